Source: an optimization exercise on an open RTL-to-GDS flow (aim: small area). Production flows keep margins and buffers that such runs may drop. At most, simulation tests tie the RTL to the original design; equivalence was not proved. Order is by start time. A run may have started before the one above it ended, and the first run may already hold edits. Not every run is shown, and edits may drop behaviour that the tests do not exercise. Only the layout flow was run in run 2; the RTL was not checked for function there. Power figures rest on the tool's default switching activity, not on a simulated workload.

--- flow/config.mk ---
export PLATFORM = sky130hd
export DESIGN_NAME = stat_counter_bank
export DESIGN_NICKNAME = stat_counter_bank
export VERILOG_FILES = /design/flow/design.v
export SDC_FILE = /design/flow/constraint.sdc
export NUM_CORES = 4
export LEC_CHECK = 0
export CAP_MARGIN = 20
export CORE_MARGIN = 2
export CORE_UTILIZATION = 40
export SLEW_MARGIN = 20
--- flow/constraint.sdc ---
create_clock -name core_clock -period 3.0 [get_ports {clk}]
set_input_delay 0.6000 -clock core_clock [delete_from_list [all_inputs] [get_ports {clk}]]
set_output_delay 0.6000 -clock core_clock [all_outputs]
set_load 0.01 [all_outputs]
--- flow/design.v ---
package stat_counter_types;
  localparam int STAT_COUNTER_DEFAULT_W = 16;
  localparam int STAT_INC_DEFAULT_W     = 2;
endpackage
module stat_counter
#(
  parameter int COUNTER_W = stat_counter_types::STAT_COUNTER_DEFAULT_W,
  parameter int INC_W     = stat_counter_types::STAT_INC_DEFAULT_W,
  parameter bit SATURATE  = 1'b0
) (
  input  logic                 clk,
  input  logic                 rst,
  input  logic [INC_W-1:0]     inc,
  input  logic                 en,
  input  logic                 clear,
  output logic [COUNTER_W-1:0] count,
  output logic                 overflow
);
  localparam int SUM_W = COUNTER_W + 1;
  logic [SUM_W-1:0]     sum;
  logic [COUNTER_W-1:0] count_next;
  logic                 overflow_next;
  always_comb begin
    sum           = {1'b0, count} + SUM_W'(inc);
    count_next    = count;
    overflow_next = overflow;
    if (clear) begin
      count_next    = '0;
      overflow_next = 1'b0;
    end else if (en) begin
      if (sum[COUNTER_W]) begin
        overflow_next = 1'b1;
        count_next    = SATURATE ? {COUNTER_W{1'b1}} : sum[COUNTER_W-1:0];
      end else begin
        count_next = sum[COUNTER_W-1:0];
      end
    end
  end
  always_ff @(posedge clk or posedge rst) begin
    if (rst) begin
      count    <= '0;
      overflow <= 1'b0;
    end else begin
      count    <= count_next;
      overflow <= overflow_next;
    end
  end
endmodule
module stat_counter_bank
#(
  parameter int NUM_STATS = 28,
  parameter int COUNTER_W = stat_counter_types::STAT_COUNTER_DEFAULT_W,
  parameter int INC_W     = stat_counter_types::STAT_INC_DEFAULT_W,
  parameter bit SATURATE  = 1'b0
) (
  input  logic                         clk,
  input  logic                         rst,
  input  logic [NUM_STATS*INC_W-1:0]   inc_amount,
  input  logic [NUM_STATS-1:0]         enable_mask,
  input  logic                         freeze,
  input  logic                         clear,
  input  logic                         snapshot_req,
  output logic                         snapshot_valid,
  input  logic                         rd_req,
  input  logic [$clog2(NUM_STATS)-1:0] rd_idx,
  output logic                         rd_valid,
  output logic [COUNTER_W-1:0]         rd_data,
  output logic                         rd_overflow,
  output logic                         rd_err
);
  localparam int IDX_W = $clog2(NUM_STATS);
  typedef struct packed {
    logic                 overflow;
    logic [COUNTER_W-1:0] value;
  } snap_entry_t;
  logic [NUM_STATS-1:0][COUNTER_W-1:0] live_count;
  logic [NUM_STATS-1:0]                live_overflow;
  logic [NUM_STATS-1:0][COUNTER_W:0]   snap_q;
  logic                 rd_bad_idx;
  logic [IDX_W-1:0]     rd_sel;
  snap_entry_t          rd_entry;
  for (genvar i = 0; i < NUM_STATS; i++) begin : g_counter
    stat_counter #(
      .COUNTER_W (COUNTER_W),
      .INC_W     (INC_W),
      .SATURATE  (SATURATE)
    ) u_counter (
      .clk      (clk),
      .rst      (rst),
      .inc      (inc_amount[i*INC_W +: INC_W]),
      .en       (!freeze && enable_mask[i]),
      .clear    (clear),
      .count    (live_count[i]),
      .overflow (live_overflow[i])
    );
  end
  always_ff @(posedge clk or posedge rst) begin
    if (rst) begin
      snap_q <= '0;
      snapshot_valid <= 1'b0;
    end else if (snapshot_req) begin
      for (int i = 0; i < NUM_STATS; i++) begin
        snap_q[i] <= {live_overflow[i], live_count[i]};
      end
      snapshot_valid <= 1'b1;
    end
  end
  always_comb begin
    rd_bad_idx = (32'(rd_idx) >= 32'(NUM_STATS));
    rd_sel     = rd_bad_idx ? '0 : rd_idx;
    rd_entry   = snap_q[rd_sel];
  end
  always_ff @(posedge clk or posedge rst) begin
    if (rst) begin
      rd_valid    <= 1'b0;
      rd_data     <= '0;
      rd_overflow <= 1'b0;
      rd_err      <= 1'b0;
    end else begin
      rd_valid <= rd_req;
      if (rd_req) begin
        rd_err      <= rd_bad_idx;
        rd_data     <= rd_bad_idx ? '0   : rd_entry.value;
        rd_overflow <= rd_bad_idx ? 1'b0 : rd_entry.overflow;
      end
    end
  end
endmodule
--- flow/run.sh ---
#!/bin/bash
# synth_recipe.tcl (not shown) runs the flow's synth.tcl, then flattens the netlist and writes it again
# the make line also repeats each setting of config.mk as NAME=value (left out here)
make -C /OpenROAD-flow-scripts/flow DESIGN_CONFIG=/design/flow/config.mk WORK_HOME=/design/flow/orfs CLKGATE_MAP_FILE= SYNTH_SCRIPT=/design/flow/synth_recipe.tcl finish
==> results.toml, run 1 <==
[pwr]
sw_frac_of_total_pct = 24.1
p_int_mw = 21.7
power_per_cell_area_nw_per_um2 = 532
leakagePower_nw = 24.6
pwr-share-clk_pct = 45.6
peakVddDrop_mv = 0.467
pwr-share-seq_pct = 47.1
power_switching_mw = 6.91
p_comb_share_pct = 7.3
p_total_mw = 28.6

[synth]
synth_flop_cell = "dfrtp_1"
syn-num-nets = 4468
ys_seq_elements = 972
syn_area_um2 = 46700
ys_seq_area_share_pct = 52.1
async_reset_ff_share_pct = 100
synth_warnings = 2
synth_cells = 4289
synth_edf_count = 0
synth_cell_types = 75
synth_area_per_cell_um2 = 10.9

[routing]
wl_per_cell_um = 21.3
num_vias = 32800
routed_wl_um = 129000
dr.pass1.iters = 7
drcViolationCount = 0
wl_met2_um = 61000
routed.top_layer = "met5"
first_iter_violations = 2526
met3WireLength_um = 6370
vias_per_cell = 5.44
ant_nets = 0
met1_length_um = 56600

[cells_and_area]
final_util_pct = 46.4
nets = 4608
drive_above_1_share_pct = 19.0
instances_no_fill = 6035
design_area_um2 = 53800
area_delta_synth_final_pct = 15.2
diodes = 0

[placement]
dpl_cell_area_um2 = 50300
io_buffers = 114
place_congestion = 0.908
place_ws_ns = -0.102
dp.final_hpwl_um = 93500
dp_cells = 5846

[critical_path]
critPathArrivalTime_ns = 3.04
crit_path_top_delay_cell = "nor2b_1"
crit_type = "input pin to flip-flop"
reg2reg_depth = 7
max_stage_delay_ns = 0.77
crit_path_end_kind = "flip-flop"
worstReg2RegEnd = "g_counter[4].u_counter.count[13]$_DFFE_PP0P_"
regToRegStartpoint = "g_counter[4].u_counter.count[1]$_DFFE_PP0P_"
start_kind = "input pin"
cp_max_fo = 15
crit_chain = "clkdlybuf4s50_1 -> nor2b_1 -> nand2_1 -> buf_4 -> o21ai_0 -> a21oi_1 -> buf_4 -> a311oi_1"
worstPathRequired_ns = 3.58
cp_common_cell = "buf_4"
r2r_slack_ns = 0.83

[clocking]
worstSkewPairLatency_ns = 0.69
cts_buffers = 105
clkTransAtPathRegs_ns = 0.06
h-tree-depth = 3
cts_sinks = 972
clk_root_buffer_cell = "clkbuf_16"
post_cts_resize_count = 0
post_cts_buffers = 0
hold_buffers = 0
ctsLongestPathBuffers = 3
tritoncts = "built"

[min_path]
min_from = "clear"
whs_endpoint = "g_counter[5].u_counter.count[0]$_DFFE_PP0P_"
min_path_type = "input pin to flip-flop"
holdPathStages = 2

[global_routing]
antenna_found_initial = 5
grtUsageTotal_pct = 21.5
grt_max_degree = 113
grt_pass1_vias = 32400
grt.overflow.total = 0
grt_pass1_wl_um = 200000

[timing]
fin_crit_sh_pct = 81.9
clock.fmax_mhz = 407
fin_crit_ns = 2.46
hold_viol = 0
slew_headroom_pct = 39.6
setup_viol = 0
slew_viol_final = 0
tightestPinTransition_ns = 0.905
fin_ws_ns = 0.542
rsz0062_at_grt = "no"
fin_skew_ns = 0.0244

[die]
die_area_um2 = 119000
ios = 115
die-width_um = 346
num_rows = 125
initial_core_util_pct = 40.2
die_h_um = 346
core_area_um2 = 116000

[run]
max_cap_violations = 0

[status]
status = "finished clean"
state kept, by name, indices dropped and copies added, names as in the netlist:
name                          count
snapshot_valid                    1
g_counter.u_counter.count       448
rd_err                            1
rd_data                          16
rd_overflow                       1
rd_valid                          1
snap_q                          476
g_counter.u_counter.overflow     28
logic make-up (layout without fill, tap and decap cells):
| group | Yosys count | in the layout | share of synthesized area (%) |
|---|---|---|---|
| simple gates | 1456 | 1456 | 14.8 |
| flops | 972 | 972 | 52.1 |
| mux | 586 | 586 | 14.0 |
| compound gates | 572 | 572 | 7.46 |
| xor+xnor | 334 | 334 | 6.27 |
| buf+inv | 285 | 507 | 2.65 |
| fa+ha+maj | 84 | 84 | 2.70 |
cell usage after synthesis, types with 19 or more instances:
master	number	area, µm²
mux2i_1	101	1010
nor3_1	38	190
a221oi_1	21	184
a31oi_1	37	231
a22oi_1	24	180
a21oi_1	202	1010
inv_1	47	176
o21ai_0	149	746
xor2_1	252	2210
dfrtp_1	972	24300
or3_1	54	338
nand4_1	100	626
and4_1	27	236
nand3_1	153	766
nand2_1	297	1110
a211oi_1	19	143
buf_2	50	250
mux2_2	479	5390
xnor2_1	82	718
and3_1	61	382
fa_1	28	561
nor2_1	569	2140
buf_1	22	82.6
nor2b_1	65	407
ha_1	56	701
clkbuf_1	143	537
power groups by stage:
stage	sequential, mW	combinational (mW)	clock [mW]
5_1_grt	13.5	2.32	13.9
3_3_place_gp	13.7	2.10	0
6_report	13.5	2.10	13.1
2_1_floorplan	13.6	1.27	0
3_5_place_dp	13.7	2.12	0
4_1_cts	13.5	2.13	13.4
per-layer routing:
metal  global-route usage (%)  vias up
li1                         -    15200
met3                     3.10      191
met1                     29.4    16600
met5                        0        -
met2                     34.8      794
met4                     7.91        4
worst max-delay path: cells and delay by family:
kind / cells / cell delay, ns
AOI/OAI and AO/OA: 3 / 0.52
buffers and inverters: 3 / 0.99
and+or+nand+nor: 2 / 0.92
area by class of cell:
type | instances | area, µm²
clock buffer | 156 | 3150
clock inverter | 33 | 325
fill | 10800 | 62200
inverter | 48 | 184
multi-input combinational | 3032 | 21100
sequential | 972 | 24300
tap | 1524 | 1910
timing repair buffer | 270 | 2770
how the worst max path moves through the flow:
stage	end	depth (start not counted)	startpoint
2_1_floorplan	g_counter[0].u_counter.count[0]$_DFFE_PP0P_	1	rst
3_3_place_gp	rd_data[6]$_DFFE_PP0P_	8	rd_idx[3]
3_5_place_dp	rd_data[6]$_DFFE_PP0P_	8	rd_idx[3]
4_1_cts	rd_data[4]	1	rd_data[4]$_DFFE_PP0P_
5_1_grt	rd_data[6]$_DFFE_PP0P_	8	rd_idx[3]
6_report	rd_data[6]$_DFFE_PP0P_	8	rd_idx[3]
metrics by stage:
stage / hold WS (ns) / TNS [ns]
final: 0.256 / 0
after global routing: 0.244 / 0
after CTS: 0.218 / 0
after detailed placement: 0.464 / -0.251
after global placement: 0.459 / -0.0250
after floorplan: 0.457 / -
layout by cell type, fill, tap and decap left out, drive strengths merged, types with 37 or more instances in the layout:
cell           instances
o21ai                149
clkbuf               157
nand3                154
and3                  61
nand2                298
nand4                100
or3                   57
nor2b                 71
a21oi                202
xnor2                 82
nor3                  40
xor2                 252
dfrtp                972
a31oi                 37
mux2i                101
nor2                 573
buf                  160
inv                   52
mux2                 479
clkdlybuf4s50        109
ha                    56
==> run 2, diff against run 1 <==
==> flow/design.v (replaced) <==
package stat_counter_types;
  localparam int STAT_COUNTER_DEFAULT_W = 16;
  localparam int STAT_INC_DEFAULT_W     = 2;
endpackage
module stat_counter
#(
  parameter int COUNTER_W = stat_counter_types::STAT_COUNTER_DEFAULT_W,
  parameter int INC_W     = stat_counter_types::STAT_INC_DEFAULT_W
) (
  input  logic                 clk,
  input  logic [INC_W-1:0]     inc,
  input  logic                 en,
  input  logic                 clear,
  input  logic                 live_ok,
  output logic [COUNTER_W-1:0] count,
  output logic                 overflow
);
  logic [1:0] inc_e;
  logic [1:0] lo;
  logic [COUNTER_W:2] c;
  logic [COUNTER_W-1:2] g;
  logic kill;
  logic [2:0] s;
  always_comb begin
    kill  = clear || !live_ok;
    inc_e = en ? inc : '0;
    lo = live_ok ? count[1:0] : 2'b00;
    s = {1'b0, lo} + {1'b0, inc_e};
    c[2] = s[2];
    for (int j = 2; j < COUNTER_W; j++) begin
      g[j] = count[j] & !kill;
      c[j+1] = c[j] & g[j];
    end
  end
  always_ff @(posedge clk) begin
    for (int j = 2; j < COUNTER_W; j++) count[j] <= !kill && (count[j] ^ c[j]);
    count[1:0] <= clear ? 2'b00 : s[1:0];
    overflow   <= !kill && (overflow || c[COUNTER_W]);
  end
endmodule
module stat_counter_bank
#(
  parameter int NUM_STATS = 28,
  parameter int COUNTER_W = stat_counter_types::STAT_COUNTER_DEFAULT_W,
  parameter int INC_W     = stat_counter_types::STAT_INC_DEFAULT_W,
  parameter bit SATURATE  = 1'b0
) (
  input  logic                         clk,
  input  logic                         rst,
  input  logic [NUM_STATS*INC_W-1:0]   inc_amount,
  input  logic [NUM_STATS-1:0]         enable_mask,
  input  logic                         freeze,
  input  logic                         clear,
  input  logic                         snapshot_req,
  output logic                         snapshot_valid,
  input  logic                         rd_req,
  input  logic [$clog2(NUM_STATS)-1:0] rd_idx,
  output logic                         rd_valid,
  output logic [COUNTER_W-1:0]         rd_data,
  output logic                         rd_overflow,
  output logic                         rd_err
);
  localparam int IDX_W = $clog2(NUM_STATS);
  logic [NUM_STATS-1:0][COUNTER_W-1:0] live_count;
  logic [NUM_STATS-1:0]                live_overflow;
  logic [NUM_STATS-1:0][COUNTER_W:0]   snap_q;
  logic live_ok;
  logic snap_ok;
  logic             rd_bad_idx;
  logic [COUNTER_W:0] rd_entry;
  always_ff @(posedge clk or posedge rst) begin
    if (rst) live_ok <= 1'b0;
    else     live_ok <= 1'b1;
  end
  for (genvar i = 0; i < NUM_STATS; i++) begin : g_counter
    stat_counter #(
      .COUNTER_W (COUNTER_W),
      .INC_W     (INC_W)
    ) u_counter (
      .clk      (clk),
      .inc      (inc_amount[i*INC_W +: INC_W]),
      .en       (!freeze && enable_mask[i]),
      .clear    (clear),
      .live_ok  (live_ok),
      .count    (live_count[i]),
      .overflow (live_overflow[i])
    );
  end
  always_ff @(posedge clk) begin
    if (snapshot_req) begin
      for (int i = 0; i < NUM_STATS; i++) begin
        snap_q[i] <= {live_overflow[i], live_count[i]};
      end
    end
  end
  always_ff @(posedge clk or posedge rst) begin
    if (rst) begin
      snapshot_valid <= 1'b0;
      snap_ok        <= 1'b0;
    end else if (snapshot_req) begin
      snapshot_valid <= 1'b1;
      snap_ok        <= live_ok;
    end
  end
  always_comb begin
    rd_bad_idx = (32'(rd_idx) >= 32'(NUM_STATS));
    rd_entry   = '0;
    for (int i = 0; i < NUM_STATS; i++)
      if (32'(rd_idx) == i) rd_entry = snap_q[i];
    if (!snap_ok) rd_entry = '0;
  end
  always_ff @(posedge clk or posedge rst) begin
    if (rst) rd_valid <= 1'b0;
    else     rd_valid <= rd_req;
  end
  always_ff @(posedge clk) begin
    rd_err      <= rd_bad_idx;
    rd_data     <= rd_entry[COUNTER_W-1:0];
    rd_overflow <= rd_entry[COUNTER_W];
  end
endmodule
--- a/flow/config.mk
+++ b/flow/config.mk
@@ -5,7 +5,10 @@
 export SDC_FILE = /design/flow/constraint.sdc
 export NUM_CORES = 4
 export LEC_CHECK = 0
+export ABC_AREA = 1
 export CAP_MARGIN = 20
 export CORE_MARGIN = 2
-export CORE_UTILIZATION = 40
+export CORE_UTILIZATION = 60
+export CTS_BUF_LIST = sky130_fd_sc_hd__clkbuf_4 sky130_fd_sc_hd__clkbuf_8
+export CTS_CLUSTER_SIZE = 16
 export SLEW_MARGIN = 20
==> run 2 against run 1 <==
- the layout now fails its checks (setup timing)
- clock skew rose by 0.0095 ns
- sequential power up 7%
- design area shrank 7.3%
- fmax shrank 26%
- area after synthesis shrank 17%
- combinational power decreased by 35%
- final cell count shrank 4.8%
==> results.toml, run 2 <==
[clocking]
worstSkewPairLatency_ns = 0.78
h-tree-depth = 4
ctsLongestPathBuffers = 3
clk_root_buffer_cell = "clkbuf_8"
cts_sinks = 974
cts_buffers = 154
tritoncts = "built"
clkTransAtPathRegs_ns = 0.06

[routing]
vias_per_cell = 5.06
met1_length_um = 43700
dr.pass1.iters = 6
first_iter_violations = 2185
met3WireLength_um = 5690
wl_per_cell_um = 16.8
drcViolationCount = 0
routed.top_layer = "met4"
wl_met2_um = 45000
ant_nets = 0
num_vias = 29100
routed_wl_um = 96600

[timing]
fin_crit_sh_pct = 110
setup_viol = 121
slew_viol_final = 0
rsz0062_at_grt = "yes"
fin_crit_ns = 3.31
fin_ws_ns = -0.305
tightestPinTransition_ns = 0.878
slew_headroom_pct = 41.5
clock.fmax_mhz = 303
hold_viol = 0
fin_skew_ns = 0.0339

[synth]
synth_cells = 4133
ys_seq_elements = 974
syn-num-nets = 4284
synth.top_cell.area_share_pct = 36.8
async_reset_ff_share_pct = 0.411
synth_edf_count = 476
ys_seq_area_share_pct = 62.6
yosysMostFrequentCell = "nand2_1"
yosys-top-cells-area = "edfxtp_1 37%, dfxtp_1 25%, nand2_1 7.1%"
synth_flop_cell = "dfxtp_1"
synth_warnings = 2
yosys-top-cells-count = "729 x nand2_1, 668 x inv_1, 578 x nor2_1, 494 x dfxtp_1, 476 x edfxtp_1"
synth_area_per_cell_um2 = 9.39
synth_area_leader_cell = "edfxtp_1"
syn_area_um2 = 38800
synth_cell_types = 36

[die]
ios = 115
num_rows = 93
die-width_um = 258
initial_core_util_pct = 60.4
die_h_um = 258
core_area_um2 = 64200
die_area_um2 = 66700

[critical_path]
r2r_slack_ns = -0.31
worstReg2RegEnd = "g_counter[21].u_counter.overflow$_DFF_P_"
critPathArrivalTime_ns = 4.02
cp_common_cell = "inv_2"
reg2reg_depth = 29
crit_type = "flip-flop to flip-flop"
start_kind = "flip-flop"
crit_path_end_kind = "flip-flop"
worstPathRequired_ns = 3.71
cp_max_fo = 6
regToRegStartpoint = "live_ok$_DFF_PP0_"
max_stage_delay_ns = 0.38
crit_path_top_delay_cell = "dfrtp_2"

[min_path]
whs_endpoint = "snap_q[190]$_DFFE_PP_"
holdPathStages = 1
min_path_type = "input pin to flip-flop"
min_from = "snapshot_req"

[cells_and_area]
design_area_um2 = 49900
final_util_pct = 77.6
area_delta_synth_final_pct = 28.5
drive_above_1_share_pct = 27.9
largest_reg_flops = 476
final_common_cell = "inv_1"
top_register = "snap_q"
layout_common_cells = "621 x inv_1, 616 x nand2_1, 496 x nor2_1"
nets = 4907
top_regs = "snap_q: 476 flops, g_counter.u_counter.count: 448 flops, g_counter.u_counter.overflow: 28 flops"

[placement]
dp.final_hpwl_um = 64700
io_buffers = 114
dpl_cell_area_um2 = 43100
place_congestion = 0.934

[run]
max_cap_violations = 0

[pwr]
power_per_cell_area_nw_per_um2 = 553
peakVddDrop_mv = 0.383
leakagePower_nw = 19.9

[status]
status = "failed layout checks"
violations = "setup timing"

[global_routing]
grt.overflow.total = 0
grt_pass1_wl_um = 147000
grt_pass1_vias = 27400
antenna_found_initial = 2
grt_max_degree = 135
grtUsageTotal_pct = 28.6
==> run 2: critical path: cells and delay by family (launching register included) <==
kind	cells	cell delay [ns]
buf+inv	10	0.79
compound gates	1	0.11
simple gates	16	1.45
flops	1	0.38
fa+ha+maj	2	0.50
==> run 2: cells by family after synthesis <==
family | synth area share, %
AND/OR/NAND/NOR | 20.9
adder cells (fa/ha/maj) | 2.35
other | 0.00966
flip-flops | 62.6
buffers and inverters | 8.03
AO/OA/AOI/OAI | 6.12
==> run 2: how the worst max path moves through the flow <==
| stage | slack (ns) | depth (start not counted) | to | start |
|---|---|---|---|---|
| finish | -0.31 | 29 | g_counter[21].u_counter.overflow$_DFF_P_ | live_ok$_DFF_PP0_ |
| floorplan | -0.25 | 28 | g_counter[21].u_counter.overflow$_DFF_P_ | freeze |
| global route | -0.55 | 29 | g_counter[21].u_counter.overflow$_DFF_P_ | live_ok$_DFF_PP0_ |
| detailed placement | -1.31 | 25 | g_counter[6].u_counter.count[15]$_DFF_P_ | freeze |
| CTS | -0.27 | 27 | g_counter[11].u_counter.overflow$_DFF_P_ | live_ok$_DFF_PP0_ |
| global placement | -1.26 | 25 | g_counter[6].u_counter.count[15]$_DFF_P_ | freeze |
==> run 2: per-stage QoR <==
step	setup slack (ns)	power, mW	TNS [ns]	hold slack, ns	instances
2_1_floorplan	-0.250	15.1	-12.69	0.366	4133
3_3_place_gp	-1.26	15.9	-241.55	0.410	5277
3_5_place_dp	-1.31	15.9	-257.00	0.413	5277
4_1_cts	-0.271	27.7	-9.33	0.209	5673
5_1_grt	-0.546	28.5	-48.36	0.219	5746
6_report	-0.305	27.6	-13.70	0.233	5746
==> run 2: where the power goes <==
part           internal, mW  leakage, nW  switching [mW]
registers              14.2         8.99           0.161
logic                 0.533         9.14           0.834
clock network          6.70         1.79            5.12
total                  21.5         19.9            6.11
==> run 2: cell type report <==
type / instances / area [µm²]
sequential: 974 / 24300
multi-input combinational: 2347 / 13300
fill: 4432 / 14400
antenna: 2 / 5.00
clock buffer: 260 / 3090
inverter: 719 / 2740
timing repair inverter: 1 / 8.76
timing repair buffer: 559 / 5130
tap: 855 / 1070
clock inverter: 29 / 239
==> run 2: what timing repair did <==
item / in CTS / in global routing
endpoints found under the hold margin: 4 / 0
gates resized for setup: 273 / 295
setup buffers: 102 / 78
cloned: 4 / 0
pin swaps: 59 / 112
hold buffers: 1 / 0
endpoints found under the setup margin: 160 / 213
==> run 2: routing by layer <==
metal  vias to the layer above  track usage (%)
li1                      14500                -
met1                     13600             40.4
met2                       820             45.8
met3                       152             4.78
met4                         0             8.67
met5                         -                0
==> run 3, diff against run 2 <==
--- a/flow/design.v
+++ b/flow/design.v
@@ -15,27 +15,22 @@
   output logic [COUNTER_W-1:0] count,
   output logic                 overflow
 );
-  logic [1:0] inc_e;
-  logic [1:0] lo;
-  logic [COUNTER_W:2] c;
-  logic [COUNTER_W-1:2] g;
-  logic kill;
-  logic [2:0] s;
+  logic [INC_W-1:0]       inc_e;
+  logic [INC_W:0]         lo_sum;
+  logic [COUNTER_W:INC_W] ones;    
+  logic                   kill;
   always_comb begin
-    kill  = clear || !live_ok;
-    inc_e = en ? inc : '0;
-    lo = live_ok ? count[1:0] : 2'b00;
-    s = {1'b0, lo} + {1'b0, inc_e};
-    c[2] = s[2];
-    for (int j = 2; j < COUNTER_W; j++) begin
-      g[j] = count[j] & !kill;
-      c[j+1] = c[j] & g[j];
-    end
+    kill   = clear || !live_ok;
+    inc_e  = en ? inc : '0;
+    lo_sum = (INC_W+1)'(count[INC_W-1:0]) + (INC_W+1)'(inc_e);
+    ones[INC_W] = 1'b1;
+    for (int j = INC_W; j < COUNTER_W; j++) ones[j+1] = ones[j] & count[j];
   end
   always_ff @(posedge clk) begin
-    for (int j = 2; j < COUNTER_W; j++) count[j] <= !kill && (count[j] ^ c[j]);
-    count[1:0] <= clear ? 2'b00 : s[1:0];
-    overflow   <= !kill && (overflow || c[COUNTER_W]);
+    for (int j = INC_W; j < COUNTER_W; j++)
+      count[j] <= !kill && (count[j] ^ (lo_sum[INC_W] && ones[j]));
+    count[INC_W-1:0] <= clear ? '0 : (live_ok ? lo_sum[INC_W-1:0] : inc_e);
+    overflow         <= !kill && (overflow || (lo_sum[INC_W] && ones[COUNTER_W]));
   end
 endmodule
 module stat_counter_bank
@@ -104,10 +99,9 @@
   end
   always_comb begin
     rd_bad_idx = (32'(rd_idx) >= 32'(NUM_STATS));
-    rd_entry   = '0;
+    rd_entry = '0;
     for (int i = 0; i < NUM_STATS; i++)
-      if (32'(rd_idx) == i) rd_entry = snap_q[i];
-    if (!snap_ok) rd_entry = '0;
+      rd_entry = rd_entry | (snap_q[i] & {(COUNTER_W+1){snap_ok && 32'(rd_idx) == i}});
   end
   always_ff @(posedge clk or posedge rst) begin
     if (rst) rd_valid <= 1'b0;
--- a/flow/config.mk
+++ b/flow/config.mk
@@ -8,7 +8,5 @@
 export ABC_AREA = 1
 export CAP_MARGIN = 20
 export CORE_MARGIN = 2
-export CORE_UTILIZATION = 60
-export CTS_BUF_LIST = sky130_fd_sc_hd__clkbuf_4 sky130_fd_sc_hd__clkbuf_8
-export CTS_CLUSTER_SIZE = 16
+export CORE_UTILIZATION = 40
 export SLEW_MARGIN = 20
==> run 3 against run 2 <==
- sequential share of layout area is 2.2 points higher
- first-iteration DRC count increased by 62%
- design area is 4.2% lower
- largest cell class unchanged
- now clean on timing, DRC and antenna
==> results.toml, run 3 <==
[global_routing]
grt_max_degree = 111
antenna_found_initial = 5
use_met2_pct = 35.4
grt.overflow.total = 0
grt_pass1_vias = 28200
grtUsageMet1_pct = 34.5
grt_pass1_wl_um = 179000
use_met3_pct = 4.59
grt_busiest_layer = "met2"
grtUsageTotal_pct = 24.2

[critical_path]
cp-startpoint = "freeze"
reg2reg_depth = 12
crit_end = "g_counter[20].u_counter.count[12]$_DFF_P_"
crit_type = "input pin to flip-flop"
crit_path_end_kind = "flip-flop"
worstReg2RegEnd = "rd_data[14]$_DFF_P_"
critPathArrivalTime_ns = 3.16
regToRegStartpoint = "snap_ok$_DFFE_PP0P_"
cp_max_fo = 19
r2r_slack_ns = 0.69
start_kind = "input pin"
worstPathRequired_ns = 3.58

[synth]
synth_flop_cell = "dfxtp_1"
synth_warnings = 2
yosys-top-cells-area = "edfxtp_1 36%, dfxtp_1 25%, nand2_1 8.4%"
synth_area_leader_cell = "edfxtp_1"
synth_edf_count = 476
yosysMostFrequentCell = "nand2_1"
yosys-top-cells-count = "879 x nand2_1, 610 x nor2_1, 494 x dfxtp_1, 483 x nand3_1, 476 x edfxtp_1"
synth_cell_types = 32
synth.top_cell.area_share_pct = 36.5
synth_area_per_cell_um2 = 9.32
async_reset_ff_share_pct = 0.411
syn-num-nets = 4383
synth_cells = 4204
ys_seq_area_share_pct = 62.0
syn_area_um2 = 39200
ys_seq_elements = 974

[die]
die-width_um = 317
die_h_um = 317
num_rows = 114
initial_core_util_pct = 40.5
die_area_um2 = 100000
core_area_um2 = 96900
ios = 115

[pwr]
p_total_mw = 28.9
leakagePower_nw = 19.7
power_per_cell_area_nw_per_um2 = 606
peakVddDrop_mv = 0.450

[clocking]
h-tree-depth = 3
ctsLongestPathBuffers = 3
worstSkewPairLatency_ns = 0.70
tritoncts = "built"
post_cts_resize_count = 0
cts_sinks = 974
hold_buffers = 0
clkTransAtPathRegs_ns = 0.06
clk_root_buffer_cell = "clkbuf_16"
post_cts_buffers = 0
cts_buffers = 103

[routing]
ant_nets = 0
dr.pass1.iters = 8
wl_per_cell_um = 20.4
vias_per_cell = 5.14
routed_wl_um = 122000
num_vias = 30700
drcViolationCount = 0
first_iter_violations = 3539

[cells_and_area]
register_area_um2 = 24300
drive_above_1_share_pct = 10.8
multi_input_area_um2 = 12700
design_area_um2 = 47700
layout_common_cells = "879 x nand2_1, 605 x nor2_1, 494 x dfxtp_1"
area_delta_synth_final_pct = 21.8
fillers = 8879
top_register = "snap_q"
top_regs = "snap_q: 476 flops, g_counter.u_counter.count: 448 flops, g_counter.u_counter.overflow: 28 flops"
final_common_cell = "nand2_1"
instances_no_fill = 5970
largest_reg_flops = 476
final_util_pct = 49.3
nets = 4782

[timing]
setup_viol = 0
hold_viol = 0
fin_setup_tns_ns = 0
clock.fmax_mhz = 388
fin_crit_sh_pct = 85.9
tightestPinTransition_ns = 0.912
fin_crit_ns = 2.58
whs_ns = 0.0945
slew_headroom_pct = 39.2
fin_skew_ns = 0.0246
rsz0062_at_grt = "no"
fin_ws_ns = 0.422
slew_viol_final = 0

[status]
status = "finished clean"

[placement]
io_buffers = 114
dp.final_hpwl_um = 91400
place_ws_ns = -0.269
dpl_cell_area_um2 = 44200
place_congestion = 1.04
dp_cells = 5774

[run]
max_cap_violations = 0

[min_path]
min_path_type = "input pin to asynchronous set/reset pin"
==> run 3: area by class of cell <==
class / instances / area share, %
multi-input cells: 2650 / 26.5
flip-flops and latches: 974 / 50.9
clock inverters: 58 / 1.49
repair buffers: 428 / 8.36
diodes: 1 / 0.00524
well taps: 1276 / 3.34
inverters: 446 / 3.52
clock buffers: 137 / 5.88
==> run 3: power by group <==
group	internal (mW)	switching (mW)
logic	0.451	0.768
clock network	7.82	5.45
registers	14.2	0.236
total	22.5	6.46
==> run 3: cell families (layout without fill, tap and decap cells) <==
logic type / after synthesis / count (layout) / share of synthesized area [%]
and+or+nand+nor: 2238 / 2238 / 24.3
AOI/OAI and AO/OA: 299 / 299 / 4.03
buffers and inverters: 580 / 1069 / 5.81
DFF: 974 / 974 / 62.0
adders and majority gates: 84 / 84 / 3.22
other: 1 / 2 / 0.00957
xor gates and xnor gates: 28 / 28 / 0.626
==> run 3: how the worst min path moves through the flow <==
stage                                                  start                    end  slack, ns  cells past startpoint
floorplan                                                rst      live_ok$_DFF_PP0_       0.37                      1
global placement    g_counter[11].u_counter.overflow$_DFF_P_  snap_q[203]$_DFFE_PP_       0.41                      0
detailed placement  g_counter[0].u_counter.count[14]$_DFF_P_   snap_q[14]$_DFFE_PP_       0.41                      0
CTS                                                      rst     rd_valid$_DFF_PP0_       0.07                      2
global route                                             rst      live_ok$_DFF_PP0_       0.11                      2
finish                                                   rst     rd_valid$_DFF_PP0_       0.09                      2
==> run 3: critical path, cell delays in order <==
cell and delay [ns]:
clkdlybuf4s50_1 0.42, inv_2 0.13, buf_12 0.21, nand3_1 0.16, inv_1 0.09, ha_1 0.16, fa_1 0.25, nand3_1 0.13
nor2_1 0.24, nand2_1 0.10, nor2_1 0.24, nand2_1 0.15, o21ai_0 0.18, nor2_1 0.05
==> run 3: metal layers <==
metal | wire length [µm] | vias to the layer above
li1 | - | 14700
met1 | 53200 | 14500
met2 | 51300 | 1247
met3 | 11100 | 260
met4 | 6430 | 2
met5 | 15 | -
==> run 4, diff against run 3 <==
==> flow/flow/run.sh (new file) <==
#!/bin/bash
# Own layout flow: the standard synthesis, then the combinational logic is
# mapped again with a stronger area-oriented ABC script (registers, their names
# and cell types stay as the standard synthesis made them), then the standard flow's
# standard layout from that netlist.
set -euo pipefail
WORK=$(pwd)
FLOWDIR=$WORK/flow
R=$WORK/orfs/results/${FLOW_PLATFORM:-sky130hd}/stat_counter_bank/base
LIB=$FLOW_HOME/platforms/sky130hd/lib/sky130_fd_sc_hd__tt_025C_1v80.lib
YOSYS=yosys
if [[ -x $FLOW_HOME/../tools/install/yosys/bin/yosys ]]; then
  YOSYS=$FLOW_HOME/../tools/install/yosys/bin/yosys
fi

bash standard.sh synth > $WORK/log_1_standard_synth.log 2>&1

cp $R/1_2_yosys.v $WORK/standard_synth.v
DONT_USE=""
for c in $(grep -o 'cell *( *"\?sky130_fd_sc_hd__\(lpflow\|probe\)[a-z_0-9]*' $LIB | sed 's/.*(\s*"\?//'); do
  DONT_USE="$DONT_USE -dont_use $c"
done
cat > $WORK/remap.ys <<EOY
read_liberty -ignore_miss_func $LIB
read_verilog $WORK/standard_synth.v
hierarchy -top $FLOW_TOP
setattr -mod -set keep_hierarchy 1 sky130_fd_sc_hd__*df* sky130_fd_sc_hd__conb_1
flatten
opt_clean -purge
abc -script $FLOWDIR/abc_area.script -liberty $LIB $DONT_USE -D 3000
opt_clean -purge
setattr -mod -set blackbox 1 sky130_fd_sc_hd__*
splitnets
opt_clean -purge
hilomap -singleton -hicell sky130_fd_sc_hd__conb_1 HI -locell sky130_fd_sc_hd__conb_1 LO
insbuf -buf sky130_fd_sc_hd__buf_4 A X
stat -liberty $LIB
write_verilog -noexpr -noattr -nohex -nodec $WORK/remapped.v
EOY
cat > $WORK/remap_check.ys <<EOY
read_liberty -lib $LIB
read_verilog $WORK/remapped.v
hierarchy -top $FLOW_TOP
check -assert
design -reset
read_liberty -ignore_miss_func $LIB
read_verilog $WORK/standard_synth.v
rename $FLOW_TOP gold
read_verilog $WORK/remapped.v
rename $FLOW_TOP gate
flatten gold gate
opt_clean
async2sync
equiv_make gold gate eq
hierarchy -top eq
equiv_simple
equiv_induct
equiv_status -assert
EOY
# The remapped netlist is used only if it is clean and proven equivalent to
# the standard synthesis; otherwise the standard netlist is laid out.
if $YOSYS -s $WORK/remap.ys > $WORK/log_2_remap.log 2>&1 &&
   $YOSYS -s $WORK/remap_check.ys > $WORK/log_2_remap_check.log 2>&1; then
  echo "remap: using the remapped netlist"
  cp $WORK/remapped.v $R/1_2_yosys.v
else
  echo "remap: failed, using the standard netlist"
fi
rm -f $R/1_synth.odb $R/1_synth.sdc

bash standard.sh finish > $WORK/log_3_layout.log 2>&1
==> flow/flow/abc_area.script (new file) <==
strash
&get -n
&fraig -x
&put
scorr
dc2
dretime
strash
&get -n
&dch -f
&nf -R 1000
&put
topo
stime -c
==> flow/standard.sh (new file) <==
#!/bin/bash
# synth_recipe.tcl (not shown) runs the flow's synth.tcl, then flattens the netlist and writes it again
# the make line also repeats each setting of config.mk as NAME=value (left out here)
make -C /OpenROAD-flow-scripts/flow DESIGN_CONFIG=/design/flow/config.mk WORK_HOME=/design/flow/orfs CLKGATE_MAP_FILE= SYNTH_SCRIPT=/design/flow/synth_recipe.tcl "${@:-finish}"
removed: flow/run.sh
==> run 4 against run 3 <==
- synthesized cell count down 34%
- worst setup slack worse by 0.36 ns
- fmax down 12%
==> results.toml, run 4 <==
[status]
status = "finished clean"

[critical_path]
worstPathRequired_ns = 3.56
start_kind = "input pin"
crit_type = "input pin to flip-flop"
reg2reg_depth = 12
crit_path_end_kind = "flip-flop"
critPathArrivalTime_ns = 3.50
cp_max_fo = 7

[synth]
synth_area_per_cell_um2 = 12.3
syn_area_um2 = 34300
synth_warnings = 2
synth_cells = 2785
syn-num-nets = 2880

[global_routing]
antenna_found_initial = 2
grtUsageTotal_pct = 20.8
grt_pass1_wl_um = 144000
grt.overflow.total = 0
grt_pass1_vias = 24800
grt_max_degree = 77

[clocking]
tritoncts = "built"
h-tree-depth = 3
cts_buffers = 97
hold_buffers = 0
clkTransAtPathRegs_ns = 0.06
ctsLongestPathBuffers = 3
worstSkewPairLatency_ns = 0.64
clk_root_buffer_cell = "clkbuf_16"
cts_sinks = 974

[cells_and_area]
nets = 3416
instances_no_fill = 4549
top_regs = "snap_q: 476 flops, g_counter.u_counter.count: 448 flops, g_counter.u_counter.overflow: 28 flops"
area_delta_synth_final_pct = 27.0
final_common_cell = "dfxtp_1"
top_register = "snap_q"
drive_above_1_share_pct = 19.3
largest_reg_flops = 476
layout_common_cells = "494 x dfxtp_1, 476 x edfxtp_1, 376 x a21oi_1"

[timing]
fin_crit_sh_pct = 97.9
tightestPinTransition_ns = 1.03
hold_viol = 0
fin_setup_tns_ns = 0
clock.fmax_mhz = 340
fin_skew_ns = 0.0205
slew_headroom_pct = 31.1
setup_viol = 0
whs_ns = 0.134
slew_viol_final = 0
fin_crit_ns = 2.94

[die]
initial_core_util_pct = 40.3
die-width_um = 297
die_area_um2 = 88200
ios = 115
num_rows = 107
die_h_um = 297
core_area_um2 = 85100

[pwr]
leakagePower_nw = 16.6
p_total_mw = 27.5
peakVddDrop_mv = 0.383
power_per_cell_area_nw_per_um2 = 630

[min_path]
min_path_type = "input pin to asynchronous set/reset pin"

[routing]
dr.pass1.iters = 7
wl_per_cell_um = 20.7
num_vias = 25100
routed_wl_um = 94400
vias_per_cell = 5.51
drcViolationCount = 0
first_iter_violations = 2374
ant_nets = 0

[placement]
place_congestion = 0.874
dp.final_hpwl_um = 65600
io_buffers = 114
dp_cells = 4357

[run]
max_cap_violations = 0
==> run 4: worst paths after layout <==
check                                                       startpoint                                   endpoint  slack [ns]
max in group asynchronous                                          rst                         rd_valid$_DFF_PP0_        2.73
hold / removal                                                     rst                          live_ok$_DFF_PP0_        0.13
min in group core_clock                                         rd_req                         rd_valid$_DFF_PP0_        0.41
setup reg to reg           g_counter[23].u_counter.count[0]$_SDFF_PP0_  g_counter[23].u_counter.count[15]$_DFF_P_        0.35
hold reg to reg               g_counter[16].u_counter.overflow$_DFF_P_                      snap_q[288]$_DFFE_PP_        0.43
setup / recovery                                             rd_idx[3]                         rd_data[8]$_DFF_P_        0.06
==> run 4: power breakdown <==
part,internal [mW],leakage [nW],switching (mW),total [mW]
Sequential,14.2,9.08,0.136,14.3
Clock,7.08,1.59,5.08,12.2
Combinational,0.422,5.96,0.611,1.03
Total,21.7,16.6,5.82,27.5
==> run 4: critical path, stage by stage <==
cell             delay [ns]
clkdlybuf4s50_1        0.67
nand2b_1               0.23
buf_4                  0.21
buf_4                  0.15
nor3_2                 0.83
buf_4                  0.35
a222oi_1               0.11
nand3_1                0.15
nor2_1                 0.05
nand4_1                0.15
==> run 4: per-stage QoR <==
stage | setup slack, ns | util [%] | instance area [µm²]
4_1_cts | 0.000803 | 50.7 | 43100
3_3_place_gp | -1.18 | 46.7 | 39800
5_1_grt | -0.0237 | 51.2 | 43600
6_report | 0.0617 | 51.2 | 43600
2_1_floorplan | -0.184 | - | 34400
3_5_place_dp | -1.35 | 46.7 | 39800
==> run 4: metal layers <==
layer	global-route usage, %	wire (µm)	up-vias
li1	-	-	11900
met1	26.8	39300	12100
met4	8.36	3190	2
met3	2.85	5860	161
met5	0	15	-
met2	35.5	46000	843
==> run 4: layout make-up <==
class                      count  area, µm²
antenna                        1       2.50
tap                         1144       1430
sequential                   974      24300
inverter                       1       3.75
multi-input combinational   1810      10700
clock buffer                 143       2880
clock inverter                39        339
fill                        7387      41500
timing repair buffer         437       3970
==> run 4: timing repair <==
action	4_1_cts	5_1_grt
gates cloned	1	0
gates resized for setup	94	169
pin swaps	4	27
setup endpoints to repair	160	106
hold endpoints to repair	0	0
setup buffers	0	8
==> run 5, diff against run 4 <==
--- a/flow/flow/run.sh
+++ b/flow/flow/run.sh
@@ -68,4 +68,6 @@
 fi
 rm -f $R/1_synth.odb $R/1_synth.sdc
 
+# Layout knobs for the steps after synthesis (see flow/knobs.sh).
+source $FLOWDIR/knobs.sh
 bash standard.sh finish > $WORK/log_3_layout.log 2>&1
==> flow/flow/knobs.sh (new file) <==
# Port buffers: a small buffer (every port still gets one).
export BUFFER_PORTS_ARGS="-buffer_cell sky130_fd_sc_hd__buf_2"
# Clock tree: strong buffers in clusters of up to 24 sinks, no dummy loads.
export CTS_ARGS="-sink_clustering_enable -repair_clock_nets -dont_use_dummy_load -root_buf sky130_fd_sc_hd__clkbuf_16 -buf_list sky130_fd_sc_hd__clkbuf_16 -sink_clustering_buffer sky130_fd_sc_hd__clkbuf_16 -sink_clustering_size 24 -sink_clustering_max_diameter 50"
--- a/flow/config.mk
+++ b/flow/config.mk
@@ -8,5 +8,8 @@
 export ABC_AREA = 1
 export CAP_MARGIN = 20
 export CORE_MARGIN = 2
-export CORE_UTILIZATION = 40
+export CORE_UTILIZATION = 60
+export GPL_TIMING_DRIVEN = 0
+export PLACE_DENSITY = 0.7
+export SETUP_SLACK_MARGIN = 0.08
 export SLEW_MARGIN = 20
==> run 5 against run 4 <==
- still clean
- worst hold slack worse by 0.037 ns
- register-to-register slack worse by 0.22 ns
- clock power is 29% lower
- utilization is 18 points higher
- flip-flop and latch count stayed put
- sequential power hardly changed
- synthesized cell count stayed put
- highest routed layer is now met4
==> results.toml, run 5 <==
[status]
status = "finished clean"

[synth]
syn_area_um2 = 34300
synth_cells = 2785
synth_warnings = 2
synth_area_per_cell_um2 = 12.3
syn-num-nets = 2880

[cells_and_area]
drive_above_1_share_pct = 16.7
fillers = 4017
diodes = 0
final_util_pct = 69.6
largest_reg_flops = 476
top_regs = "snap_q: 476 flops, g_counter.u_counter.count: 448 flops, g_counter.u_counter.overflow: 28 flops"
layout_common_cells = "483 x dfxtp_1, 476 x edfxtp_1, 385 x a21oi_1"
top_register = "snap_q"
final_common_cell = "dfxtp_1"
area_delta_synth_final_pct = 14.5
nets = 3142

[clocking]
worstSkewPairLatency_ns = 0.63
cts_buffers = 75
ctsLongestPathBuffers = 3
clk_root_buffer_cell = "clkbuf_16"
clkTransAtPathRegs_ns = 0.07
cts_sinks = 974
h-tree-depth = 3
tritoncts = "built"

[min_path]
min_path_type = "input pin to flip-flop"

[routing]
wl_per_cell_um = 22.3
drcViolationCount = 0
first_iter_violations = 2510
ant_nets = 0
dr.pass1.iters = 8
routed_wl_um = 84700
vias_per_cell = 6.36
num_vias = 24200

[pwr]
peakVddDrop_mv = 0.498
p_total_mw = 23.8
leakagePower_nw = 14.7
power_per_cell_area_nw_per_um2 = 604

[timing]
fin_skew_ns = 0.0607
hold_viol = 0
rsz0062_at_grt = "yes"
clock.fmax_mhz = 349
fin_crit_ns = 2.87
tightestPinTransition_ns = 1.09
slew_headroom_pct = 26.8
fin_crit_sh_pct = 95.6
slew_viol_final = 0
setup_viol = 0

[global_routing]
antenna_found_initial = 1
grt_pass1_wl_um = 129000
grt_pass1_vias = 23400
grtUsageTotal_pct = 28.2
grt.overflow.total = 0
grt_max_degree = 103

[critical_path]
critPathArrivalTime_ns = 3.31
worstPathRequired_ns = 3.44
start_kind = "flip-flop"
crit_path_end_kind = "flip-flop"
cp_max_fo = 25
crit_type = "flip-flop to flip-flop"

[die]
initial_core_util_pct = 60.8
die_h_um = 243
die_area_um2 = 59200
num_rows = 87
core_area_um2 = 56500
die-width_um = 243
ios = 115

[placement]
place_congestion = 0.826
io_buffers = 114
dp.final_hpwl_um = 58000

[run]
max_cap_violations = 0
[run 5: repair_timing]
action,4_1_cts,5_1_grt
pin swaps,3,15
endpoints found under the setup margin,138,99
hold buffers,1,0
hold endpoints to repair,4,0
setup buffers,0,3
cloned,0,1
gates resized for setup,104,141
[run 5: critical path, cell delays in order (launching register included)]
cell and delay [ns]:
dfrtp_1 0.43, nand2b_2 0.63, nor4_4 0.12, buf_4 0.24
a22o_1 0.23, a221oi_1 0.33, nand4_1 0.14, nor2_1 0.34
o21ai_0 0.22
[run 5: cell type report]
type | count | area, µm² | share of cell area (%)
tap | 756 | 946 | 2.41
inverter | 1 | 3.75 | 0.00955
clock buffer | 75 | 1880 | 4.77
sequential | 974 | 24300 | 61.8
multi-input combinational | 1810 | 10800 | 27.3
timing repair buffer | 185 | 1450 | 3.68
[run 5: routing by layer]
metal  GRT usage, %  routed length (µm)
met5              0                   0
met3           3.79                5810
met1           36.5               33400
met2           48.7               42400
met4           10.6                3080
[run 5: metrics by stage]
step / hold WS, ns / area [µm²] / worst slack, ns / cells / setup TNS (ns)
after CTS: 0.0671 / 39000 / 0.0519 / 3797 / 0
after floorplan: 0.348 / 34400 / -0.184 / 2785 / -45.23
after detailed placement: 0.415 / 36900 / -1.17 / 3721 / -147.59
final: 0.0968 / 39300 / 0.131 / 3801 / 0
after global placement: 0.415 / 35900 / -6.20 / 3655 / -3838.12
after global routing: 0.0781 / 39300 / 0.0406 / 3801 / 0
[run 5: worst paths after layout]
kind / startpoint / endpoint / slack, ns / depth (start not counted)
max in group asynchronous: rst / snapshot_valid$_DFFE_PP0P_ / 2.49 / 3
max: snap_ok$_DFFE_PP0P_ / rd_data[0]$_DFF_P_ / 0.13 / 8
min: rd_req / rd_valid$_DFF_PP0_ / 0.1 / 1
max reg2reg: snap_ok$_DFFE_PP0P_ / rd_data[0]$_DFF_P_ / 0.13 / 8
min in group asynchronous: rst / snap_ok$_DFFE_PP0P_ / 0.38 / 3
min reg2reg: g_counter[10].u_counter.overflow$_DFF_P_ / snap_q[186]$_DFFE_PP_ / 0.41 / 0
[run 5: report_power, final]
part / switching, mW / leakage, nW / internal, mW
Combinational: 0.568 / 4.73 / 0.272
Clock: 4.23 / 0.924 / 4.41
Sequential: 0.121 / 9.08 / 14.2
Total: 4.91 / 14.7 / 18.8
==> run 6, diff against run 5 <==
==> flow/flow/knobs.sh (replaced) <==
# Port buffers: a small buffer (every port still gets one).
export BUFFER_PORTS_ARGS="-buffer_cell sky130_fd_sc_hd__buf_2"
# Clock tree: strong root and trunk, medium leaf buffers in clusters of up to
# 14 sinks, no dummy loads.
export CTS_ARGS="-sink_clustering_enable -repair_clock_nets -dont_use_dummy_load -root_buf sky130_fd_sc_hd__clkbuf_16 -buf_list sky130_fd_sc_hd__clkbuf_16 -sink_clustering_buffer sky130_fd_sc_hd__clkbuf_8 -sink_clustering_size 14 -sink_clustering_max_diameter 40"
==> run 6 against run 5 <==
- clock-buffer cell count increased by 40
- design area down 0.54%
- sequential power about the same
- wire length fell by 0.25%
- synthesized cell count did not move
- final cell count rose by 1.1%
- clock power decreased by 8.9%
==> results.toml, run 6 <==
[run]
max_cap_violations = 0

[critical_path]
crit_path_end_kind = "flip-flop"
crit_family = "simple AND/OR/NAND/NOR gates"
start_kind = "input pin"
crit_path_top_delay_cell = "or4_1"
worstPathRequired_ns = 3.48
crit_type = "input pin to flip-flop"
crit_chain = "buf_2 -> nand2b_2 -> nor3_2 -> buf_6 -> buf_4 -> a222oi_1 -> a21boi_0 -> a31oi_1 -> or4_1"
critPathArrivalTime_ns = 3.31
max_stage_delay_ns = 0.55
crit_buf_inv = 3
cp_max_fo = 13

[die]
initial_core_util_pct = 60.8
die-width_um = 243
core_area_um2 = 56500
die_area_um2 = 59200
die_h_um = 243
ios = 115
num_rows = 87

[timing]
fin_crit_sh_pct = 94.3
whs_ns = 0.117
tightestPinTransition_ns = 1.04
hold_viol = 0
setup_viol = 0
fin_crit_ns = 2.83
fin_ws_ns = 0.170
slew_headroom_pct = 30.1
slew_viol_final = 0
rsz0062_at_grt = "yes"
fin_skew_ns = 0.0416
clock.fmax_mhz = 353

[synth]
syn_area_um2 = 34300
syn-num-nets = 2880
synth_warnings = 2
synth_area_per_cell_um2 = 12.3
synth_cells = 2785

[cells_and_area]
diodes = 0
top_register = "snap_q"
design_area_um2 = 39100
instances_no_fill = 3841
final_common_cell = "dfxtp_1"
largest_reg_flops = 476
layout_common_cells = "484 x dfxtp_1, 476 x edfxtp_1, 384 x a21oi_1"
nets = 3182
drive_above_1_share_pct = 17.6
top_regs = "snap_q: 476 flops, g_counter.u_counter.count: 448 flops, g_counter.u_counter.overflow: 28 flops"
fillers = 4049
area_delta_synth_final_pct = 13.9

[clocking]
h-tree-depth = 3
tritoncts = "built"
clkTransAtPathRegs_ns = 0.06
ctsLongestPathBuffers = 3
cts_sinks = 974
clk_root_buffer_cell = "clkbuf_16"
cts_buffers = 115
worstSkewPairLatency_ns = 0.62

[global_routing]
use_met2_pct = 48.1
antenna_found_initial = 1
use_met3_pct = 4.02
grt_busiest_layer = "met2"
grtUsageMet1_pct = 35.7
grt.overflow.total = 0
grt_pass1_wl_um = 129000
grt_pass1_vias = 23700
grt_max_degree = 103
grtUsageTotal_pct = 28.1

[routing]
first_iter_violations = 2191
vias_per_cell = 6.31
dr.pass1.iters = 7
drcViolationCount = 0
wl_per_cell_um = 22.0
routed_wl_um = 84500
num_vias = 24200
ant_nets = 0

[placement]
place_congestion = 0.826
dpl_cell_area_um2 = 36900
dp.final_hpwl_um = 58000
place_ws_ns = -1.17
io_buffers = 114
dp_cells = 3721

[pwr]
peakVddDrop_mv = 0.400
leakagePower_nw = 14.7
power_per_cell_area_nw_per_um2 = 588
p_total_mw = 23.0

[min_path]
min_path_type = "input pin to flip-flop"

[status]
status = "finished clean"
-- run 6: area by class of cell --
type / instances / area [µm²] / share of cell area, %
Tap cell: 756 / 946 / 2.42
Clock buffer: 115 / 1680 / 4.31
Multi-Input combinational cell: 1810 / 10700 / 27.4
Inverter: 1 / 3.75 / 0.00960
Sequential cell: 974 / 24300 / 62.1
Timing Repair Buffer: 185 / 1450 / 3.70
-- run 6: metrics by stage --
step / setup TNS (ns) / util [%]
after global routing: 0 / 69.2
after detailed placement: -147.59 / 65.3
after floorplan: -45.23 / -
final: 0 / 69.2
after CTS: 0 / 68.6
after global placement: -3838.12 / 63.6
-- run 6: report_power, final --
group | switching, mW | internal [mW]
combinational | 0.567 | 0.272
sequential | 0.120 | 14.2
clock | 4.20 | 3.67
total | 4.89 | 18.1
-- run 6: repair_timing --
action,4_1_cts,5_1_grt
hold endpoints to repair,4,0
cloned,0,1
pin swaps,4,14
setup endpoints to repair,141,94
hold buffers,1,0
setup buffers,0,2
resized for setup,107,136
-- run 6: worst paths after layout --
kind	from	endpoint	slack (ns)	cells past startpoint
worst max-delay path	rd_idx[1]	rd_data[13]$_DFF_P_	0.17	9
worst min-delay path	rd_req	rd_valid$_DFF_PP0_	0.12	1
worst max register to register	snap_ok$_DFFE_PP0P_	rd_data[0]$_DFF_P_	0.17	8
worst min register to register	g_counter[21].u_counter.count[5]$_DFF_P_	snap_q[362]$_DFFE_PP_	0.42	0
max in group asynchronous	rst	rd_valid$_DFF_PP0_	2.47	3
min in group asynchronous	rst	snap_ok$_DFFE_PP0P_	0.37	3
-- run 6: metal layers --
| layer | vias up | share of wire [%] |
|---|---|---|
| met1 | 11800 | 40 |
| met3 | 207 | 6.6 |
| met2 | 920 | 50 |
| met5 | - | 0.015 |
| li1 | 11300 | - |
| met4 | 2 | 4.2 |
==> run 7, diff against run 6 <==
==> flow/flow/knobs.sh (replaced) <==
# Port buffers: a small buffer (every port still gets one).
export BUFFER_PORTS_ARGS="-buffer_cell sky130_fd_sc_hd__buf_2"
# Clock tree: strong root, medium trunk and leaf buffers in clusters of up to
# 16 sinks, no dummy loads.
export CTS_ARGS="-sink_clustering_enable -repair_clock_nets -dont_use_dummy_load -root_buf sky130_fd_sc_hd__clkbuf_16 -buf_list sky130_fd_sc_hd__clkbuf_8 -sink_clustering_buffer sky130_fd_sc_hd__clkbuf_8 -sink_clustering_size 16 -sink_clustering_max_diameter 40"
--- a/flow/config.mk
+++ b/flow/config.mk
@@ -11,5 +11,5 @@
 export CORE_UTILIZATION = 60
 export GPL_TIMING_DRIVEN = 0
 export PLACE_DENSITY = 0.7
-export SETUP_SLACK_MARGIN = 0.08
+export SETUP_SLACK_MARGIN = 0.04
 export SLEW_MARGIN = 20
==> run 7 against run 6 <==
- still clean
- clock power increased by 1%
- wire length up 0.30%
- worst hold slack worse by 0.011 ns
- global-route usage grew 0.35 points
- fmax fell by 3.0%
- non-clock buffer count up 2
- final cell count increased by 0.10%
- die area unchanged
- clock-buffer cell count is 2 higher
- critical path depth decreased by 1
- largest cell class unchanged
- highest routed layer unchanged
==> results.toml, run 7 <==
[status]
status = "finished clean"

[pwr]
pwr-share-clk_pct = 34.4
leakagePower_nw = 14.7
sw_frac_of_total_pct = 21.3
power_per_cell_area_nw_per_um2 = 589
pwr-share-seq_pct = 61.9
p_comb_share_pct = 3.7
p_int_mw = 18.2
power_switching_mw = 4.91
peakVddDrop_mv = 0.483

[cells_and_area]
final_common_cell = "dfxtp_1"
diodes = 0
nets = 3186
instances_no_fill = 3845
top_register = "snap_q"
layout_common_cells = "483 x dfxtp_1, 476 x edfxtp_1, 381 x a21oi_1"
drive_above_1_share_pct = 17.5
top_regs = "snap_q: 476 flops, g_counter.u_counter.count: 448 flops, g_counter.u_counter.overflow: 28 flops"
largest_reg_flops = 476
area_delta_synth_final_pct = 14.1

[clocking]
worstSkewPairLatency_ns = 0.63
h-tree-depth = 3
clkTransAtPathRegs_ns = 0.07
cts_buffers = 117
clk_root_buffer_cell = "clkbuf_16"
cts_sinks = 974
tritoncts = "built"
ctsLongestPathBuffers = 3

[die]
ios = 115
die_area_um2 = 59200
core_area_um2 = 56500
initial_core_util_pct = 60.8
die-width_um = 243
die_h_um = 243
num_rows = 87

[timing]
fin_skew_ns = 0.0566
fin_crit_sh_pct = 97.2
fin_crit_ns = 2.92
fin_ws_ns = 0.0828
slew_headroom_pct = 22.7
fin_setup_tns_ns = 0
clock.fmax_mhz = 343
slew_viol_final = 0
rsz0062_at_grt = "yes"
hold_viol = 0
tightestPinTransition_ns = 1.16
setup_viol = 0

[critical_path]
crit_type = "input pin to flip-flop"
reg2reg_depth = 9
start_kind = "input pin"
critPathArrivalTime_ns = 3.38
cp_max_fo = 11
worstPathRequired_ns = 3.46
crit_path_end_kind = "flip-flop"

[routing]
vias_per_cell = 6.30
dr.pass1.iters = 8
ant_nets = 0
wl_per_cell_um = 22.0
drcViolationCount = 0
first_iter_violations = 2322
num_vias = 24200
routed_wl_um = 84700

[run]
max_cap_violations = 0

[global_routing]
antenna_found_initial = 1
grt_max_degree = 98
grt.overflow.total = 0
grt_pass1_wl_um = 130000
grtUsageTotal_pct = 28.4
grt_pass1_vias = 23800

[placement]
place_congestion = 0.824
dp.final_hpwl_um = 58900
place_ws_ns = -1.20
dp_cells = 3724
io_buffers = 114

[synth]
syn-num-nets = 2880
synth_warnings = 2
synth_area_per_cell_um2 = 12.3
syn_area_um2 = 34300
synth_cells = 2785

[min_path]
holdPathStages = 1
min_path_type = "input pin to flip-flop"
[run 7: power by group through the flow]
| stage | Combinational, mW | Clock [mW] | Sequential [mW] |
|---|---|---|---|
| 2_1_floorplan | 0.295 | 0 | 14.5 |
| 6_report | 0.848 | 7.95 | 14.3 |
| 4_1_cts | 0.833 | 8.06 | 14.3 |
| 3_5_place_dp | 0.820 | 0 | 14.6 |
| 3_3_place_gp | 0.686 | 0 | 14.7 |
| 5_1_grt | 0.917 | 8.56 | 14.3 |
[run 7: layer usage]
| layer | part of all wire, % | global-route usage, % | vias to the layer above | wire, µm |
|---|---|---|---|---|
| li1 | - | - | 11300 | - |
| met1 | 40 | 36.9 | 11800 | 34000 |
| met2 | 49 | 47.1 | 854 | 41400 |
| met3 | 6.4 | 4.33 | 211 | 5440 |
| met4 | 4.6 | 13.7 | 2 | 3910 |
| met5 | 0.015 | 0 | - | 13 |
[run 7: metrics by stage]
step / hold slack, ns / power [mW] / utilization [%] / instance area, µm²
floorplan: 0.348 / 14.8 / - / 34400
global placement: 0.416 / 15.4 / 63.5 / 35900
detailed placement: 0.418 / 15.4 / 65.4 / 37000
CTS: 0.0835 / 23.2 / 68.8 / 38900
global route: 0.0848 / 23.8 / 69.4 / 39200
finish: 0.106 / 23.1 / 69.4 / 39200
[run 7: critical path: stages]
cell and delay [ns]:
buf_2 0.26, nand2b_1 0.51, nor2_2 0.22, a222oi_1 0.32, nand3_1 0.15, a221oi_1 0.41
a31oi_1 0.26, or4_1 0.64
[run 7: timing repair]
item | 4_1_cts | 5_1_grt
resized for setup | 116 | 144
pin swaps | 3 | 12
setup buffers | 0 | 2
setup endpoints to repair | 144 | 99
hold buffers | 1 | 0
gates cloned | 0 | 1
hold endpoints to repair | 4 | 0
[run 7: worst paths after layout]
check	startpoint	slack (ns)	endpoint
worst max register to register	snap_ok$_DFFE_PP0P_	0.18	rd_data[13]$_DFF_P_
min in group asynchronous	rst	0.40	snapshot_valid$_DFFE_PP0P_
max in group asynchronous	rst	2.45	live_ok$_DFF_PP0_
worst max-delay path	rd_idx[3]	0.08	rd_data[2]$_DFF_P_
worst min-delay path	rd_req	0.11	rd_valid$_DFF_PP0_
worst min register to register	g_counter[3].u_counter.count[3]$_DFF_P_	0.41	snap_q[54]$_DFFE_PP_
[run 7: cell type report]
cell class	instances	area, µm²
multi-input cells	1810	10700
clock buffers	117	1710
repair buffers	187	1540
fillers	4021	17300
well taps	756	946
flip-flops and latches	974	24300
inverters	1	3.75
==> run 8, diff against run 7 <==
==> flow/flow/knobs.sh (replaced) <==
# Port buffers: a small buffer (every port still gets one).
export BUFFER_PORTS_ARGS="-buffer_cell sky130_fd_sc_hd__buf_1"
# Clock tree: strong root, medium trunk and leaf buffers in clusters of up to
# 16 sinks, no dummy loads.
export CTS_ARGS="-sink_clustering_enable -repair_clock_nets -dont_use_dummy_load -root_buf sky130_fd_sc_hd__clkbuf_16 -buf_list sky130_fd_sc_hd__clkbuf_8 -sink_clustering_buffer sky130_fd_sc_hd__clkbuf_4 -sink_clustering_size 10 -sink_clustering_max_diameter 40"
--- a/flow/config.mk
+++ b/flow/config.mk
@@ -6,10 +6,10 @@
 export NUM_CORES = 4
 export LEC_CHECK = 0
 export ABC_AREA = 1
-export CAP_MARGIN = 20
+export CAP_MARGIN = 5
 export CORE_MARGIN = 2
 export CORE_UTILIZATION = 60
 export GPL_TIMING_DRIVEN = 0
 export PLACE_DENSITY = 0.7
-export SETUP_SLACK_MARGIN = 0.04
-export SLEW_MARGIN = 20
+export SETUP_SLACK_MARGIN = 0.05
+export SLEW_MARGIN = 5
==> run 8 against run 7 <==
- the layout now fails its checks (capacitance limit, slew limit)
- fmax increased by 1.9%
- global-route usage fell by 0.070 points
- critical path type is now flip-flop to flip-flop
- combinational power is 2% lower
- worst hold slack worse by 0.035 ns
- register-to-register slack worse by 0.04 ns
- flip-flop and latch count unchanged
- non-clock buffer count decreased by 1
- sequential share of layout area up 1.2 points
==> results.toml, run 8 <==
[status]
status = "failed layout checks"
violations = "capacitance limit, slew limit"

[clocking]
cts_buffers = 130
clk_root_buffer_cell = "clkbuf_16"
clkTransAtPathRegs_ns = 0.10
cts_sinks = 974
ctsLongestPathBuffers = 3
worstSkewPairLatency_ns = 0.67
tritoncts = "built"
h-tree-depth = 4

[die]
die_area_um2 = 59200
core_area_um2 = 56500
die_h_um = 243
num_rows = 87
initial_core_util_pct = 60.8
ios = 115
die-width_um = 243

[pwr]
power_per_cell_area_nw_per_um2 = 559
peakVddDrop_mv = 0.475
leakagePower_nw = 14.2
p_total_mw = 21.5

[timing]
slew_headroom_pct = -2.93
fin_skew_ns = 0.0464
hold_viol = 0
setup_viol = 0
fin_crit_ns = 2.86
whs_ns = 0.0713
clock.fmax_mhz = 349
fin_crit_sh_pct = 95.4
fin_ws_ns = 0.138
tightestPinTransition_ns = 1.54
rsz0062_at_grt = "yes"
slew_viol_final = 10

[critical_path]
cp_max_fo = 25
max_stage_delay_ns = 1.33
crit_path_end_kind = "flip-flop"
crit_chain = "nand2b_2 -> nor2_1 -> a222oi_1 -> nand4_1 -> or3_1"
worstPathRequired_ns = 3.59
critPathArrivalTime_ns = 3.45
crit_path_top_delay_cell = "nor2_1"
start_kind = "flip-flop"
crit_type = "flip-flop to flip-flop"

[routing]
wl_per_cell_um = 22.1
first_iter_violations = 2299
routed_wl_um = 85100
num_vias = 24500
dr.pass1.iters = 6
ant_nets = 0
vias_per_cell = 6.34
drcViolationCount = 0

[cells_and_area]
diodes = 0
fillers = 4134
final_util_pct = 68.1
layout_common_cells = "476 x dfxtp_1, 476 x edfxtp_1, 386 x a21oi_1"
nets = 3198
drive_above_1_share_pct = 13.7
area_delta_synth_final_pct = 12.0
top_register = "snap_q"
instances_no_fill = 3857
largest_reg_flops = 476
top_regs = "snap_q: 476 flops, g_counter.u_counter.count: 448 flops, g_counter.u_counter.overflow: 28 flops"

[synth]
syn_area_um2 = 34300
synth_area_per_cell_um2 = 12.3
synth_warnings = 2
synth_cells = 2785
syn-num-nets = 2880

[placement]
dp_cells = 3722
place_ws_ns = -1.16
io_buffers = 114
dp.final_hpwl_um = 59000
place_congestion = 0.800

[global_routing]
antenna_found_initial = 0
grt_pass1_vias = 23500
grt_pass1_wl_um = 129000
grtUsageTotal_pct = 28.4
grt.overflow.total = 0
grt_max_degree = 66

[min_path]
min_path_type = "input pin to flip-flop"

[run]
max_cap_violations = 1
## run 8: metal layers
layer / up-vias / share of wire [%] / GRT usage (%)
li1: 11400 / - / -
met4: 0 / 4.0 / 13.6
met5: - / 0 / 0
met1: 11900 / 40 / 36.2
met2: 922 / 49 / 47.7
met3: 205 / 6.8 / 4.40
## run 8: stage by stage
step                      setup TNS (ns)  cell area [µm²]
after CTS                              0            38100
after detailed placement         -159.49            36900
after floorplan                   -45.23            34400
final                                  0            38500
after global routing                   0            38500
after global placement          -9243.58            35800
## run 8: power by group
part | switching (mW) | internal (mW) | total, mW
Combinational | 0.569 | 0.265 | 0.834
Clock | 4.11 | 2.29 | 6.40
Sequential | 0.120 | 14.1 | 14.3
Total | 4.80 | 16.7 | 21.5
## run 8: timing repair
item / 4_1_cts / 5_1_grt
hold buffers: 1 / 0
gates cloned: 0 / 1
endpoints found under the hold margin: 4 / 0
gates resized for setup: 72 / 147
pin swaps: 1 / 9
setup buffers: 0 / 3
endpoints found under the setup margin: 137 / 98
## run 8: worst max-delay path: cells and delay by family (launching register included)
| family | cells | cell delay (ns) |
|---|---|---|
| AOI/OAI and AO/OA | 1 | 0.25 |
| DFF | 1 | 0.40 |
| and+or+nand+nor | 4 | 2.16 |
## run 8: final timing paths
path / start / end / slack (ns) / cells past startpoint
min reg2reg: g_counter[4].u_counter.count[5]$_DFF_P_ / snap_q[73]$_DFFE_PP_ / 0.42 / 0
max reg2reg: snap_ok$_DFFE_PP0P_ / rd_data[9]$_DFF_P_ / 0.14 / 5
max in group asynchronous: rst / rd_valid$_DFF_PP0_ / 2.52 / 3
min in group asynchronous: rst / snapshot_valid$_DFFE_PP0P_ / 0.34 / 3
max: snap_ok$_DFFE_PP0P_ / rd_data[9]$_DFF_P_ / 0.14 / 5
min: rd_req / rd_valid$_DFF_PP0_ / 0.07 / 1
## run 8: cell type report
| class | count | area [µm²] | share of cell area (%) |
|---|---|---|---|
| flip-flops and latches | 974 | 24300 | 63.2 |
| multi-input cells | 1810 | 10600 | 27.6 |
| repair buffers | 186 | 1500 | 3.90 |
| clock buffers | 130 | 1090 | 2.84 |
| well taps | 756 | 946 | 2.46 |
| inverters | 1 | 3.75 | 0.00976 |
==> run 9, diff against run 8 <==
--- a/flow/config.mk
+++ b/flow/config.mk
@@ -8,8 +8,8 @@
 export ABC_AREA = 1
 export CAP_MARGIN = 5
 export CORE_MARGIN = 2
-export CORE_UTILIZATION = 60
+export CORE_UTILIZATION = 70
 export GPL_TIMING_DRIVEN = 0
-export PLACE_DENSITY = 0.7
+export PLACE_DENSITY = 0.8
 export SETUP_SLACK_MARGIN = 0.05
 export SLEW_MARGIN = 5
==> run 9 against run 8 <==
- area after synthesis unchanged
- utilization is 10 points higher
- clock-buffer cell count is 10 lower
- die area shrank 14%
- clock power down 3%
- total power is 0.90% lower
- non-clock buffer count fell by 7
- critical path type is now input pin to flip-flop
- the run now finishes clean
- worst setup slack worse by 0.036 ns
- synthesized cell count is the same
==> results.toml, run 9 <==
[clocking]
post_cts_buffers = 0
clk_root_buffer_cell = "clkbuf_16"
tritoncts = "built"
cts_sinks = 974
h-tree-depth = 3
ctsLongestPathBuffers = 3
clkTransAtPathRegs_ns = 0.11
cts_buffers = 120
worstSkewPairLatency_ns = 0.62

[timing]
setup_viol = 0
fin_ws_ns = 0.102
tightestPinTransition_ns = 1.37
slew_headroom_pct = 8.15
fin_skew_ns = 0.0488
fin_setup_tns_ns = 0
hold_viol = 0
rsz0062_at_grt = "yes"
clock.fmax_mhz = 345
slew_viol_final = 0
fin_crit_sh_pct = 96.6
fin_crit_ns = 2.90

[critical_path]
crit_chain = "buf_2 -> nand2b_1 -> nor2_2 -> a222oi_1 -> nand3_1 -> a221oi_1 -> a31oi_1 -> or4_1"
max_stage_delay_ns = 0.65
critPathArrivalTime_ns = 3.37
worstPathRequired_ns = 3.47
r2r_slack_ns = 0.12
crit_path_top_delay_cell = "or4_1"
crit_type = "input pin to flip-flop"
crit_buf_inv = 1
crit_path_end_kind = "flip-flop"
start_kind = "input pin"
crit_family = "simple AND/OR/NAND/NOR gates"
cp_max_fo = 13

[synth]
synth_warnings = 2
synth_area_per_cell_um2 = 12.3
synth_cells = 2785
syn-num-nets = 2880
syn_area_um2 = 34300

[routing]
ant_nets = 0
num_vias = 24700
wl_per_cell_um = 22.5
vias_per_cell = 6.67
first_iter_violations = 2969
drcViolationCount = 0
dr.pass1.iters = 8
routed_wl_um = 83400

[die]
ios = 115
core_area_um2 = 48600
die-width_um = 225
num_rows = 81
die_area_um2 = 50800
initial_core_util_pct = 70.6
die_h_um = 225

[global_routing]
grtUsageTotal_pct = 32.8
antenna_found_initial = 1
grt_max_degree = 69
grt_pass1_wl_um = 127000
grt.overflow.total = 0
grt_pass1_vias = 23800

[placement]
place_ws_ns = -1.25
place_congestion = 0.841
dp.final_hpwl_um = 58000
io_buffers = 114
dpl_cell_area_um2 = 36700

[pwr]
leakagePower_nw = 14.1
power_per_cell_area_nw_per_um2 = 558
peakVddDrop_mv = 0.449
p_total_mw = 21.3

[run]
max_cap_violations = 0

[cells_and_area]
largest_reg_flops = 476
final_util_pct = 78.5
fillers = 2947
area_delta_synth_final_pct = 11.3
top_register = "snap_q"
drive_above_1_share_pct = 13.6
final_common_cell = "dfxtp_1"
layout_common_cells = "481 x dfxtp_1, 476 x edfxtp_1, 383 x a21oi_1"
multi_input_area_um2 = 10700
diodes = 0
top_regs = "snap_q: 476 flops, g_counter.u_counter.count: 448 flops, g_counter.u_counter.overflow: 28 flops"
register_area_um2 = 24300
nets = 3181
design_area_um2 = 38200

[min_path]
min_path_type = "input pin to flip-flop"

[status]
status = "finished clean"
==> run 9: changes by cell type in the layout (fill, tap and decap cells not counted), moves of 4 or more <==
| cell | delta |
|---|---|
| buf_4 | -7 |
| and3_1 | -5 |
| and2_4 | +5 |
| clkbuf_16 | +8 |
| dfxtp_2 | -5 |
| dfxtp_1 | +5 |
| and2_1 | -6 |
| buf_6 | +4 |
| clkbuf_8 | -16 |
==> run 9: final cells by class <==
cell class,count,area share [%]
sequential,974,63.6
timing repair buffer,179,3.71
multi-input combinational,1810,27.9
clock buffer,120,2.77
tap,622,2.04
inverter,1,0.00982
==> run 9: stage by stage <==
| stage | std cells | hold slack [ns] |
|---|---|---|
| after detailed placement | 3584 | 0.417 |
| after global routing | 3706 | 0.0715 |
| after CTS | 3705 | 0.0692 |
| final | 3706 | 0.0870 |
| after global placement | 3521 | 0.415 |
| after floorplan | 2785 | 0.348 |
==> run 9: what timing repair did <==
item	CTS	global route
hold buffers	1	0
endpoints found under the setup margin	144	94
pin swaps	3	9
cloned	0	1
gates resized for setup	98	134
endpoints found under the hold margin	4	0
==> run 9: worst register-to-register path, stage by stage, from the launching register on <==
cell      delay (ns)
dfrtp_1         0.44
nand2_1         0.49
nor3_2          0.23
buf_6           0.21
buf_4           0.20
a222oi_1        0.62
nand4_1         0.17
nor2_1          0.27
nand4_1         0.15
==> run 9: worst paths after layout <==
| path | from | end | depth (start not counted) |
|---|---|---|---|
| min | rd_req | rd_valid$_DFF_PP0_ | 1 |
| max in group asynchronous | rst | live_ok$_DFF_PP0_ | 3 |
| min in group asynchronous | rst | snapshot_valid$_DFFE_PP0P_ | 3 |
| min reg2reg | g_counter[27].u_counter.count[3]$_DFF_P_ | snap_q[462]$_DFFE_PP_ | 0 |
| max reg2reg | snap_ok$_DFFE_PP0P_ | rd_data[6]$_DFF_P_ | 8 |
| max | rd_idx[0] | rd_data[2]$_DFF_P_ | 8 |
==> run 9: routing by layer <==
metal	wire, µm	share of wire, %	track usage, %	up-vias
met1	31100	37	41.9	11800
li1	-	-	-	11400
met2	40500	49	53.9	1244
met4	4840	5.8	18.5	2
met5	8	0.0096	0	-
met3	7000	8.4	5.08	273
==> run 9: report_power, final <==
part	internal (mW)	total (mW)	switching, mW
combinational	0.262	0.826	0.564
sequential	14.1	14.3	0.121
clock	2.26	6.22	3.95
==> run 10, diff against run 9 <==
==> flow/flow/knobs.sh (replaced) <==
# Port buffers: a small buffer (every port still gets one).
export BUFFER_PORTS_ARGS="-buffer_cell sky130_fd_sc_hd__buf_1"
# Clock tree: strong root, medium trunk and leaf buffers in clusters of up to
# 16 sinks, no dummy loads.
export CTS_ARGS="-sink_clustering_enable -repair_clock_nets -dont_use_dummy_load -root_buf sky130_fd_sc_hd__clkbuf_16 -buf_list sky130_fd_sc_hd__clkbuf_4 -sink_clustering_buffer sky130_fd_sc_hd__clkbuf_4 -sink_clustering_size 10 -sink_clustering_max_diameter 40"
==> run 10 against run 9 <==
- critical endpoint unchanged
- critical path type unchanged
- largest power group unchanged
- clock power about the same
- sequential power about the same
- sequential share of layout area unchanged
==> results.toml, run 10 <==
[cells_and_area]
drive_above_1_share_pct = 13.6
diodes = 0
final_util_pct = 78.5
layout_common_cells = "481 x dfxtp_1, 476 x edfxtp_1, 383 x a21oi_1"
top_regs = "snap_q: 476 flops, g_counter.u_counter.count: 448 flops, g_counter.u_counter.overflow: 28 flops"
fillers = 2947
final_common_cell = "dfxtp_1"
multi_input_area_um2 = 10700
area_delta_synth_final_pct = 11.3
register_area_um2 = 24300
top_register = "snap_q"
largest_reg_flops = 476
nets = 3181

[routing]
first_iter_violations = 2969
wl_per_cell_um = 22.5
vias_per_cell = 6.67
dr.pass1.iters = 8
routed_wl_um = 83400
drcViolationCount = 0
num_vias = 24700
ant_nets = 0

[critical_path]
worstReg2RegEnd = "rd_data[6]$_DFF_P_"
start_kind = "input pin"
worstPathRequired_ns = 3.47
regToRegStartpoint = "snap_ok$_DFFE_PP0P_"
cp_max_fo = 13
crit_path_end_kind = "flip-flop"
crit_type = "input pin to flip-flop"
critPathArrivalTime_ns = 3.37
r2r_slack_ns = 0.12
reg2reg_depth = 8

[global_routing]
grt_pass1_wl_um = 127000
antenna_found_initial = 1
grt_pass1_vias = 23800
grt.overflow.total = 0
grtUsageTotal_pct = 32.8
grt_max_degree = 69

[clocking]
tritoncts = "built"
worstSkewPairLatency_ns = 0.62
clkTransAtPathRegs_ns = 0.11
cts_sinks = 974
h-tree-depth = 3
clk_root_buffer_cell = "clkbuf_16"
ctsLongestPathBuffers = 3
cts_buffers = 120

[die]
initial_core_util_pct = 70.6
num_rows = 81
die_h_um = 225
die_area_um2 = 50800
ios = 115
die-width_um = 225
core_area_um2 = 48600

[placement]
io_buffers = 114
dp.final_hpwl_um = 58000
place_congestion = 0.841
place_ws_ns = -1.25

[synth]
syn-num-nets = 2880
syn_area_um2 = 34300
synth_cells = 2785
synth_warnings = 2
synth_area_per_cell_um2 = 12.3

[status]
status = "finished clean"

[timing]
rsz0062_at_grt = "yes"
fin_skew_ns = 0.0488
fin_ws_ns = 0.102
setup_viol = 0
fin_crit_sh_pct = 96.6
clock.fmax_mhz = 345
slew_headroom_pct = 8.15
slew_viol_final = 0
whs_ns = 0.0870
fin_crit_ns = 2.90
tightestPinTransition_ns = 1.37
hold_viol = 0

[min_path]
min_path_type = "input pin to flip-flop"
min_from = "rd_req"
holdPathStages = 1
whs_endpoint = "rd_valid$_DFF_PP0_"

[pwr]
power_per_cell_area_nw_per_um2 = 558
peakVddDrop_mv = 0.449
leakagePower_nw = 14.1

[run]
max_cap_violations = 0
[run 10: stage by stage]
step | instances | total power [mW] | cell area (µm²) | setup TNS [ns]
after floorplan | 2785 | 14.8 | 34400 | -45.23
after global placement | 3521 | 15.5 | 35600 | -8892.21
after detailed placement | 3584 | 15.4 | 36700 | -153.06
after CTS | 3705 | 21.3 | 37900 | 0
after global routing | 3706 | 21.9 | 38200 | 0
final | 3706 | 21.3 | 38200 | 0
[run 10: area by class of cell]
cell class	instances	share of cell area (%)
tap	622	2.04
multi-input combinational	1810	27.9
inverter	1	0.00982
clock buffer	120	2.77
sequential	974	63.6
timing repair buffer	179	3.71
[run 10: worst max-delay path by stage]
stage                      start                                       end  slack, ns
finish                 rd_idx[0]                        rd_data[2]$_DFF_P_       0.10
global route              freeze  g_counter[24].u_counter.overflow$_DFF_P_       0.02
CTS                       freeze  g_counter[6].u_counter.count[15]$_DFF_P_       0.02
detailed placement        freeze  g_counter[6].u_counter.count[15]$_DFF_P_      -1.25
global placement    snapshot_req                       snap_ok$_DFFE_PP0P_     -16.99
floorplan                  clear  g_counter[13].u_counter.count[4]$_DFF_P_      -0.18
[run 10: critical path, cell delays in order]
cell      delay, ns
buf_2          0.30
nand2b_1       0.47
nor2_2         0.20
a222oi_1       0.37
nand3_1        0.12
a221oi_1       0.39
a31oi_1        0.25
or4_1          0.65
[run 10: layer usage]
| layer | track usage (%) | share of wire [%] | vias to the layer above |
|---|---|---|---|
| met5 | 0 | 0.0096 | - |
| met2 | 53.9 | 49 | 1244 |
| li1 | - | - | 11400 |
| met4 | 18.5 | 5.8 | 2 |
| met3 | 5.08 | 8.4 | 273 |
| met1 | 41.9 | 37 | 11800 |
[run 10: report_power, final]
part	internal [mW]	switching, mW
Combinational	0.262	0.564
Clock	2.26	3.95
Sequential	14.1	0.121
[run 10: timing repair]
action | CTS | global route
setup buffers | 0 | 0
resized for setup | 98 | 134
endpoints found under the setup margin | 144 | 94
gates cloned | 0 | 1
hold buffers | 1 | 0
endpoints found under the hold margin | 4 | 0
pin swaps | 3 | 9
==> run 11, diff against run 10 <==
==> flow/flow/knobs.sh (replaced) <==
# Port buffers: a small buffer (every port still gets one).
export BUFFER_PORTS_ARGS="-buffer_cell sky130_fd_sc_hd__buf_1"
# Clock tree: strong root, medium trunk and leaf buffers in clusters of up to
# 16 sinks, no dummy loads.
export CTS_ARGS="-sink_clustering_enable -repair_clock_nets -dont_use_dummy_load -root_buf sky130_fd_sc_hd__clkbuf_16 -buf_list sky130_fd_sc_hd__clkbuf_8 -sink_clustering_buffer sky130_fd_sc_hd__clkbuf_4 -sink_clustering_size 10 -sink_clustering_max_diameter 40"
--- a/flow/config.mk
+++ b/flow/config.mk
@@ -11,5 +11,5 @@
 export CORE_UTILIZATION = 70
 export GPL_TIMING_DRIVEN = 0
 export PLACE_DENSITY = 0.8
-export SETUP_SLACK_MARGIN = 0.05
+export SETUP_SLACK_MARGIN = 0.02
 export SLEW_MARGIN = 5
==> run 11 against run 10 <==
- still clean on timing, DRC and antenna
- flip-flop and latch count stayed put
- clock power hardly changed
- highest routed layer is now met4
- die area stayed put
- register-to-register slack hardly changed
==> results.toml, run 11 <==
[status]
status = "finished clean"

[timing]
fin_crit_ns = 2.89
hold_viol = 0
fin_setup_tns_ns = 0
slew_viol_final = 0
fin_ws_ns = 0.114
fin_skew_ns = 0.0559
clock.fmax_mhz = 347
setup_viol = 0
fin_crit_sh_pct = 96.2
slew_headroom_pct = 12.2
tightestPinTransition_ns = 1.31

[routing]
routed_wl_um = 82800
num_vias = 24600
first_iter_violations = 2872
ant_nets = 0
wl_per_cell_um = 22.4
drcViolationCount = 0
dr.pass1.iters = 8
vias_per_cell = 6.66

[clocking]
cts_buffers = 119
clk_root_buffer_cell = "clkbuf_16"
tritoncts = "built"
worstSkewPairLatency_ns = 0.62
ctsLongestPathBuffers = 3
cts_sinks = 974
h-tree-depth = 3
clkTransAtPathRegs_ns = 0.10

[die]
die_h_um = 225
initial_core_util_pct = 70.6
num_rows = 81
ios = 115
die-width_um = 225
die_area_um2 = 50800
core_area_um2 = 48600

[placement]
dpl_cell_area_um2 = 36600
io_buffers = 114
place_congestion = 0.856
place_ws_ns = -1.23
dp.final_hpwl_um = 57500
dp_cells = 3581

[min_path]
holdPathStages = 1
min_path_type = "input pin to flip-flop"
whs_endpoint = "rd_valid$_DFF_PP0_"
min_from = "rd_req"

[pwr]
leakagePower_nw = 14.1
p_total_mw = 21.3
power_per_cell_area_nw_per_um2 = 559
peakVddDrop_mv = 0.425

[critical_path]
crit_path_top_delay_cell = "and3_2"
crit_type = "input pin to flip-flop"
max_stage_delay_ns = 0.27
worstReg2RegEnd = "rd_data[13]$_DFF_P_"
crit_chain = "buf_16 -> and3b_2 -> a21oi_1 -> o21ai_2 -> and3_4 -> and3_1 -> and2_2 -> and3_1 -> and2_1 -> and3_2 -> and2_2 -> and3_1 -> a21oi_1 -> nor2_1"
cp_max_fo = 28
critPathArrivalTime_ns = 3.38
reg2reg_depth = 8
regToRegStartpoint = "snap_ok$_DFFE_PP0P_"
r2r_slack_ns = 0.12
worstPathRequired_ns = 3.50
crit_path_end_kind = "flip-flop"
start_kind = "input pin"
cp_common_cell = "and3_1"

[cells_and_area]
final_common_cell = "dfxtp_1"
fillers = 3018
top_regs = "snap_q: 476 flops, g_counter.u_counter.count: 448 flops, g_counter.u_counter.overflow: 28 flops"
largest_reg_flops = 476
top_register = "snap_q"
multi_input_area_um2 = 10600
layout_common_cells = "482 x dfxtp_1, 476 x edfxtp_1, 378 x a21oi_1"
area_delta_synth_final_pct = 11.1
register_area_um2 = 24300
design_area_um2 = 38200
drive_above_1_share_pct = 13.5
nets = 3178
diodes = 0
instances_no_fill = 3703

[global_routing]
grt_pass1_wl_um = 127000
grt_max_degree = 71
antenna_found_initial = 0
grtUsageTotal_pct = 32.6
grt_pass1_vias = 23800
grt.overflow.total = 0

[synth]
synth_warnings = 2
syn-num-nets = 2880
synth_cells = 2785
synth_area_per_cell_um2 = 12.3
syn_area_um2 = 34300

[run]
max_cap_violations = 0
run 11: final cells by class:
| type | instances | share of cell area [%] |
|---|---|---|
| well taps | 622 | 2.04 |
| repair buffers | 177 | 3.64 |
| multi-input cells | 1810 | 27.9 |
| flip-flops and latches | 974 | 63.7 |
| inverters | 1 | 0.00984 |
| clock buffers | 119 | 2.75 |
run 11: worst max-delay path by stage:
stage | slack, ns | to | startpoint | cells after the start
floorplan | -0.18 | g_counter[0].u_counter.count[10]$_DFF_P_ | clear | 3
global placement | -17.13 | snap_ok$_DFFE_PP0P_ | snapshot_req | 2
detailed placement | -1.23 | g_counter[0].u_counter.count[15]$_DFF_P_ | freeze | 14
CTS | 0.009 | g_counter[24].u_counter.count[15]$_DFF_P_ | freeze | 14
global route | -0.01 | g_counter[0].u_counter.count[15]$_DFF_P_ | freeze | 14
finish | 0.11 | g_counter[3].u_counter.overflow$_DFF_P_ | freeze | 14
run 11: worst max-delay path, delay by kind of cell:
kind	cells	cell delay, ns
and+or+nand+nor	10	2.12
AOI/OAI and AO/OA	3	0.53
buffers and inverters	1	0.13
run 11: layer usage:
metal	wire length, µm	GRT usage (%)	vias up
li1	-	-	11400
met1	30700	41.6	11800
met2	40800	54.6	1245
met3	7080	5.18	254
met4	4200	16.3	0
met5	0	0	-
run 11: what timing repair did:
item / in CTS / in global routing
cloned: 0 / 1
setup buffers: 0 / 1
pin swaps: 4 / 9
hold buffers: 1 / 0
hold endpoints to repair: 4 / 0
endpoints found under the setup margin: 157 / 97
resized for setup: 123 / 155
run 11: through the flow:
step,utilization [%],hold WS [ns]
floorplan,-,0.348
global placement,73.1,0.414
detailed placement,75.3,0.417
CTS,77.8,0.0637
global route,78.4,0.0705
finish,78.4,0.0796
run 11: power by group:
part           switching, mW  internal, mW  total (mW)
Sequential             0.121          14.1        14.3
Combinational          0.562         0.260       0.822
Clock                   3.97          2.25        6.22
Total                   4.66          16.7        21.3
==> run 12, diff against run 11 <==
--- a/flow/flow/knobs.sh
+++ b/flow/flow/knobs.sh
@@ -3,3 +3,5 @@
 # Clock tree: strong root, medium trunk and leaf buffers in clusters of up to
 # 16 sinks, no dummy loads.
 export CTS_ARGS="-sink_clustering_enable -repair_clock_nets -dont_use_dummy_load -root_buf sky130_fd_sc_hd__clkbuf_16 -buf_list sky130_fd_sc_hd__clkbuf_8 -sink_clustering_buffer sky130_fd_sc_hd__clkbuf_4 -sink_clustering_size 10 -sink_clustering_max_diameter 40"
+# Downsize gates off the critical paths after global routing.
+export RECOVER_POWER=100
--- a/flow/config.mk
+++ b/flow/config.mk
@@ -8,8 +8,8 @@
 export ABC_AREA = 1
 export CAP_MARGIN = 5
 export CORE_MARGIN = 2
-export CORE_UTILIZATION = 70
+export CORE_UTILIZATION = 75
 export GPL_TIMING_DRIVEN = 0
-export PLACE_DENSITY = 0.8
-export SETUP_SLACK_MARGIN = 0.02
+export PLACE_DENSITY = 0.85
+export SETUP_SLACK_MARGIN = 0.05
 export SLEW_MARGIN = 5
==> run 12 against run 11 <==
- now fails the layout checks on capacitance limit, slew limit
- clock skew is 0.0091 ns lower
- area after synthesis unchanged
- sequential power about the same
- die area down 6.5%
- non-clock buffer count decreased by 1
- combinational power fell by 3.6%
- fmax about the same
- global-route usage is 2.9 points higher
- sequential share of layout area is 0.39 points higher
- via count increased by 2.2%
- total power is 0.49% lower
- critical path type unchanged
==> results.toml, run 12 <==
[die]
core_area_um2 = 45300
die_h_um = 218
die_area_um2 = 47500
die-width_um = 218
initial_core_util_pct = 75.8
ios = 115
num_rows = 78

[routing]
first_iter_violations = 3407
vias_per_cell = 6.86
wl_per_cell_um = 23.0
drcViolationCount = 0
routed_wl_um = 84400
dr.pass1.iters = 7
num_vias = 25200
ant_nets = 0

[timing]
fin_crit_ns = 2.88
whs_ns = 0.0999
fin_skew_ns = 0.0468
fin_crit_sh_pct = 96.2
fin_setup_tns_ns = 0
fin_ws_ns = 0.115
slew_headroom_pct = -17.1
tightestPinTransition_ns = 1.76
hold_viol = 0
clock.fmax_mhz = 347
slew_viol_final = 105
setup_viol = 0
rsz0062_at_grt = "no"

[critical_path]
critPathArrivalTime_ns = 3.43
cp-startpoint = "freeze"
crit_family = "simple AND/OR/NAND/NOR gates"
crit_path_end_kind = "flip-flop"
regToRegStartpoint = "g_counter[23].u_counter.count[0]$_SDFF_PP0_"
start_kind = "input pin"
crit_path_top_delay_cell = "and3b_2"
max_stage_delay_ns = 0.29
worstPathRequired_ns = 3.55
crit_buf_inv = 1
crit_type = "input pin to flip-flop"
r2r_slack_ns = 0.15
crit_chain = "buf_16 -> and3b_2 -> a21oi_1 -> o21ai_2 -> and3_4 -> and3_1 -> and2_2 -> and3_2 -> and2_1 -> and3_2 -> and2_4 -> and3_1 -> o21ai_0 -> a21oi_1"
cp_max_fo = 28

[run]
max_cap_violations = 2

[pwr]
p_comb_share_pct = 3.7
pwr-share-clk_pct = 29.0
leakagePower_nw = 14.0
sw_frac_of_total_pct = 22.0
peakVddDrop_mv = 0.393
power_per_cell_area_nw_per_um2 = 559
power_switching_mw = 4.67
pwr-share-seq_pct = 67.3
p_int_mw = 16.5

[min_path]
min_path_type = "input pin to flip-flop"
min_from = "rd_req"

[synth]
syn_area_um2 = 34300
synth_cells = 2785
synth_warnings = 2
synth_area_per_cell_um2 = 12.3
syn-num-nets = 2880

[cells_and_area]
top_regs = "snap_q: 476 flops, g_counter.u_counter.count: 448 flops, g_counter.u_counter.overflow: 28 flops"
largest_reg_flops = 476
final_common_cell = "dfxtp_1"
final_util_pct = 83.7
area_delta_synth_final_pct = 10.4
diodes = 0
nets = 3171
drive_above_1_share_pct = 13.5
layout_common_cells = "486 x dfxtp_1, 476 x edfxtp_1, 386 x a21oi_1"
top_register = "snap_q"
instances_no_fill = 3674

[global_routing]
grt_max_degree = 75
grt_pass1_wl_um = 129000
grt.overflow.total = 0
grt_pass1_vias = 24400
grtUsageTotal_pct = 35.4
antenna_found_initial = 0

[clocking]
h-tree-depth = 3
clk_root_buffer_cell = "clkbuf_16"
worstSkewPairLatency_ns = 0.63
cts_sinks = 974
cts_buffers = 113
ctsLongestPathBuffers = 3
clkTransAtPathRegs_ns = 0.10
tritoncts = "built"

[placement]
io_buffers = 114
place_congestion = 0.832
place_ws_ns = -1.18
dp.final_hpwl_um = 57600
dp_cells = 3556

[status]
violations = "capacitance limit, slew limit"
status = "failed layout checks"
[run 12: path summary, 6_finish.rpt]
path / end / depth (start not counted)
worst max-delay path: g_counter[17].u_counter.count[15]$_DFF_P_ / 14
worst min-delay path: rd_valid$_DFF_PP0_ / 1
worst max register to register: g_counter[23].u_counter.count[15]$_DFF_P_ / 12
worst min register to register: snap_q[390]$_DFFE_PP_ / 0
max in group asynchronous: rd_valid$_DFF_PP0_ / 3
min in group asynchronous: live_ok$_DFF_PP0_ / 3
[run 12: final cells by class]
class / count / area (µm²)
Sequential cell: 974 / 24300
Multi-Input combinational cell: 1810 / 10700
Fill cell: 2471 / 7360
Timing Repair Buffer: 176 / 1170
Clock buffer: 113 / 1010
Tap cell: 600 / 751
Inverter: 1 / 3.75
[run 12: timing repair]
action,CTS,global route
endpoints found under the hold margin,4,0
setup endpoints to repair,149,101
pin swaps,5,10
hold buffers,1,0
setup buffers,1,2
resized for setup,110,144
gates cloned,0,1
[run 12: power by group through the flow]
stage               clock, mW  sequential [mW]  combinational [mW]
floorplan                   0             14.5               0.297
global placement            0             14.8               0.645
global route             6.65             14.3               0.843
detailed placement          0             14.6               0.769
CTS                      6.15             14.3               0.782
finish                   6.14             14.3               0.792
[run 12: per-stage QoR]
| step | total power, mW | area (µm²) |
|---|---|---|
| 2_1_floorplan | 14.8 | 34400 |
| 3_3_place_gp | 15.5 | 35600 |
| 3_5_place_dp | 15.3 | 36500 |
| 4_1_cts | 21.2 | 37800 |
| 5_1_grt | 21.8 | 37900 |
| 6_report | 21.2 | 37900 |
[run 12: per-layer routing]
metal | vias up | share of wire, % | track usage (%)
met5 | - | 0 | 0
met3 | 330 | 9.0 | 5.51
met1 | 12100 | 36 | 44.7
met2 | 1436 | 49 | 58.8
li1 | 11300 | - | -
met4 | 0 | 6.2 | 20.4
==> run 13, diff against run 12 <==
==> flow/flow/knobs.sh (replaced) <==
# Port buffers: a small buffer (every port still gets one).
export BUFFER_PORTS_ARGS="-buffer_cell sky130_fd_sc_hd__buf_1"
# Clock tree: strong root, medium trunk and leaf buffers in clusters of up to
# 16 sinks, no dummy loads.
export CTS_ARGS="-sink_clustering_enable -repair_clock_nets -dont_use_dummy_load -root_buf sky130_fd_sc_hd__clkbuf_16 -buf_list sky130_fd_sc_hd__clkbuf_8 -sink_clustering_buffer sky130_fd_sc_hd__clkbuf_4 -sink_clustering_size 10 -sink_clustering_max_diameter 40"
==> run 13 against run 12 <==
- the run now finishes clean
- area after synthesis unchanged
- sequential share of layout area decreased by 0.24 points
- worst hold slack improved by 0.0016 ns
- critical path depth unchanged
- design area increased by 0.42%
- fmax decreased by 0.21%
- wire length about the same
- first-iteration DRC count decreased by 4.1%
- register-to-register slack about the same
- largest cell class unchanged
- largest power group unchanged
- highest routed layer unchanged
==> results.toml, run 13 <==
[timing]
slew_viol_final = 0
hold_viol = 0
fin_crit_sh_pct = 96.4
tightestPinTransition_ns = 1.28
whs_ns = 0.102
slew_headroom_pct = 14.2
fin_crit_ns = 2.89
fin_setup_tns_ns = 0
clock.fmax_mhz = 346
fin_skew_ns = 0.0517
rsz0062_at_grt = "no"
setup_viol = 0

[placement]
place_congestion = 0.832
io_buffers = 114
dp_cells = 3556
dp.final_hpwl_um = 57600

[global_routing]
antenna_found_initial = 0
grt_pass1_wl_um = 129000
grt.overflow.total = 0
grt_max_degree = 75
grtUsageTotal_pct = 35.4
grt_pass1_vias = 24400

[critical_path]
r2r_slack_ns = 0.16
worstReg2RegEnd = "g_counter[17].u_counter.count[15]$_DFF_P_"
cp-startpoint = "freeze"
crit_path_top_delay_cell = "and3b_2"
worstPathRequired_ns = 3.54
critPathArrivalTime_ns = 3.43
crit_path_end_kind = "flip-flop"
reg2reg_depth = 12
start_kind = "input pin"
max_stage_delay_ns = 0.29
crit_chain = "buf_16 -> and3b_2 -> a21oi_1 -> o21ai_2 -> and3_4 -> and3_1 -> and2_2 -> and3_2 -> and2_1 -> and3_2 -> and2_4 -> and3_1 -> o21ai_0 -> a21oi_1"
regToRegStartpoint = "g_counter[17].u_counter.count[0]$_SDFF_PP0_"
cp_max_fo = 28
crit_buf_inv = 1
crit_family = "simple AND/OR/NAND/NOR gates"
crit_type = "input pin to flip-flop"

[pwr]
peakVddDrop_mv = 0.391
leakagePower_nw = 14.1
power_per_cell_area_nw_per_um2 = 557

[routing]
first_iter_violations = 3266
wl_per_cell_um = 23.0
vias_per_cell = 6.82
ant_nets = 0
num_vias = 25000
dr.pass1.iters = 7
routed_wl_um = 84400
drcViolationCount = 0

[synth]
synth_area_per_cell_um2 = 12.3
synth_warnings = 2
syn_area_um2 = 34300
syn-num-nets = 2880
synth_cells = 2785

[min_path]
min_path_type = "input pin to flip-flop"
whs_endpoint = "rd_valid$_DFF_PP0_"
holdPathStages = 1
min_from = "rd_req"

[clocking]
clk_root_buffer_cell = "clkbuf_16"
tritoncts = "built"
cts_buffers = 113
cts_sinks = 974
clkTransAtPathRegs_ns = 0.10
ctsLongestPathBuffers = 3
worstSkewPairLatency_ns = 0.63
h-tree-depth = 3

[cells_and_area]
diodes = 0
instances_no_fill = 3674
final_common_cell = "dfxtp_1"
layout_common_cells = "478 x dfxtp_1, 476 x edfxtp_1, 386 x a21oi_1"
final_util_pct = 84.1
nets = 3171
fillers = 2444
drive_above_1_share_pct = 13.8
area_delta_synth_final_pct = 10.9
top_regs = "snap_q: 476 flops, g_counter.u_counter.count: 448 flops, g_counter.u_counter.overflow: 28 flops"
top_register = "snap_q"
largest_reg_flops = 476

[die]
die_h_um = 218
num_rows = 78
die-width_um = 218
ios = 115
initial_core_util_pct = 75.8
die_area_um2 = 47500
core_area_um2 = 45300

[run]
max_cap_violations = 0

[status]
status = "finished clean"
run 13: metrics by stage:
stage / total power, mW / setup WS [ns] / instance area (µm²)
after floorplan: 14.8 / -0.184 / 34400
after global placement: 15.5 / -16.79 / 35600
after detailed placement: 15.3 / -1.18 / 36500
after CTS: 21.2 / 0.0506 / 37800
after global routing: 21.8 / 0.0323 / 38100
final: 21.2 / 0.109 / 38100
run 13: layout make-up:
class | instances | area, µm² | share of cell area [%]
multi-input combinational | 1810 | 10700 | 28.1
sequential | 974 | 24300 | 63.8
inverter | 1 | 3.75 | 0.00986
timing repair buffer | 176 | 1320 | 3.46
tap | 600 | 751 | 1.97
clock buffer | 113 | 1010 | 2.64
run 13: where the power goes:
part           total (mW)  switching (mW)  internal [mW]
Combinational       0.815           0.563          0.252
Clock                6.13            3.98           2.16
Sequential           14.3           0.121           14.1
Total                21.2            4.66           16.6
run 13: routing by layer:
layer	up-vias	track usage, %	share of wire (%)
met3	300	5.51	9.1
met5	-	0	0
met2	1437	58.8	49
li1	11300	-	-
met4	0	20.4	6.0
met1	12000	44.7	36
run 13: how the worst max path moves through the flow:
| stage | end | slack (ns) | cells past startpoint |
|---|---|---|---|
| finish | g_counter[17].u_counter.count[15]$_DFF_P_ | 0.11 | 14 |
| global route | g_counter[7].u_counter.count[15]$_DFF_P_ | 0.03 | 13 |
| CTS | g_counter[7].u_counter.count[15]$_DFF_P_ | 0.05 | 13 |
| detailed placement | g_counter[0].u_counter.count[15]$_DFF_P_ | -1.18 | 14 |
| global placement | snap_ok$_DFFE_PP0P_ | -16.79 | 2 |
| floorplan | g_counter[13].u_counter.count[4]$_DFF_P_ | -0.18 | 3 |
run 13: what timing repair did:
action / 4_1_cts / 5_1_grt
endpoints found under the hold margin: 4 / 0
setup buffers: 1 / 2
resized for setup: 110 / 144
pin swaps: 5 / 10
setup endpoints to repair: 149 / 101
gates cloned: 0 / 1
hold buffers: 1 / 0

## separate check: timing with driven ports
The flow's constraints put no driver on any port. The routed layouts listed below were extracted and timed again, unchanged, in two steps. Step 1 (the two cells are an assumption about what drives the block):
set clk [get_ports {clk}]
set_driving_cell -lib_cell sky130_fd_sc_hd__clkbuf_16 $clk
set_driving_cell -lib_cell sky130_fd_sc_hd__buf_2 [delete_from_list [all_inputs] $clk]
Step 2 moves the port delays by t, midway between the first and last clock arrival at a register: inputs arrive t later, outputs are due t later. That takes back most of the time a late clock gives input paths. Three values: no drivers, after step 1, after step 2; two values: the first two.
run | shift t [ns] | slack for setup (ns) | clock arrival spread, ns | cell pins on the clock port's net
run 1 | 0.754 | 0.542 / 0.483 / -0.272 | 0.027 / 0.027 | 1
run 2 | 0.832 | -0.305 / -0.305 / -1.009 | 0.038 / 0.038 | 1
run 3 | 0.759 | 0.422 / 0.467 / -0.284 | 0.028 / 0.028 | 1
run 4 | 0.698 | 0.062 / 0.104 / -0.594 | 0.022 / 0.021 | 1
run 5 | 0.664 | 0.131 / 0.058 / -0.606 | 0.070 / 0.070 | 1
run 6 | 0.666 | 0.170 / 0.069 / -0.597 | 0.046 / 0.047 | 1
run 7 | 0.670 | 0.083 / 0.022 / -0.648 | 0.064 / 0.064 | 1
run 8 | 0.711 | 0.138 / 0.067 / -0.644 | 0.054 / 0.054 | 1
run 9 | 0.655 | 0.102 / 0.044 / -0.611 | 0.066 / 0.066 | 1
run 10 | 0.655 | 0.102 / 0.044 / -0.611 | 0.066 / 0.066 | 1
run 11 | 0.649 | 0.114 / 0.003 / -0.647 | 0.058 / 0.057 | 1
run 12 | 0.664 | 0.115 / 0.032 / -0.633 | 0.047 / 0.047 | 1
run 13 | 0.665 | 0.109 / -0.008 / -0.673 | 0.056 / 0.056 | 1
For run 1, which loses most, drivers alone change the setup slack by -0.059 ns; drivers and shift together by -0.814 ns.
